What follows belongs to an exercise in optimizing a design on an open flow for small area; a production flow would make more cautious choices. In this exercise RTL edits were held to simulation tests only and were not proved equivalent to the original. The runs stand in the order in which they began. Some may have run side by side, so a run need not build on the results above it, and the first need not be the original design. The series may have gaps, and a smaller design here may also do less where the tests do not look. Power is estimated from default activity; no workload was simulated.

==> flow/design.v <==
module regfile_32x32 #(
    parameter int DATA_WIDTH = 32,
    parameter int ADDR_WIDTH = 5,
    parameter int NUM_REGS   = 2**ADDR_WIDTH
) (
    input  logic                  clk,
    input  logic                  rst_n,
    input  logic [ADDR_WIDTH-1:0] readreg1,
    input  logic [ADDR_WIDTH-1:0] readreg2,
    input  logic [ADDR_WIDTH-1:0] writereg,
    input  logic [DATA_WIDTH-1:0] writedata,
    input  logic                  regwrite,
    output logic [DATA_WIDTH-1:0] read_data1,
    output logic [DATA_WIDTH-1:0] read_data2
);
    logic [DATA_WIDTH-1:0] regs [NUM_REGS];
    logic                  wr_live;
    assign wr_live = regwrite && (writereg != '0);
    always_ff @(posedge clk or negedge rst_n) begin
        if (!rst_n) begin
            for (int i = 0; i < NUM_REGS; i++) begin
                regs[i] <= '0;
            end
        end else if (wr_live) begin
            regs[writereg] <= writedata;
        end
    end
    function automatic logic [DATA_WIDTH-1:0] read_port(
        input logic                  live,
        input logic [ADDR_WIDTH-1:0] idx,
        input logic [DATA_WIDTH-1:0] stored,
        input logic                  wr_en,
        input logic [ADDR_WIDTH-1:0] wr_idx,
        input logic [DATA_WIDTH-1:0] wr_data
    );
        logic [DATA_WIDTH-1:0] val;
        val = stored;
        if (!live || idx == '0) begin
            val = '0;
        end else if (wr_en && wr_idx == idx) begin
            val = wr_data;
        end
        read_port = val;
    endfunction
    always_comb begin
        read_data1 = read_port(rst_n, readreg1, regs[readreg1],
                               wr_live, writereg, writedata);
    end
    always_comb begin
        read_data2 = read_port(rst_n, readreg2, regs[readreg2],
                               wr_live, writereg, writedata);
    end
endmodule
==> flow/run.sh <==
#!/bin/bash
# synth_recipe.tcl (not shown) runs the flow's synth.tcl, then flattens the netlist and writes it again
# the make line also repeats each setting of config.mk as NAME=value (left out here)
make -C /OpenROAD-flow-scripts/flow DESIGN_CONFIG=/design/flow/config.mk WORK_HOME=/design/flow/orfs CLKGATE_MAP_FILE= SYNTH_SCRIPT=/design/flow/synth_recipe.tcl finish
==> flow/config.mk <==
export PLATFORM = sky130hd
export DESIGN_NAME = regfile_32x32
export DESIGN_NICKNAME = regfile_32x32
export VERILOG_FILES = /design/flow/design.v
export SDC_FILE = /design/flow/constraint.sdc
export NUM_CORES = 4
export LEC_CHECK = 0
export CAP_MARGIN = 20
export CELL_PAD_IN_SITES_DETAIL_PLACEMENT = 1
export CELL_PAD_IN_SITES_GLOBAL_PLACEMENT = 2
export CORE_MARGIN = 2
export CORE_UTILIZATION = 30
export PLACE_DENSITY = 0.4
export SLEW_MARGIN = 20
==> flow/constraint.sdc <==
create_clock -name core_clock -period 10.0 [get_ports {clk}]
set_input_delay 2.0000 -clock core_clock [delete_from_list [all_inputs] [get_ports {clk}]]
set_output_delay 2.0000 -clock core_clock [all_outputs]
set_load 0.01 [all_outputs]
==> results.sh, run 1 <==
export IMPL_fmax_ghz=0.113
export IMPL_rsz0062_at_grt="no"
export IMPL_first_iter_violations=6670
export IMPL_ff2ff_path_depth=1
export IMPL_core_area_sq_um=169000
export IMPL_reg_largest_list="regs: 992 flops"
export IMPL_min_path_cells=1
export IMPL_overflow=0
export IMPL_r2r_start="regs[31][16]$_DFFE_PN0P_"
export IMPL_ir_drop_mv=0.145
export IMPL_synth_nets=4455
export IMPL_cp_max_fo=26
export IMPL_setup_tns_ps=0
export IMPL_fin_crit_ps=8880
export IMPL_min_path_type="reg -> reg"
export IMPL_reg2reg_slack_ps=9000
export IMPL_ys_types=70
export IMPL_syn_area_sq_um=51100
export IMPL_cts_buffers=121
export IMPL_synth_edf_count=0
export IMPL_arrival_ps=6880
export IMPL_synth_cells=4405
export IMPL_synthToLayoutAreaGrowth_pct=17.9
export IMPL_h_tree_depth=3
export IMPL_layout_commonest_cell="mux2_2"
export IMPL_slew_viol_final=0
export IMPL_vias=46815
export IMPL_route_detailed_drc=0
export IMPL_die_area_sq_um=174000
export IMPL_cts_tree="done"
export IMPL_synth_seq_cells=992
export IMPL_clk_latency_ps=790
export IMPL_registers_top_by_ff_count="regs"
export IMPL_largest_reg_flops=992
export IMPL_hold_path_endpoint="regs[10][16]$_DFFE_PN0P_"
export IMPL_cts_buffer_depth=3
export IMPL_antenna_left=0
export IMPL_max_slew_margin=0.121
export IMPL_startpoint_type="input pin"
export IMPL_fin_crit_sh=0.888
export IMPL_initial_utilization=0.302
export IMPL_hp_start="regs[10][16]$_DFFE_PN0P_"
export IMPL_grt_pass1_vias=45711
export IMPL_yosysWarnings=2
export IMPL_first_pass_iters=8
export IMPL_rows=151
export IMPL_cp_required_ps=8000
export IMPL_dieWidth_um=417
export IMPL_root_buffer="clkbuf_16"
export IMPL_grt_usage=0.413
export IMPL_synth_area_per_cell_sq_um=11.6
export IMPL_reg2reg_to="regs[31][16]$_DFFE_PN0P_"
export IMPL_hpwlAfterDp_um=232000
export IMPL_finalHoldViolCount=0
export IMPL_antenna_found_initial=42
export IMPL_final_nets=4513
export IMPL_place_ws_ps=1440
export IMPL_layout_common_cells="mux2_2 (1,003), dfrtp_1 (992), a22oi_1 (639)"
export IMPL_cts_resized=0
export IMPL_gp_congestion=0.907
export IMPL_cts_sinks=992
export IMPL_setup_worst_path_class="in -> out"
export IMPL_grt_pass1_wl_um=477000
export IMPL_setup_ws_ps=1120
export IMPL_wl_um=366000
export IMPL_synth_main_ff_cell="dfrtp_1"
export IMPL_leakage_nw=25.6
export IMPL_clk_pin_slew_ps=60
export IMPL_worstMarginPinSlew_ps=1310
export IMPL_wl_per_cell_um=53.8
export IMPL_portBuffers=113
export IMPL_drv_cap=0
export IMPL_holdBufCountCts=0
export IMPL_layout_drive_gt1_share=0.354
export IMPL_postCtsSetupRepairBufs=0
export IMPL_die_h_um=417
export IMPL_ioPinCount=114
export IMPL_status="timing/DRC/antenna clean"
export IMPL_ys_seq_area_frac=0.486
export IMPL_setup_viol=0
export IMPL_via_per_inst=6.88
export IMPL_power_density_nw_per_um2=205
export IMPL_grt_max_degree=140
export IMPL_async_reset_ff_frac=1.00
export IMPL_fin_worst_skew_ps=0
export IMPL_setup_worst_path_end_class="output port"
-- worst max-delay path, stage by stage --
cell and delay, ps:
buf_2 720, nand2b_1 710, nor2_4 970, buf_4 650, a22oi_1 210, nand4_1 120
and4b_1 220, a31oi_1 520, clkdlybuf4s50_1 660
-- through the flow --
| step | total power [W] | utilization | cell area (sq um) | std cells | hold WS, ps |
|---|---|---|---|---|---|
| after floorplan | 0.00639 | - | 51100 | 4405 | 479 |
| after global placement | 0.00750 | 0.330 | 55800 | 6550 | 496 |
| after detailed placement | 0.00753 | 0.331 | 56000 | 6558 | 507 |
| after CTS | 0.0123 | 0.356 | 60200 | 6783 | 526 |
| after global routing | 0.0127 | 0.356 | 60200 | 6784 | 539 |
| final | 0.0124 | 0.356 | 60300 | 6805 | 529 |
-- cells in the mapped netlist, types with 5 or more instances --
| master | instances | share of area |
|---|---|---|
| nor2b_1 | 12 | 0.0015 |
| o2bb2ai_1 | 6 | 0.0010 |
| or3b_1 | 6 | 0.0010 |
| buf_4 | 21 | 0.0031 |
| a211oi_1 | 6 | 0.00088 |
| nand4_1 | 133 | 0.016 |
| buf_2 | 137 | 0.013 |
| or3_1 | 11 | 0.0013 |
| a221oi_1 | 52 | 0.0089 |
| dfrtp_1 | 992 | 0.49 |
| and3b_1 | 5 | 0.00086 |
| a221o_1 | 11 | 0.0022 |
| and2_1 | 8 | 0.00098 |
| xnor2_1 | 10 | 0.0017 |
| clkbuf_1 | 235 | 0.017 |
| o211ai_1 | 5 | 0.00073 |
| and3_1 | 111 | 0.014 |
| nor4_1 | 44 | 0.0054 |
| a22oi_1 | 639 | 0.094 |
| and4_1 | 7 | 0.0012 |
| a2bb2oi_1 | 7 | 0.0012 |
| a2111oi_0 | 41 | 0.0070 |
| nor3_1 | 49 | 0.0048 |
| nor2_2 | 24 | 0.0029 |
| nor2_1 | 89 | 0.0065 |
| or2_2 | 5 | 0.00061 |
| o22ai_1 | 12 | 0.0015 |
| nand4b_1 | 6 | 0.0010 |
| inv_1 | 14 | 0.0010 |
| o21ai_0 | 77 | 0.0075 |
| mux2_2 | 1003 | 0.22 |
| buf_1 | 46 | 0.0034 |
| nand3b_1 | 12 | 0.0018 |
| nand2_1 | 144 | 0.011 |
| nand3_1 | 90 | 0.0088 |
| a31oi_1 | 16 | 0.0020 |
| a21oi_1 | 106 | 0.010 |
| a32oi_1 | 22 | 0.0038 |
| mux2i_1 | 41 | 0.0080 |
| nor3b_1 | 9 | 0.0013 |
| a22o_1 | 68 | 0.012 |
| nor2_4 | 8 | 0.0018 |
| nand2b_1 | 14 | 0.0017 |
-- logic make-up (layout without fill, tap and decap cells) --
family / count (synthesis) / count (layout) / share of synthesized area
AO/OA/AOI/OAI: 1098 / 1098 / 0.158
multiplexers: 1044 / 1044 / 0.229
flip-flops: 992 / 992 / 0.486
AND/OR/NAND/NOR: 803 / 803 / 0.0867
buffers and inverters: 458 / 618 / 0.0390
XOR/XNOR: 10 / 10 / 0.00171
other: 0 / 22 / 0
-- cell type report --
type / instances / area, sq um
Clock buffer: 177 / 3540
Clock inverter: 48 / 659
Multi-Input combinational cell: 2955 / 25000
Sequential cell: 992 / 24800
Tap cell: 2218 / 2780
Inverter: 14 / 52.6
Antenna cell: 22 / 55.1
Fill cell: 17973 / 109000
Timing Repair Buffer: 379 / 3370
-- worst max path at each step --
stage                      startpoint             end  slack (ps)  cells past startpoint
after global placement    readreg2[1]  read_data2[28]        1530                      9
after detailed placement  readreg2[1]  read_data2[28]        1440                      9
final                     readreg2[1]  read_data2[28]        1120                      9
after floorplan           readreg2[4]   read_data2[3]        4340                     10
after CTS                 readreg2[1]  read_data2[28]        1460                      9
after global routing      readreg2[1]  read_data2[28]        1250                      9
-- power breakdown --
part / internal, W / total (W) / leakage (nW) / switching (W)
Sequential: 0.00480 / 0.00571 / 12.7 / 0.000904
Clock: 0.00280 / 0.00480 / 2.05 / 0.00200
Combinational: 0.000867 / 0.00185 / 10.8 / 0.000980
Total: 0.00847 / 0.0124 / 25.6 / 0.00388
-- layer usage --
layer | up-vias | part of all wire | GRT usage | routed length (um)
li1 | 17212 | - | - | -
met1 | 25749 | 0.43 | 0.574 | 158000
met2 | 3017 | 0.43 | 0.608 | 157000
met3 | 815 | 0.084 | 0.0869 | 30900
met4 | 22 | 0.058 | 0.206 | 21100
met5 | - | 0.00045 | 0 | 164
==> run 2, diff against run 1 <==
==> flow/design.v (replaced) <==
module regfile_aoi222 (
    input  logic a1, a2, b1, b2, c1, c2,
    output logic y
);
    assign y = !((a1 && a2) || (b1 && b2) || (c1 && c2));
endmodule
module regfile_nand2 (
    input  logic a, b,
    output logic y
);
    assign y = !(a && b);
endmodule
module regfile_nand4 (
    input  logic a, b, c, d,
    output logic y
);
    assign y = !(a && b && c && d);
endmodule
module regfile_or3 (
    input  logic a, b, c,
    output logic y
);
    assign y = a || b || c;
endmodule
module regfile_rd_bit (
    input  logic [31:0] sel,
    input  logic [31:0] d,
    output logic        y
);
    logic [11:0] t;
    logic [2:0]  u;
    for (genvar k = 0; k < 10; k++) begin : g_aoi
        regfile_aoi222 u_aoi (
            .a1(sel[3*k]),   .a2(d[3*k]),
            .b1(sel[3*k+1]), .b2(d[3*k+1]),
            .c1(sel[3*k+2]), .c2(d[3*k+2]),
            .y(t[k])
        );
    end
    regfile_nand2 u_nd30 (.a(sel[30]), .b(d[30]), .y(t[10]));
    regfile_nand2 u_nd31 (.a(sel[31]), .b(d[31]), .y(t[11]));
    regfile_nand4 u_n0 (.a(t[0]), .b(t[1]), .c(t[2]), .d(t[3]), .y(u[0]));
    regfile_nand4 u_n1 (.a(t[4]), .b(t[5]), .c(t[6]), .d(t[7]), .y(u[1]));
    regfile_nand4 u_n2 (.a(t[8]), .b(t[9]), .c(t[10]), .d(t[11]), .y(u[2]));
    regfile_or3   u_o  (.a(u[0]), .b(u[1]), .c(u[2]), .y(y));
endmodule
module regfile_32x32 #(
    parameter int DATA_WIDTH = 32,
    parameter int ADDR_WIDTH = 5,
    parameter int NUM_REGS   = 2**ADDR_WIDTH
) (
    input  logic                  clk,
    input  logic                  rst_n,
    input  logic [ADDR_WIDTH-1:0] readreg1,
    input  logic [ADDR_WIDTH-1:0] readreg2,
    input  logic [ADDR_WIDTH-1:0] writereg,
    input  logic [DATA_WIDTH-1:0] writedata,
    input  logic                  regwrite,
    output logic [DATA_WIDTH-1:0] read_data1,
    output logic [DATA_WIDTH-1:0] read_data2
);
    logic [DATA_WIDTH-1:0] regs  [1:NUM_REGS-1];
    logic [NUM_REGS-1:1]   valid;
    logic [NUM_REGS-1:1]   wr_sel;
    always_comb begin
        for (int i = 1; i < NUM_REGS; i++) begin
            wr_sel[i] = regwrite && (writereg == ADDR_WIDTH'(i));
        end
    end
    always_ff @(posedge clk) begin
        for (int i = 1; i < NUM_REGS; i++) begin
            if (wr_sel[i]) regs[i] <= writedata;
        end
    end
    always_ff @(posedge clk or negedge rst_n) begin
        if (!rst_n) begin
            valid <= '0;
        end else begin
            valid <= valid | wr_sel;
        end
    end
    function automatic logic [NUM_REGS-1:0] read_sel(
        input logic [ADDR_WIDTH-1:0] idx
    );
        logic hit;
        hit = rst_n && regwrite && (writereg == idx) && (idx != '0);
        read_sel[0] = hit;
        for (int i = 1; i < NUM_REGS; i++) begin
            read_sel[i] = !hit && valid[i] && (idx == ADDR_WIDTH'(i));
        end
    endfunction
    logic [NUM_REGS-1:0] sel1, sel2;
    always_comb begin
        sel1 = read_sel(readreg1);
        sel2 = read_sel(readreg2);
    end
    for (genvar b = 0; b < DATA_WIDTH; b++) begin : g_bit
        logic [NUM_REGS-1:0] col;
        always_comb begin
            col[0] = writedata[b];
            for (int i = 1; i < NUM_REGS; i++) col[i] = regs[i][b];
        end
        regfile_rd_bit u_rd1 (.sel(sel1), .d(col), .y(read_data1[b]));
        regfile_rd_bit u_rd2 (.sel(sel2), .d(col), .y(read_data2[b]));
    end
endmodule
--- a/flow/config.mk
+++ b/flow/config.mk
@@ -14 +14,3 @@
 export SLEW_MARGIN = 20
+export SYNTH_HIERARCHICAL = 1
+export SYNTH_MINIMUM_KEEP_SIZE = 0
==> run 2 against run 1 <==
  * Area after synthesis is 21% lower
  * Critical path depth is 1 higher
  * Non-clock buffer count fell by 116
  * Sequential share of layout area up 21 points
  * Global-route usage is 13 points lower
  * Core utilization rose by 0.99 points
  * Die area fell by 20%
  * Total power fell by 20%
  * Routed wire length fell by 45%
  * Clock power is 9.6% lower
  * Sequential power shrank 15%
  * Via count fell by 35%
==> results.sh, run 2 <==
export IMPL_crit_start="readreg1[0]"
export IMPL_pwr_share_seq=0.492
export IMPL_holdBufCountCts=0
export IMPL_fin_worst_skew_ps=0
export IMPL_slew_viol_final=0
export IMPL_ioPinCount=114
export IMPL_drv_cap=0
export IMPL_registers_top_by_ff_count="regs"
export IMPL_intPower_w=0.00752
export IMPL_antenna_found_initial=14
export IMPL_cp_max_fo=18
export IMPL_fmax_ghz=0.115
export IMPL_setup_worst_path_end_class="output port"
export IMPL_first_pass_iters=10
export IMPL_final_nets=2733
export IMPL_rows=135
export IMPL_vias=30572
export IMPL_root_buffer="clkbuf_16"
export IMPL_core_area_sq_um=135000
export IMPL_max_slew_margin=0.224
export IMPL_ys_seq_area_frac=0.753
export IMPL_clk_latency_ps=730
export IMPL_grt_busiest_layer="met2"
export IMPL_yosysWarnings=8
export IMPL_wl_um=202000
export IMPL_setup_tns_ps=0
export IMPL_wl_per_cell_um=44.3
export IMPL_gp_congestion=0.792
export IMPL_power_density_nw_per_um2=199
export IMPL_leakage_nw=15.1
export IMPL_reg_largest_list="regs: 992 flops, valid: 31 flops"
export IMPL_startpoint_type="input pin"
export IMPL_final_util=0.366
export IMPL_fin_crit_sh=0.869
export IMPL_reg2reg_slack_ps=9150
export IMPL_ys_types=35
export IMPL_hpwlAfterDp_um=115000
export IMPL_layout_commonest_cell="edfxtp_1"
export IMPL_yosys_area_top_type="edfxtp_1"
export IMPL_die_h_um=372
export IMPL_place_ws_ps=1380
export IMPL_async_reset_ff_frac=0.0303
export IMPL_syn_area_sq_um=40600
export IMPL_grt_usage=0.287
export IMPL_synth_cells=2320
export IMPL_setup_viol=0
export IMPL_overflow=0
export IMPL_synth_main_ff_cell="edfxtp_1"
export IMPL_cts_buffer_depth=3
export IMPL_synth_most_common_cell="edfxtp_1"
export IMPL_fillers=13359
export IMPL_cts_resized=0
export IMPL_finalHoldViolCount=0
export IMPL_r2r_start="valid[14]$_DFF_PN0_"
export IMPL_cts_buffers=119
export IMPL_arrival_ps=6690
export IMPL_yosys_top_cells_count="edfxtp_1 (992), a222oi_1 (640), nand4_1 (200)"
export IMPL_reg2reg_to="valid[14]$_DFF_PN0_"
export IMPL_p_sw_frac=0.234
export IMPL_setup_worst_path_class="in -> out"
export IMPL_postCtsSetupRepairBufs=0
export IMPL_synth_area_per_cell_sq_um=17.5
export IMPL_met1_usage=0.387
export IMPL_min_path_type="reg -> reg"
export IMPL_gr_usage_met3=0.0566
export IMPL_antenna_left=0
export IMPL_pwr_share_clk=0.442
export IMPL_initial_utilization=0.301
export IMPL_synthToLayoutAreaGrowth_pct=21.7
export IMPL_h_tree_depth=3
export IMPL_largest_reg_flops=992
export IMPL_cts_tree="done"
export IMPL_placed_cell_area_sq_um=45600
export IMPL_endpoint="read_data1[23]"
export IMPL_synth_nets=2370
export IMPL_layout_drive_gt1_share=0.165
export IMPL_via_per_inst=6.69
export IMPL_route_detailed_drc=0
export IMPL_synth_seq_cells=1023
export IMPL_grt_util_met2=0.466
export IMPL_status="timing/DRC/antenna clean"
export IMPL_portBuffers=113
export IMPL_worstMarginPinSlew_ps=1160
export IMPL_ff2ff_path_depth=1
export IMPL_synth_edf_count=992
export IMPL_cts_sinks=1023
export IMPL_cp_required_ps=8000
export IMPL_rsz0062_at_grt="no"
export IMPL_grt_max_degree=34
export IMPL_synth_top_area_frac=0.734
export IMPL_netlist_top_cells_area="edfxtp_1 (73%), a222oi_1 (16%), nand4_1 (3.1%), dfrtp_1 (1.9%), nand2_1 (1.7%)"
export IMPL_design_area_sq_um=49400
export IMPL_clk_pin_slew_ps=50
export IMPL_ir_drop_mv=0.150
export IMPL_grt_pass1_vias=31252
export IMPL_first_iter_violations=5497
export IMPL_p_switching_w=0.00230
export IMPL_p_comb_frac=0.066
export IMPL_p_total_w=0.00982
export IMPL_setup_ws_ps=1310
export IMPL_grt_pass1_wl_um=269000
export IMPL_die_area_sq_um=138000
export IMPL_dieWidth_um=372
export IMPL_fin_crit_ps=8690
export IMPL_layout_common_cells="edfxtp_1 (992), a222oi_1 (640), nand4_1 (200)"
## run 2: cell types whose count changed after synthesis, sizes merged, moves of 68 or more
cell and change:
buf -194, a21oi -105, dfrtp -961, nand3 -71, a22oi -639, o21ai -77
a22o -68, clkbuf -229, edfxtp +992, a222oi +636, nor2 -76, mux2 -1003
and3 -111
## run 2: modules after synthesis, one instance, submodules excluded, excerpt
| module | times used | area, sq um | cells |
|---|---|---|---|
| regfile_32x32 | 1 | 32100 | 1296 |
| regfile_nand2 | 128 | 3.75 | 1 |
| regfile_aoi222 | 640 | 10.0 | 1 |
| regfile_or3 | 64 | 6.26 | 1 |
| regfile_nand4 | 192 | 6.26 | 1 |
## run 2: worst min path at each step
stage                                    from                  end  slack (ps)  cells after the start
after floorplan           valid[12]$_DFF_PN0_  valid[12]$_DFF_PN0_         460                      1
after global placement    valid[17]$_DFF_PN0_  valid[17]$_DFF_PN0_         480                      1
after CTS                 valid[16]$_DFF_PN0_  valid[16]$_DFF_PN0_         500                      1
final                      valid[9]$_DFF_PN0_   valid[9]$_DFF_PN0_         510                      1
after global routing       valid[8]$_DFF_PN0_   valid[8]$_DFF_PN0_         520                      1
after detailed placement   valid[9]$_DFF_PN0_   valid[9]$_DFF_PN0_         490                      1
## run 2: cell type report
type / instances / area (sq um) / area share
clock buffer: 153 / 3180 / 0.0643
antenna: 3 / 7.51 / 0.000152
sequential: 1023 / 30600 / 0.619
inverter: 1 / 6.26 / 0.000127
timing repair buffer: 263 / 2240 / 0.0454
tap: 1781 / 2230 / 0.0451
clock inverter: 69 / 651 / 0.0132
multi-input combinational: 1275 / 10500 / 0.213
## run 2: power groups by stage
stage | logic, W | registers, W | clock network [W]
2_1_floorplan | 0.000233 | 0.00490 | 0
3_3_place_gp | 0.000645 | 0.00492 | 0
3_5_place_dp | 0.000648 | 0.00492 | 0
4_1_cts | 0.000652 | 0.00483 | 0.00443
5_1_grt | 0.000681 | 0.00484 | 0.00457
6_report | 0.000650 | 0.00483 | 0.00434
## run 2: routing by layer
metal  vias to the layer above  wire, um
li1                      11965         -
met1                     16603     84000
met2                      1665     95400
met3                       335     16600
met4                         4      6260
met5                         -        23
## run 2: logic make-up (layout without fill, tap and decap cells)
logic type | Yosys count | after routing | share of synthesized area
simple gates | 621 | 621 | 0.0821
other cells | 0 | 3 | 0
compound gates | 646 | 646 | 0.160
flops | 1023 | 1023 | 0.753
buf+inv | 22 | 486 | 0.00299
xor+xnor | 8 | 8 | 0.00237
## run 2: metrics by stage
| stage | hold slack, ps | std cells |
|---|---|---|
| 3_5_place_dp | 490 | 4343 |
| 4_1_cts | 505 | 4565 |
| 3_3_place_gp | 483 | 4342 |
| 6_report | 507 | 4568 |
| 2_1_floorplan | 462 | 2320 |
| 5_1_grt | 518 | 4565 |
## run 2: critical path: stages
cell and delay (ps):
clkdlybuf4s50_1 990, nor2_1 250, a21o_1 260, a211oi_4 690
nor2_4 350, buf_4 390, a222oi_1 390, nand4_1 210
or3_1 480, clkdlybuf4s50_1 620
==> run 3, diff against run 2 <==
--- a/flow/config.mk
+++ b/flow/config.mk
@@ -7,3 +7,3 @@
 export LEC_CHECK = 0
-export CAP_MARGIN = 20
+export CAP_MARGIN = 0
 export CELL_PAD_IN_SITES_DETAIL_PLACEMENT = 1
@@ -12,4 +12,5 @@
 export CORE_UTILIZATION = 30
+export CTS_BUF_LIST = sky130_fd_sc_hd__clkbuf_4 sky130_fd_sc_hd__clkbuf_8
 export PLACE_DENSITY = 0.4
-export SLEW_MARGIN = 20
+export SLEW_MARGIN = 0
 export SYNTH_HIERARCHICAL = 1
==> run 3 against run 2 <==
  * Clock skew is the same
  * Die area is the same
  * Count of clock-buffer cells in the layout grew 90
  * Setup slack lost 61 ps
  * Still clean
  * Combinational power is essentially flat
  * Design area shrank 0.51%
  * Sequential power is essentially flat
  * Area after synthesis is the same
  * Critical path type unchanged
  * Via count grew 0.88%
==> results.sh, run 3 <==
export IMPL_p_comb_frac=0.069
export IMPL_slew_viol_final=0
export IMPL_cts_resized=0
export IMPL_route_detailed_drc=0
export IMPL_ff2ff_path_depth=1
export IMPL_synthMuxAreaShare=0
export IMPL_drv_cap=0
export IMPL_overflow=0
export IMPL_synthToLayoutAreaGrowth_pct=21.0
export IMPL_worstMarginPinSlew_ps=1210
export IMPL_hpwlAfterDp_um=114000
export IMPL_synth_seq_cells=1023
export IMPL_wl_um=204000
export IMPL_setup_tns_ps=0
export IMPL_wl_per_cell_um=43.6
export IMPL_initial_utilization=0.301
export IMPL_die_area_sq_um=138000
export IMPL_intPower_w=0.00710
export IMPL_final_util=0.364
export IMPL_layout_commonest_cell="edfxtp_1"
export IMPL_setup_worst_path_class="in -> out"
export IMPL_first_pass_iters=9
export IMPL_pwr_share_seq=0.513
export IMPL_status="timing/DRC/antenna clean"
export IMPL_grt_usage=0.290
export IMPL_p_total_w=0.00942
export IMPL_core_area_sq_um=135000
export IMPL_antenna_left=0
export IMPL_cp_required_ps=8000
export IMPL_die_h_um=372
export IMPL_synth_top_area_frac=0.734
export IMPL_yosysWarnings=8
export IMPL_synth_xor_area_frac=0.00237
export IMPL_async_reset_ff_frac=0.0303
export IMPL_setup_worst_path_end_class="output port"
export IMPL_synth_nets=2370
export IMPL_finalHoldViolCount=0
export IMPL_reg2reg_slack_ps=9150
export IMPL_cts_buffers=189
export IMPL_gp_congestion=0.792
export IMPL_arrival_ps=6750
export IMPL_rsz0062_at_grt="no"
export IMPL_layout_common_cells="edfxtp_1 (992), a222oi_1 (640), nand4_1 (200)"
export IMPL_hold_path_endpoint="valid[9]$_DFF_PN0_"
export IMPL_netlist_top_cells_area="edfxtp_1 (73%), a222oi_1 (16%), nand4_1 (3.1%), dfrtp_1 (1.9%), nand2_1 (1.7%)"
export IMPL_ir_drop_mv=0.128
export IMPL_leakage_nw=15.1
export IMPL_postCtsSetupRepairBufs=0
export IMPL_ys_types=35
export IMPL_root_buffer="clkbuf_8"
export IMPL_reg_largest_list="regs: 992 flops, valid: 31 flops"
export IMPL_clk_latency_ps=890
export IMPL_registers_top_by_ff_count="regs"
export IMPL_synth_cells=2320
export IMPL_dieWidth_um=372
export IMPL_fmax_ghz=0.114
export IMPL_h_tree_depth=4
export IMPL_min_path_type="reg -> reg"
export IMPL_synth_compound_area_frac=0.160
export IMPL_holdBufCountCts=0
export IMPL_min_path_cells=1
export IMPL_r2r_start="valid[28]$_DFF_PN0_"
export IMPL_fin_worst_skew_ps=0
export IMPL_fin_crit_sh=0.875
export IMPL_final_nets=2802
export IMPL_max_slew_margin=0.194
export IMPL_syn_area_sq_um=40600
export IMPL_synth_most_common_cell="edfxtp_1"
export IMPL_portBuffers=113
export IMPL_setup_viol=0
export IMPL_p_sw_frac=0.246
export IMPL_multi_input_area_sq_um=10500
export IMPL_synth_area_per_cell_sq_um=17.5
export IMPL_dp_cells=4342
export IMPL_vias=30841
export IMPL_synth_fa_ha_area_frac=0
export IMPL_first_iter_violations=5629
export IMPL_yosys_area_top_type="edfxtp_1"
export IMPL_grt_pass1_wl_um=272000
export IMPL_layout_drive_gt1_share=0.194
export IMPL_hp_start="valid[9]$_DFF_PN0_"
export IMPL_ff_latch_area_sq_um=30600
export IMPL_pwr_share_clk=0.418
export IMPL_synth_main_ff_cell="edfxtp_1"
export IMPL_crit_start="readreg1[0]"
export IMPL_ys_seq_area_frac=0.753
export IMPL_cp_max_fo=18
export IMPL_cts_sinks=1023
export IMPL_synth_simple_gate_area_share=0.0821
export IMPL_synth_edf_count=992
export IMPL_startpoint_type="input pin"
export IMPL_grt_pass1_vias=31956
export IMPL_stdcell_count=4680
export IMPL_reg2reg_to="valid[28]$_DFF_PN0_"
export IMPL_fin_crit_ps=8750
export IMPL_cts_tree="done"
export IMPL_yosys_top_cells_count="edfxtp_1 (992), a222oi_1 (640), nand4_1 (200)"
export IMPL_fillers=13492
export IMPL_clk_pin_slew_ps=50
export IMPL_antenna_found_initial=11
export IMPL_whs_ps=508
export IMPL_cts_buffer_depth=3
export IMPL_ioPinCount=114
export IMPL_p_switching_w=0.00232
export IMPL_rows=135
export IMPL_largest_reg_flops=992
export IMPL_synth_comb_area_leader="compound AO/OA/AOI/OAI gates"
export IMPL_grt_max_degree=34
export IMPL_power_density_nw_per_um2=192
export IMPL_via_per_inst=6.59
run 3: cell types whose count changed in the layout (fill, tap and decap cells not counted), sizes merged:
cell and change:
clkbuf +90, clkinv +21, bufinv -6, diode +6, buf -5, clkdlybuf4s50 +4
inv +2
run 3: modules after synthesis, one instance, submodules excluded, excerpt:
module	cell area [sq um]	cells inside
regfile_nand4	6.26	1
regfile_aoi222	10.0	1
regfile_nand2	3.75	1
regfile_or3	6.26	1
regfile_32x32	32100	1296
run 3: worst max-delay path by stage:
stage / depth (start not counted) / endpoint
floorplan: 8 / read_data1[0]
global placement: 10 / read_data1[7]
detailed placement: 10 / read_data1[7]
CTS: 10 / read_data1[7]
global route: 10 / read_data1[18]
finish: 10 / read_data1[7]
run 3: cell families after synthesis:
logic type | after synthesis
xor gates and xnor gates | 8
buffers and inverters | 22
DFF | 1023
and+or+nand+nor | 621
AOI/OAI and AO/OA | 646
run 3: cell type report:
cell class / instances / share of cell area
multi-input combinational: 1275 / 0.214
clock inverter: 86 / 0.0109
clock buffer: 243 / 0.0616
timing repair buffer: 262 / 0.0457
antenna: 9 / 0.000458
sequential: 1023 / 0.622
tap: 1781 / 0.0453
inverter: 1 / 0.000127
run 3: routing by layer:
metal  GRT usage  vias up  wire length [um]
met5     0.00420        -               105
met4       0.108        7              6950
met3      0.0662      379             17400
met2       0.464     1734             95300
met1       0.383    16609             84400
li1            -    12112                 -
run 3: power by group through the flow:
stage	registers [W]	logic, W	clock network (W)
finish	0.00483	0.000652	0.00394
global placement	0.00492	0.000645	0
CTS	0.00483	0.000652	0.00404
detailed placement	0.00492	0.000648	0
global route	0.00484	0.000682	0.00421
floorplan	0.00490	0.000233	0
run 3: critical path, stage by stage:
cell and delay (ps):
clkdlybuf4s50_1 1020, nor2_1 240, a21o_1 260, a211oi_4 680
nor2_4 360, buf_4 370, a222oi_1 390, nand4_1 260
or3_1 580, clkdlybuf4s50_1 570
run 3: through the flow:
| step | setup slack (ps) | instance area, sq um |
|---|---|---|
| after floorplan | 2170 | 40600 |
| after global placement | 1400 | 45600 |
| after detailed placement | 1350 | 45600 |
| after CTS | 1320 | 49100 |
| after global routing | 1210 | 49100 |
| final | 1250 | 49200 |
==> run 4, diff against run 3 <==
--- a/flow/design.v
+++ b/flow/design.v
@@ -46,2 +46,76 @@
 endmodule
+module regfile_and2 (
+    input  logic a, b,
+    output logic y
+);
+    assign y = a && b;
+endmodule
+module regfile_wr_pre (
+    input  logic [4:0] writereg,
+    input  logic       regwrite,
+    output logic [3:0] lo,
+    output logic [7:0] hi
+);
+    always_comb begin
+        for (int k = 0; k < 4; k++) lo[k] = regwrite && (writereg[1:0] == 2'(k));
+        for (int j = 0; j < 8; j++) hi[j] = (writereg[4:2] == 3'(j));
+    end
+endmodule
+module regfile_wr_dec (
+    input  logic [4:0]  writereg,
+    input  logic        regwrite,
+    output logic [31:1] wr_sel
+);
+    logic [3:0] lo;
+    logic [7:0] hi;
+    regfile_wr_pre u_pre (.writereg(writereg), .regwrite(regwrite), .lo(lo), .hi(hi));
+    for (genvar i = 1; i < 32; i++) begin : g_sel
+        regfile_and2 u_and (.a(lo[i % 4]), .b(hi[i / 4]), .y(wr_sel[i]));
+    end
+endmodule
+module regfile_and3 (
+    input  logic a, b, c,
+    output logic y
+);
+    assign y = a && b && c;
+endmodule
+module regfile_rd_hit (
+    input  logic       rst_n,
+    input  logic       wr_live,
+    input  logic [4:0] idx,
+    input  logic [4:0] writereg,
+    output logic       hit
+);
+    assign hit = rst_n && wr_live && (writereg == idx);
+endmodule
+module regfile_rd_pre (
+    input  logic [4:0] idx,
+    input  logic       hit,
+    output logic [3:0] lo,
+    output logic [7:0] hi
+);
+    always_comb begin
+        for (int k = 0; k < 4; k++) lo[k] = !hit && (idx[1:0] == 2'(k));
+        for (int j = 0; j < 8; j++) hi[j] = (idx[4:2] == 3'(j));
+    end
+endmodule
+module regfile_rd_sel (
+    input  logic        rst_n,
+    input  logic        wr_live,
+    input  logic [4:0]  idx,
+    input  logic [4:0]  writereg,
+    input  logic [31:1] valid,
+    output logic [31:0] sel
+);
+    logic       hit;
+    logic [3:0] lo;
+    logic [7:0] hi;
+    regfile_rd_hit u_hit (.rst_n(rst_n), .wr_live(wr_live), .idx(idx),
+                          .writereg(writereg), .hit(hit));
+    regfile_rd_pre u_pre (.idx(idx), .hit(hit), .lo(lo), .hi(hi));
+    assign sel[0] = hit;
+    for (genvar i = 1; i < 32; i++) begin : g_sel
+        regfile_and3 u_and (.a(lo[i % 4]), .b(hi[i / 4]), .c(valid[i]), .y(sel[i]));
+    end
+endmodule
 module regfile_32x32 #(
@@ -64,7 +138,5 @@
     logic [NUM_REGS-1:1]   wr_sel;
-    always_comb begin
-        for (int i = 1; i < NUM_REGS; i++) begin
-            wr_sel[i] = regwrite && (writereg == ADDR_WIDTH'(i));
-        end
-    end
+    logic                  wr_live;
+    assign wr_live = regwrite && (writereg != '0);
+    regfile_wr_dec u_wr_dec (.writereg(writereg), .regwrite(regwrite), .wr_sel(wr_sel));
     always_ff @(posedge clk) begin
@@ -81,17 +153,7 @@
     end
-    function automatic logic [NUM_REGS-1:0] read_sel(
-        input logic [ADDR_WIDTH-1:0] idx
-    );
-        logic hit;
-        hit = rst_n && regwrite && (writereg == idx) && (idx != '0);
-        read_sel[0] = hit;
-        for (int i = 1; i < NUM_REGS; i++) begin
-            read_sel[i] = !hit && valid[i] && (idx == ADDR_WIDTH'(i));
-        end
-    endfunction
     logic [NUM_REGS-1:0] sel1, sel2;
-    always_comb begin
-        sel1 = read_sel(readreg1);
-        sel2 = read_sel(readreg2);
-    end
+    regfile_rd_sel u_sel1 (.rst_n(rst_n), .idx(readreg1), .writereg(writereg),
+                           .wr_live(wr_live), .valid(valid), .sel(sel1));
+    regfile_rd_sel u_sel2 (.rst_n(rst_n), .idx(readreg2), .writereg(writereg),
+                           .wr_live(wr_live), .valid(valid), .sel(sel2));
     for (genvar b = 0; b < DATA_WIDTH; b++) begin : g_bit
==> flow/flow/run.sh (new file) <==
#!/bin/bash
# Standard ORFS layout (standard.sh) with these changes:
#  - port buffers are buf_1, the smallest buffer, rather than ORFS's pick;
#  - before repair_design, drivers of high-fanout nets are upsized
#    (flow/upsize.tcl) so that the nets need no buffer chains;
#  - clock tree synthesis adds no dummy loads and clusters sinks coarsely.
# ORFS writes each step's full log under orfs/logs; make's own output goes to
# standard.log here.
set -euo pipefail
here=$(pwd)
export BUFFER_PORTS_ARGS="-buffer_cell sky130_fd_sc_hd__buf_1"
export PRE_RESIZE_TCL="$here/flow/upsize.tcl"
export CTS_ARGS="-sink_clustering_enable -repair_clock_nets -dont_use_dummy_load -buf_list {sky130_fd_sc_hd__clkbuf_8 sky130_fd_sc_hd__clkbuf_16} -sink_clustering_size 24 -sink_clustering_max_diameter 60"
bash standard.sh finish > standard.log 2>&1
==> flow/flow/upsize.tcl (new file) <==
# Give every high-fanout net a driver strong enough for its load, so that
# repair_design does not have to split the net with chains of buffers.
proc my_upsize_drivers { min_fanout } {
  set n 0
  foreach net [get_nets *] {
    set loads [get_pins -of_objects $net -filter "direction==input"]
    if { [llength $loads] < $min_fanout } { continue }
    foreach drv [get_pins -of_objects $net -filter "direction==output"] {
      set inst [get_cells -of_objects $drv]
      set ref [get_property $inst ref_name]
      if { ![regexp {^(sky130_fd_sc_hd__\w+)_(\d+)$} $ref -> base size] } { continue }
      if { [string match "*clkbuf*" $base] || [string match "*df*" $base] } { continue }
      foreach want {4 2} {
        if { $want <= $size } { break }
        set cells [get_lib_cells -quiet */${base}_$want]
        if { [llength $cells] > 0 } {
          replace_cell $inst [lindex $cells 0]
          incr n
          break
        }
      }
    }
  }
  puts "my_upsize_drivers: resized $n drivers"
}
my_upsize_drivers 16
==> flow/standard.sh (new file) <==
#!/bin/bash
# synth_recipe.tcl (not shown) runs the flow's synth.tcl, then flattens the netlist and writes it again
# the make line also repeats each setting of config.mk as NAME=value (left out here)
make -C /OpenROAD-flow-scripts/flow DESIGN_CONFIG=/design/flow/config.mk WORK_HOME=/design/flow/orfs CLKGATE_MAP_FILE= SYNTH_SCRIPT=/design/flow/synth_recipe.tcl "${@:-finish}"
--- a/flow/config.mk
+++ b/flow/config.mk
@@ -8,8 +8,8 @@
 export CAP_MARGIN = 0
-export CELL_PAD_IN_SITES_DETAIL_PLACEMENT = 1
-export CELL_PAD_IN_SITES_GLOBAL_PLACEMENT = 2
+export CELL_PAD_IN_SITES_DETAIL_PLACEMENT = 0
+export CELL_PAD_IN_SITES_GLOBAL_PLACEMENT = 0
 export CORE_MARGIN = 2
-export CORE_UTILIZATION = 30
-export CTS_BUF_LIST = sky130_fd_sc_hd__clkbuf_4 sky130_fd_sc_hd__clkbuf_8
-export PLACE_DENSITY = 0.4
+export CORE_UTILIZATION = 50
+export GPL_TIMING_DRIVEN = 0
+export PLACE_DENSITY = 0.6
 export SLEW_MARGIN = 0
removed: flow/run.sh
==> run 4 against run 3 <==
  * Sequential power hardly changed
  * Critical path depth is 1 higher
  * Non-clock buffer count is 147 lower
  * First-iteration DRC count is 31% higher
  * Combinational power is about 20% lower
  * Die area is 40% lower
  * Flip-flop and latch count stayed put
  * Highest routed layer unchanged
  * Still clean
  * Critical endpoint is now read_data1[31]
  * Total power is 16% lower
==> results.sh, run 4 <==
export IMPL_reg_largest_list="regs: 992 flops, valid: 31 flops"
export IMPL_via_per_inst=8.19
export IMPL_synth_compound_area_frac=0.159
export IMPL_setup_worst_path_end_class="output port"
export IMPL_final_nets=2462
export IMPL_clk_pin_slew_ps=80
export IMPL_cp_required_ps=8000
export IMPL_wl_um=140000
export IMPL_portBuffers=113
export IMPL_hpwlAfterDp_um=75000
export IMPL_fin_crit_ps=8170
export IMPL_h_tree_depth=3
export IMPL_cts_buffers=70
export IMPL_slew_viol_final=0
export IMPL_leakage_nw=13.3
export IMPL_yosysWarnings=10
export IMPL_whs_ps=504
export IMPL_rows=104
export IMPL_die_h_um=288
export IMPL_ir_drop_mv=0.105
export IMPL_ff_latch_area_sq_um=30600
export IMPL_p_total_w=0.00793
export IMPL_layout_drive_gt1_share=0.102
export IMPL_fillers=6339
export IMPL_yosys_area_top_type="edfxtp_1"
export IMPL_fin_worst_skew_ps=0
export IMPL_arrival_ps=6170
export IMPL_yosys_top_cells_count="edfxtp_1 (992), a222oi_1 (640), nand4_1 (194)"
export IMPL_synth_top_area_frac=0.740
export IMPL_holdBufCountCts=0
export IMPL_syn_area_sq_um=40300
export IMPL_synth_most_common_cell="edfxtp_1"
export IMPL_startpoint_type="input pin"
export IMPL_ys_types=20
export IMPL_cp_max_fo=32
export IMPL_ioPinCount=114
export IMPL_grt_pass1_vias=27806
export IMPL_cts_tree="done"
export IMPL_grt_max_degree=34
export IMPL_vias=28424
export IMPL_synth_edf_count=992
export IMPL_gp_congestion=0.968
export IMPL_largest_reg_flops=992
export IMPL_synth_area_per_cell_sq_um=18.1
export IMPL_dp_cells=3400
export IMPL_layout_commonest_cell="edfxtp_1"
export IMPL_setup_tns_ps=0
export IMPL_drv_cap=0
export IMPL_setup_worst_path_class="in -> out"
export IMPL_clk_latency_ps=640
export IMPL_status="timing/DRC/antenna clean"
export IMPL_synth_fa_ha_area_frac=0
export IMPL_netlist_top_cells_area="edfxtp_1 (74%), a222oi_1 (16%), nand4_1 (3.0%), dfrtp_1 (1.9%), nand2_1 (1.2%)"
export IMPL_antenna_left=0
export IMPL_setup_viol=0
export IMPL_overflow=0
export IMPL_finalHoldViolCount=0
export IMPL_registers_top_by_ff_count="regs"
export IMPL_synth_main_ff_cell="edfxtp_1"
export IMPL_core_area_sq_um=80200
export IMPL_wl_per_cell_um=40.3
export IMPL_dieWidth_um=288
export IMPL_synth_xor_area_frac=0.00218
export IMPL_grt_usage=0.330
export IMPL_layout_common_cells="edfxtp_1 (992), a222oi_1 (640), nand4_1 (194)"
export IMPL_multi_input_area_sq_um=10100
export IMPL_first_pass_iters=13
export IMPL_first_iter_violations=7368
export IMPL_synth_comb_area_leader="compound AO/OA/AOI/OAI gates"
export IMPL_cts_sinks=1023
export IMPL_cts_resized=0
export IMPL_worstMarginPinSlew_ps=1410
export IMPL_synth_nets=2277
export IMPL_ys_seq_area_frac=0.759
export IMPL_synthToLayoutAreaGrowth_pct=10.0
export IMPL_max_slew_margin=0.0575
export IMPL_fin_crit_sh=0.817
export IMPL_async_reset_ff_frac=0.0303
export IMPL_cts_buffer_depth=3
export IMPL_synth_seq_cells=1023
export IMPL_root_buffer="clkbuf_16"
export IMPL_stdcell_count=3471
export IMPL_antenna_found_initial=10
export IMPL_grt_pass1_wl_um=194000
export IMPL_reg2reg_slack_ps=9180
export IMPL_fmax_ghz=0.122
export IMPL_min_path_type="reg -> reg"
export IMPL_power_density_nw_per_um2=179
export IMPL_route_detailed_drc=0
export IMPL_synth_simple_gate_area_share=0.0790
export IMPL_synth_cells=2227
export IMPL_synthMuxAreaShare=0
export IMPL_postCtsSetupRepairBufs=0
export IMPL_die_area_sq_um=82800
export IMPL_initial_utilization=0.502
export IMPL_rsz0062_at_grt="no"
## run 4: modules after synthesis (local to each module, per instance), excerpt
module	area, sq um	flops+latches	times used
regfile_wr_pre	96.3	0	1
regfile_rd_sel	7.51	0	2
regfile_aoi222	10.0	0	640
regfile_and2	6.26	0	31
regfile_or3	6.26	0	64
regfile_and3	6.26	0	62
regfile_32x32	30800	1023	1
regfile_nand2	3.75	0	128
regfile_rd_pre	93.8	0	2
regfile_nand4	6.26	0	192
regfile_rd_hit	58.8	0	2
## run 4: cell families (layout without fill, tap and decap cells)
group | after synthesis | count (layout)
buf+inv | 2 | 185
simple gates | 551 | 551
other cells | 0 | 1
compound gates | 641 | 641
xor+xnor | 10 | 10
flops | 1023 | 1023
## run 4: worst paths after layout
path,startpoint,end,depth (start not counted)
setup / recovery,writereg[3],read_data1[31],11
max in group asynchronous,rst_n,valid[19]$_DFF_PN0_,1
min in group asynchronous,rst_n,valid[24]$_DFF_PN0_,1
hold reg to reg,valid[24]$_DFF_PN0_,valid[24]$_DFF_PN0_,1
hold / removal,valid[24]$_DFF_PN0_,valid[24]$_DFF_PN0_,1
setup reg to reg,valid[8]$_DFF_PN0_,valid[8]$_DFF_PN0_,1
## run 4: final cells by class
| type | instances | area share |
|---|---|---|
| repair buffers | 113 | 0.0124 |
| plain buffers | 2 | 0.000339 |
| flip-flops and latches | 1023 | 0.690 |
| well taps | 1060 | 0.0299 |
| diodes | 1 | 0.0000565 |
| clock buffers | 70 | 0.0395 |
| multi-input cells | 1202 | 0.228 |
## run 4: metrics by stage
| stage | setup slack, ps | util | area [sq um] |
|---|---|---|---|
| 2_1_floorplan | 3580 | - | 40300 |
| 4_1_cts | 1820 | 0.552 | 44300 |
| 3_3_place_gp | 892 | 0.524 | 42000 |
| 3_5_place_dp | 1870 | 0.531 | 42500 |
| 6_report | 1830 | 0.553 | 44300 |
| 5_1_grt | 1850 | 0.553 | 44300 |
## run 4: worst max-delay path: stages
cell	delay, ps
buf_1	250
or4_1	570
o21a_1	200
nand3_1	70
nor2_1	100
nor3_1	1110
and3_4	770
a222oi_1	240
nand4_1	350
or3_1	270
buf_1	190
## run 4: metal layers
metal | vias to the layer above | track usage | routed length, um
met3 | 427 | 0.0838 | 20600
li1 | 11225 | - | -
met1 | 14263 | 0.435 | 48400
met5 | - | 0 | 9
met4 | 2 | 0.139 | 5600
met2 | 2507 | 0.524 | 65400
## run 4: power by group
group	internal, W	switching [W]	total [W]
combinational	0.000145	0.000376	0.000521
clock	0.00124	0.00134	0.00259
sequential	0.00478	0.0000459	0.00482
==> run 5, diff against run 4 <==
--- a/flow/flow/run.sh
+++ b/flow/flow/run.sh
@@ -12,3 +12,3 @@
 export PRE_RESIZE_TCL="$here/flow/upsize.tcl"
-export CTS_ARGS="-sink_clustering_enable -repair_clock_nets -dont_use_dummy_load -buf_list {sky130_fd_sc_hd__clkbuf_8 sky130_fd_sc_hd__clkbuf_16} -sink_clustering_size 24 -sink_clustering_max_diameter 60"
+export CTS_ARGS="-sink_clustering_enable -repair_clock_nets -dont_use_dummy_load -root_buf sky130_fd_sc_hd__clkbuf_16 -buf_list {sky130_fd_sc_hd__clkbuf_8} -sink_clustering_size 16 -sink_clustering_max_diameter 50"
 bash standard.sh finish > standard.log 2>&1
--- a/flow/flow/upsize.tcl
+++ b/flow/flow/upsize.tcl
@@ -1,3 +1,4 @@
 # Give every high-fanout net a driver strong enough for its load, so that
-# repair_design does not have to split the net with chains of buffers.
+# repair_design does not have to split the net with chains of buffers:
+# write-enable drivers (and2) go to size 4, other drivers to size 2.
 proc my_upsize_drivers { min_fanout } {
@@ -12,3 +13,5 @@
       if { [string match "*clkbuf*" $base] || [string match "*df*" $base] } { continue }
-      foreach want {4 2} {
+      set wants {2}
+      if { $base eq "sky130_fd_sc_hd__and2" } { set wants {4 2} }
+      foreach want $wants {
         if { $want <= $size } { break }
--- a/flow/config.mk
+++ b/flow/config.mk
@@ -7,3 +7,3 @@
 export LEC_CHECK = 0
-export CAP_MARGIN = 0
+export CAP_MARGIN = 15
 export CELL_PAD_IN_SITES_DETAIL_PLACEMENT = 0
@@ -14,3 +14,3 @@
 export PLACE_DENSITY = 0.6
-export SLEW_MARGIN = 0
+export SLEW_MARGIN = 15
 export SYNTH_HIERARCHICAL = 1
==> run 5 against run 4 <==
  * Still clean on timing, DRC and antenna
  * Register-to-register slack about the same
  * Core utilization fell by 0.82 points
  * Die area stayed put
  * Cell count increased by 0.78%
  * Clock skew did not move
  * Hold slack got worse by 26 ps
  * First-iteration DRC count down 0.53%
  * Non-clock buffer count is the same
  * Via count increased by 0.95%
  * Critical path type unchanged
==> results.sh, run 5 <==
export IMPL_final_nets=2486
export IMPL_gp_congestion=0.968
export IMPL_cp_top_family="simple AND/OR/NAND/NOR gates"
export IMPL_overflow=0
export IMPL_ff_latch_area_sq_um=30600
export IMPL_first_pass_iters=10
export IMPL_postCtsSetupRepairBufs=0
export IMPL_die_h_um=288
export IMPL_min_path_type="reg -> reg"
export IMPL_path_cells="buf_1 > or4_1 > o21a_1 > nand3_1 > nor2_1 > nor3_1 > and3_2 > a222oi_1 > nand4_1 > or3_1 > buf_1"
export IMPL_r2r_start="valid[8]$_DFF_PN0_"
export IMPL_fmax_ghz=0.118
export IMPL_yosys_area_top_type="edfxtp_1"
export IMPL_grt_pass1_vias=28042
export IMPL_grt_usage=0.330
export IMPL_finalHoldViolCount=0
export IMPL_arrival_ps=6450
export IMPL_antenna_left=0
export IMPL_leakage_nw=13.3
export IMPL_root_buffer="clkbuf_16"
export IMPL_p_switching_w=0.00173
export IMPL_power_density_nw_per_um2=174
export IMPL_hp_start="valid[3]$_DFF_PN0_"
export IMPL_wl_met2_um=64900
export IMPL_cts_tree="done"
export IMPL_hpwlAfterDp_um=75000
export IMPL_clk_pin_slew_ps=50
export IMPL_reg_largest_list="regs: 992 flops, valid: 31 flops"
export IMPL_fin_worst_skew_ps=0
export IMPL_synth_main_ff_cell="edfxtp_1"
export IMPL_drt_met1_wl_um=48000
export IMPL_p_sw_frac=0.229
export IMPL_rows=104
export IMPL_cts_buffers=94
export IMPL_setup_worst_path_end_class="output port"
export IMPL_wl_um=141000
export IMPL_rsz0062_at_grt="no"
export IMPL_layout_drive_gt1_share=0.111
export IMPL_crit_buf_inv=2
export IMPL_clk_latency_ps=580
export IMPL_route_detailed_drc=0
export IMPL_ioPinCount=114
export IMPL_setup_tns_ps=0
export IMPL_pwr_share_clk=0.296
export IMPL_portBuffers=113
export IMPL_fin_crit_sh=0.845
export IMPL_setup_viol=0
export IMPL_async_reset_ff_frac=0.0303
export IMPL_first_iter_violations=7329
export IMPL_crit_slowest_cell="and3_2"
export IMPL_core_area_sq_um=80200
export IMPL_startpoint_type="input pin"
export IMPL_fin_crit_ps=8450
export IMPL_registers_top_by_ff_count="regs"
export IMPL_synth_seq_cells=1023
export IMPL_cp_max_fo=32
export IMPL_h_tree_depth=3
export IMPL_initial_utilization=0.502
export IMPL_drv_cap=0
export IMPL_worstMarginPinSlew_ps=1190
export IMPL_netlist_top_cells_area="edfxtp_1 (74%), a222oi_1 (16%), nand4_1 (3.0%), dfrtp_1 (1.9%), nand2_1 (1.2%)"
export IMPL_multi_input_area_sq_um=9860
export IMPL_met3WireLength_um=21100
export IMPL_intPower_w=0.00584
export IMPL_synth_top_area_frac=0.740
export IMPL_max_slew_margin=0.199
export IMPL_crit_start="writereg[2]"
export IMPL_ys_seq_area_frac=0.759
export IMPL_vias=28694
export IMPL_place_ws_ps=1660
export IMPL_cp_required_ps=8000
export IMPL_die_area_sq_um=82800
export IMPL_pwr_share_seq=0.636
export IMPL_cts_buffer_depth=3
export IMPL_largest_reg_flops=992
export IMPL_holdBufCountCts=0
export IMPL_antenna_found_initial=15
export IMPL_layout_commonest_cell="edfxtp_1"
export IMPL_path_common_cell="buf_1"
export IMPL_synth_cells=2227
export IMPL_grt_max_degree=34
export IMPL_yosysWarnings=10
export IMPL_cts_resized=0
export IMPL_dieWidth_um=288
export IMPL_setup_worst_path_class="in -> out"
export IMPL_fillers=6407
export IMPL_synth_most_common_cell="edfxtp_1"
export IMPL_setup_ws_ps=1550
export IMPL_status="timing/DRC/antenna clean"
export IMPL_synth_area_per_cell_sq_um=18.1
export IMPL_layout_common_cells="edfxtp_1 (992), a222oi_1 (640), nand4_1 (194)"
export IMPL_slew_viol_final=0
export IMPL_top_layer="met5"
export IMPL_via_per_inst=8.20
export IMPL_grt_pass1_wl_um=194000
export IMPL_wl_per_cell_um=40.2
export IMPL_p_comb_frac=0.068
export IMPL_synth_edf_count=992
export IMPL_ir_drop_mv=0.0936
export IMPL_cts_sinks=1023
export IMPL_synthToLayoutAreaGrowth_pct=8.39
export IMPL_ys_types=20
export IMPL_yosys_top_cells_count="edfxtp_1 (992), a222oi_1 (640), nand4_1 (194)"
export IMPL_syn_area_sq_um=40300
export IMPL_cp_slowest_stage_delay_ps=1100
export IMPL_synth_nets=2277
==> run 5: cell counts after synthesis <==
No cell type changed its count.
==> run 5: per-stage QoR <==
step	total power, W	std cells	utilization	instance area (sq um)	hold WS, ps
final	0.00757	3498	0.544	43600	477
after global routing	0.00778	3496	0.544	43600	488
after global placement	0.00538	3400	0.524	42000	459
after floorplan	0.00511	2227	-	40300	445
after CTS	0.00757	3494	0.544	43600	477
after detailed placement	0.00540	3400	0.527	42200	463
==> run 5: cell families after synthesis <==
family | count (synthesis) | share of synthesized area
simple gates | 551 | 0.0790
compound gates | 641 | 0.159
flops | 1023 | 0.759
xor+xnor | 10 | 0.00218
buf+inv | 2 | 0.000373
==> run 5: final timing paths <==
check	endpoint	slack, ps	cells past startpoint
min in group asynchronous	valid[21]$_DFF_PN0_	1470	1
hold reg to reg	valid[3]$_DFF_PN0_	480	1
setup / recovery	read_data2[31]	1550	11
hold / removal	valid[3]$_DFF_PN0_	480	1
max in group asynchronous	valid[24]$_DFF_PN0_	7960	1
setup reg to reg	valid[8]$_DFF_PN0_	9180	1
==> run 5: power by group through the flow <==
stage	Combinational, W	Sequential (W)	Clock [W]
after floorplan	0.000214	0.00490	0
after global placement	0.000476	0.00491	0
after detailed placement	0.000492	0.00491	0
after CTS	0.000493	0.00481	0.00227
after global routing	0.000530	0.00482	0.00243
final	0.000513	0.00482	0.00224
==> run 5: cell type report <==
| cell class | count | share of cell area |
|---|---|---|
| Tap cell | 1060 | 0.0304 |
| Sequential cell | 1023 | 0.700 |
| Timing Repair Buffer | 113 | 0.0107 |
| Multi-Input combinational cell | 1202 | 0.226 |
| Clock buffer | 94 | 0.0320 |
| Antenna cell | 4 | 0.000229 |
| Buffer | 2 | 0.000344 |
==> run 5: modules after synthesis (local to each module, per instance), excerpt <==
| module | cell area, sq um | flops+latches | times used |
|---|---|---|---|
| regfile_rd_pre | 93.8 | 0 | 2 |
| regfile_rd_hit | 58.8 | 0 | 2 |
| regfile_rd_sel | 7.51 | 0 | 2 |
| regfile_or3 | 6.26 | 0 | 64 |
| regfile_nand4 | 6.26 | 0 | 192 |
| regfile_nand2 | 3.75 | 0 | 128 |
==> run 5: layer usage <==
layer | track usage | up-vias
li1 | - | 11244
met1 | 0.435 | 14434
met2 | 0.516 | 2548
met3 | 0.0872 | 460
met4 | 0.153 | 8
met5 | 0 | -
==> run 6, diff against run 5 <==
--- a/flow/flow/run.sh
+++ b/flow/flow/run.sh
@@ -12,3 +12,3 @@
 export PRE_RESIZE_TCL="$here/flow/upsize.tcl"
-export CTS_ARGS="-sink_clustering_enable -repair_clock_nets -dont_use_dummy_load -root_buf sky130_fd_sc_hd__clkbuf_16 -buf_list {sky130_fd_sc_hd__clkbuf_8} -sink_clustering_size 16 -sink_clustering_max_diameter 50"
+export CTS_ARGS="-sink_clustering_enable -repair_clock_nets -dont_use_dummy_load -root_buf sky130_fd_sc_hd__clkbuf_16 -buf_list {sky130_fd_sc_hd__clkbuf_8} -sink_clustering_size 16 -sink_clustering_max_diameter 80"
 bash standard.sh finish > standard.log 2>&1
--- a/flow/flow/upsize.tcl
+++ b/flow/flow/upsize.tcl
@@ -1,4 +1,4 @@
 # Give every high-fanout net a driver strong enough for its load, so that
-# repair_design does not have to split the net with chains of buffers:
-# write-enable drivers (and2) go to size 4, other drivers to size 2.
+# repair_design does not have to split the net with chains of buffers: each
+# driver goes to size 2, and repair_design resizes any that still fall short.
 proc my_upsize_drivers { min_fanout } {
@@ -14,3 +14,2 @@
       set wants {2}
-      if { $base eq "sky130_fd_sc_hd__and2" } { set wants {4 2} }
       foreach want $wants {
==> run 6 against run 5 <==
  * Count of clock-buffer cells in the layout decreased by 21
  * Critical path type unchanged
  * Via count decreased by 0.45%
  * Die area unchanged
  * Fmax decreased by 0.56%
  * Critical endpoint unchanged
  * Clock skew unchanged
  * Design area decreased by 0.67%
==> results.sh, run 6 <==
export IMPL_status="timing/DRC/antenna clean"
export IMPL_syn_area_sq_um=40300
export IMPL_die_h_um=288
export IMPL_cp_required_ps=8000
export IMPL_crit_buf_inv=2
export IMPL_fillers=6436
export IMPL_synth_seq_cells=1023
export IMPL_ys_seq_area_frac=0.759
export IMPL_cp_slowest_stage_delay_ps=1090
export IMPL_grt_pass1_wl_um=193000
export IMPL_setup_viol=0
export IMPL_multi_input_area_sq_um=9820
export IMPL_min_path_cells=1
export IMPL_ir_drop_mv=0.0932
export IMPL_yosys_top_cells_count="edfxtp_1 (992), a222oi_1 (640), nand4_1 (194)"
export IMPL_wl_um=140000
export IMPL_cts_tree="done"
export IMPL_power_density_nw_per_um2=170
export IMPL_path_common_cell="buf_1"
export IMPL_ff_latch_area_sq_um=30600
export IMPL_stdcell_count=3478
export IMPL_synthToLayoutAreaGrowth_pct=7.66
export IMPL_reg_largest_list="regs: 992 flops, valid: 31 flops"
export IMPL_path_cells="buf_1 > or4_1 > o21a_1 > nand3_1 > nor2_1 > nor3_1 > and3_2 > a222oi_1 > nand4_1 > or3_1 > buf_1"
export IMPL_path_depth=11
export IMPL_setup_tns_ps=0
export IMPL_max_slew_margin=0.148
export IMPL_holdBufCountCts=0
export IMPL_dieWidth_um=288
export IMPL_cp_top_family="simple AND/OR/NAND/NOR gates"
export IMPL_drv_cap=0
export IMPL_synth_edf_count=992
export IMPL_via_per_inst=8.21
export IMPL_cp_max_fo=32
export IMPL_rows=104
export IMPL_startpoint_type="input pin"
export IMPL_grt_usage=0.329
export IMPL_ioPinCount=114
export IMPL_cts_buffer_depth=3
export IMPL_ff2ff_path_depth=1
export IMPL_dp_cells=3400
export IMPL_yosysWarnings=10
export IMPL_rsz0062_at_grt="no"
export IMPL_portBuffers=113
export IMPL_clk_pin_slew_ps=100
export IMPL_wl_per_cell_um=40.3
export IMPL_vias=28566
export IMPL_synth_main_ff_cell="edfxtp_1"
export IMPL_largest_reg_flops=992
export IMPL_yosys_area_top_type="edfxtp_1"
export IMPL_leakage_nw=13.1
export IMPL_overflow=0
export IMPL_setup_worst_path_end_class="output port"
export IMPL_hpwlAfterDp_um=75000
export IMPL_arrival_ps=6490
export IMPL_die_area_sq_um=82800
export IMPL_core_area_sq_um=80200
export IMPL_clk_latency_ps=600
export IMPL_fin_worst_skew_ps=0
export IMPL_synth_top_area_frac=0.740
export IMPL_synth_nets=2277
export IMPL_async_reset_ff_frac=0.0303
export IMPL_route_detailed_drc=0
export IMPL_final_nets=2467
export IMPL_setup_worst_path_class="in -> out"
export IMPL_antenna_left=0
export IMPL_first_iter_violations=7288
export IMPL_finalHoldViolCount=0
export IMPL_synth_cells=2227
export IMPL_ys_types=20
export IMPL_whs_ps=491
export IMPL_fmax_ghz=0.118
export IMPL_layout_common_cells="edfxtp_1 (992), a222oi_1 (640), nand4_1 (194)"
export IMPL_registers_top_by_ff_count="regs"
export IMPL_cts_resized=0
export IMPL_crit_slowest_cell="and3_2"
export IMPL_netlist_top_cells_area="edfxtp_1 (74%), a222oi_1 (16%), nand4_1 (3.0%), dfrtp_1 (1.9%), nand2_1 (1.2%)"
export IMPL_initial_utilization=0.502
export IMPL_layout_commonest_cell="edfxtp_1"
export IMPL_worstMarginPinSlew_ps=1280
export IMPL_grt_pass1_vias=27898
export IMPL_cts_buffers=73
export IMPL_cts_sinks=1023
export IMPL_slew_viol_final=0
export IMPL_gp_congestion=0.968
export IMPL_min_path_type="reg -> reg"
export IMPL_postCtsSetupRepairBufs=0
export IMPL_synth_most_common_cell="edfxtp_1"
export IMPL_fin_crit_ps=8490
export IMPL_root_buffer="clkbuf_16"
export IMPL_first_pass_iters=12
export IMPL_antenna_found_initial=12
export IMPL_grt_max_degree=34
export IMPL_layout_drive_gt1_share=0.104
export IMPL_fin_crit_sh=0.849
export IMPL_h_tree_depth=3
export IMPL_synth_area_per_cell_sq_um=18.1
## run 6: where the power goes
| part | total, W | switching, W | internal [W] |
|---|---|---|---|
| sequential | 0.00482 | 0.0000412 | 0.00477 |
| clock | 0.00202 | 0.00128 | 0.000743 |
| combinational | 0.000514 | 0.000376 | 0.000138 |
| total | 0.00735 | 0.00170 | 0.00566 |
## run 6: stage by stage
| step | utilization | total power, W | area, sq um | worst slack [ps] |
|---|---|---|---|---|
| finish | 0.541 | 0.00735 | 43300 | 1510 |
| global route | 0.541 | 0.00754 | 43300 | 1540 |
| CTS | 0.540 | 0.00735 | 43300 | 1640 |
| detailed placement | 0.526 | 0.00540 | 42200 | 1680 |
| global placement | 0.524 | 0.00538 | 42000 | 892 |
| floorplan | - | 0.00511 | 40300 | 3580 |
## run 6: kinds of logic (layout without fill, tap and decap cells)
family	count (synthesis)	count (layout)	share of synthesized area
compound gates	641	641	0.159
xor+xnor	10	10	0.00218
buf+inv	2	190	0.000373
flops	1023	1023	0.759
other cells	0	3	0
simple gates	551	551	0.0790
## run 6: modules after synthesis, one instance, submodules excluded, excerpt
module	cell area (sq um)	cells inside	flops+latches
regfile_32x32	30800	1056	1023
regfile_rd_pre	93.8	12	0
regfile_rd_hit	58.8	8	0
regfile_aoi222	10.0	1	0
regfile_rd_sel	7.51	1	0
regfile_nand4	6.26	1	0
regfile_and2	6.26	1	0
## run 6: area by class of cell
| type | count | share of cell area |
|---|---|---|
| Multi-Input combinational cell | 1202 | 0.227 |
| Buffer | 2 | 0.000346 |
| Clock buffer | 73 | 0.0255 |
| Antenna cell | 3 | 0.000173 |
| Sequential cell | 1023 | 0.705 |
| Tap cell | 1060 | 0.0306 |
| Timing Repair Buffer | 115 | 0.0117 |
## run 6: final timing paths
check	start	end	slack (ps)
max	writereg[3]	read_data2[31]	1510
max in group asynchronous	rst_n	valid[25]$_DFF_PN0_	8010
max reg2reg	valid[8]$_DFF_PN0_	valid[8]$_DFF_PN0_	9180
min	valid[25]$_DFF_PN0_	valid[25]$_DFF_PN0_	490
min in group asynchronous	rst_n	valid[22]$_DFF_PN0_	1480
min reg2reg	valid[25]$_DFF_PN0_	valid[25]$_DFF_PN0_	490
## run 6: metal layers
metal	vias up	wire length (um)	GRT usage
li1	11197	-	-
met1	14391	48500	0.430
met2	2552	65200	0.518
met3	422	20500	0.0845
met4	4	6050	0.155
met5	-	23	0
==> run 7, diff against run 6 <==
--- a/flow/design.v
+++ b/flow/design.v
@@ -6,7 +6,7 @@
 endmodule
-module regfile_nand2 (
-    input  logic a, b,
+module regfile_aoi22 (
+    input  logic a1, a2, b1, b2,
     output logic y
 );
-    assign y = !(a && b);
+    assign y = !((a1 && a2) || (b1 && b2));
 endmodule
@@ -17,2 +17,8 @@
     assign y = !(a && b && c && d);
+endmodule
+module regfile_nand3 (
+    input  logic a, b, c,
+    output logic y
+);
+    assign y = !(a && b && c);
 endmodule
@@ -29,3 +35,3 @@
 );
-    logic [11:0] t;
+    logic [10:0] t;
     logic [2:0]  u;
@@ -39,7 +45,8 @@
     end
-    regfile_nand2 u_nd30 (.a(sel[30]), .b(d[30]), .y(t[10]));
-    regfile_nand2 u_nd31 (.a(sel[31]), .b(d[31]), .y(t[11]));
+    regfile_aoi22 u_aoi_last (
+        .a1(sel[30]), .a2(d[30]), .b1(sel[31]), .b2(d[31]), .y(t[10])
+    );
     regfile_nand4 u_n0 (.a(t[0]), .b(t[1]), .c(t[2]), .d(t[3]), .y(u[0]));
     regfile_nand4 u_n1 (.a(t[4]), .b(t[5]), .c(t[6]), .d(t[7]), .y(u[1]));
-    regfile_nand4 u_n2 (.a(t[8]), .b(t[9]), .c(t[10]), .d(t[11]), .y(u[2]));
+    regfile_nand3 u_n2 (.a(t[8]), .b(t[9]), .c(t[10]), .y(u[2]));
     regfile_or3   u_o  (.a(u[0]), .b(u[1]), .c(u[2]), .y(y));
--- a/flow/flow/upsize.tcl
+++ b/flow/flow/upsize.tcl
@@ -28 +28,12 @@
 my_upsize_drivers 16
+
+# Synthesis sizes the read slices' 2-pair AND-OR-invert up to a22oi_2 for
+# its own load model; it drives a single gate input, so size 1 is enough.
+set n 0
+foreach inst [get_cells *] {
+  if { [get_property $inst ref_name] eq "sky130_fd_sc_hd__a22oi_2" } {
+    replace_cell $inst [lindex [get_lib_cells */sky130_fd_sc_hd__a22oi_1] 0]
+    incr n
+  }
+}
+puts "my_downsize: resized $n a22oi_2 to a22oi_1"
==> run 7 against run 6 <==
  * Still clean on timing, DRC and antenna
  * Combinational power is essentially flat
  * Total power grew 0.32%
  * Global-route usage grew 0.79 points
  * Critical path type unchanged
  * Critical endpoint is now read_data2[22]
==> results.sh, run 7 <==
export IMPL_registers_top_by_ff_count="regs"
export IMPL_min_path_type="reg -> reg"
export IMPL_synth_compound_area_frac=0.178
export IMPL_drv_cap=0
export IMPL_setup_viol=0
export IMPL_cts_buffer_depth=3
export IMPL_synth_most_common_cell="edfxtp_1"
export IMPL_synth_cells=2163
export IMPL_status="timing/DRC/antenna clean"
export IMPL_clk_latency_ps=610
export IMPL_synth_edf_count=992
export IMPL_async_reset_ff_frac=0.0303
export IMPL_cts_tree="done"
export IMPL_setup_worst_path_end_class="output port"
export IMPL_whs_ps=488
export IMPL_synth_xor_area_frac=0.00216
export IMPL_die_area_sq_um=83300
export IMPL_antenna_left=0
export IMPL_grt_max_degree=34
export IMPL_clk_pin_slew_ps=110
export IMPL_synth_nets=2213
export IMPL_synthToLayoutAreaGrowth_pct=6.77
export IMPL_root_buffer="clkbuf_16"
export IMPL_design_area_sq_um=43200
export IMPL_ioPinCount=114
export IMPL_ys_seq_area_frac=0.755
export IMPL_layout_drive_gt1_share=0.105
export IMPL_worstMarginPinSlew_ps=1300
export IMPL_ys_types=20
export IMPL_synth_top_area_frac=0.736
export IMPL_h_tree_depth=3
export IMPL_hpwlAfterDp_um=75300
export IMPL_reg_largest_list="regs: 992 flops, valid: 31 flops"
export IMPL_die_h_um=289
export IMPL_rsz0062_at_grt="no"
export IMPL_core_area_sq_um=80400
export IMPL_fin_crit_ps=8430
export IMPL_synthMuxAreaShare=0
export IMPL_grt_pass1_vias=27247
export IMPL_grt_usage=0.337
export IMPL_synth_fa_ha_area_frac=0
export IMPL_netlist_top_cells_area="edfxtp_1 (74%), a222oi_1 (16%), nand4_1 (2.0%), a22oi_2 (2.0%), dfrtp_1 (1.9%)"
export IMPL_first_iter_violations=7247
export IMPL_place_ws_ps=1490
export IMPL_route_detailed_drc=0
export IMPL_largest_reg_flops=992
export IMPL_via_per_inst=8.33
export IMPL_layout_commonest_cell="edfxtp_1"
export IMPL_yosys_area_top_type="edfxtp_1"
export IMPL_cts_buffers=73
export IMPL_grt_pass1_wl_um=197000
export IMPL_finalHoldViolCount=0
export IMPL_fin_crit_sh=0.843
export IMPL_antenna_found_initial=13
export IMPL_synth_main_ff_cell="edfxtp_1"
export IMPL_first_pass_iters=12
export IMPL_max_slew_margin=0.136
export IMPL_setup_tns_ps=0
export IMPL_cts_resized=0
export IMPL_final_util=0.538
export IMPL_arrival_ps=6430
export IMPL_cp_max_fo=32
export IMPL_vias=28399
export IMPL_syn_area_sq_um=40500
export IMPL_final_nets=2402
export IMPL_dieWidth_um=289
export IMPL_leakage_nw=13.1
export IMPL_postCtsSetupRepairBufs=0
export IMPL_wl_um=144000
export IMPL_startpoint_type="input pin"
export IMPL_synth_area_per_cell_sq_um=18.7
export IMPL_setup_ws_ps=1570
export IMPL_synth_simple_gate_area_share=0.0647
export IMPL_overflow=0
export IMPL_placed_cell_area_sq_um=42100
export IMPL_fmax_ghz=0.119
export IMPL_setup_worst_path_class="in -> out"
export IMPL_rows=104
export IMPL_yosysWarnings=10
export IMPL_fin_worst_skew_ps=0
export IMPL_yosys_top_cells_count="edfxtp_1 (992), a222oi_1 (640), nand4_1 (130)"
export IMPL_wl_per_cell_um=42.2
export IMPL_slew_viol_final=0
export IMPL_synth_seq_cells=1023
export IMPL_power_density_nw_per_um2=171
export IMPL_holdBufCountCts=0
export IMPL_initial_utilization=0.504
export IMPL_cts_sinks=1023
export IMPL_gp_congestion=0.897
export IMPL_layout_common_cells="edfxtp_1 (992), a222oi_1 (640), nand4_1 (130)"
export IMPL_portBuffers=113
export IMPL_cp_required_ps=8000
export IMPL_ir_drop_mv=0.0782
export IMPL_synth_comb_area_leader="compound AO/OA/AOI/OAI gates"
## run 7: final cells by class
type / count / area (sq um)
well taps: 1060 / 1330
fillers: 6404 / 37200
diodes: 1 / 2.50
repair buffers: 114 / 485
flip-flops and latches: 1023 / 30600
plain buffers: 2 / 15.0
multi-input cells: 1138 / 9740
clock buffers: 73 / 1110
## run 7: worst paths after layout
| path | startpoint | endpoint | slack, ps | cells after the start |
|---|---|---|---|---|
| min in group asynchronous | rst_n | valid[19]$_DFF_PN0_ | 1460 | 1 |
| max | writereg[3] | read_data2[22] | 1570 | 11 |
| min reg2reg | valid[15]$_DFF_PN0_ | valid[15]$_DFF_PN0_ | 490 | 1 |
| max in group asynchronous | rst_n | valid[26]$_DFF_PN0_ | 8030 | 1 |
| min | valid[15]$_DFF_PN0_ | valid[15]$_DFF_PN0_ | 490 | 1 |
| max reg2reg | valid[13]$_DFF_PN0_ | valid[13]$_DFF_PN0_ | 9200 | 1 |
## run 7: report_power, final
group	internal (W)	total [W]	leakage, nW	switching [W]
sequential	0.00477	0.00481	9.29	0.0000400
clock	0.000744	0.00205	0.571	0.00130
combinational	0.000138	0.000514	3.27	0.000375
## run 7: cell families (layout without fill, tap and decap cells)
kind of cell | Yosys count | count (layout)
flops | 1023 | 1023
compound gates | 705 | 705
simple gates | 423 | 423
xor+xnor | 10 | 10
buf+inv | 2 | 189
other cells | 0 | 1
## run 7: Yosys stat by module (local to each module, per instance), excerpt
| module | area [sq um] | flops+latches | copies in the design |
|---|---|---|---|
| regfile_and3 | 6.26 | 0 | 62 |
| regfile_or3 | 6.26 | 0 | 64 |
| regfile_aoi22 | 12.5 | 0 | 64 |
| regfile_and2 | 6.26 | 0 | 31 |
| regfile_rd_hit | 58.8 | 0 | 2 |
| regfile_aoi222 | 10.0 | 0 | 640 |
## run 7: metrics by stage
step	std cells	total power, W
finish	3411	0.00737
global route	3411	0.00755
CTS	3410	0.00736
detailed placement	3337	0.00540
global placement	3336	0.00539
floorplan	2163	0.00512
## run 7: routing by layer
layer | up-vias | routed length [um] | GRT usage
li1 | 11064 | - | -
met1 | 14337 | 49000 | 0.449
met2 | 2610 | 67200 | 0.535
met3 | 386 | 21600 | 0.0818
met4 | 2 | 6020 | 0.138
met5 | - | 13 | 0
## run 7: critical path, stage by stage
cell	delay, ps
buf_1	240
or4_1	570
o21a_1	200
nand3_1	70
nor2_1	110
nor3_1	940
and3_2	1240
a222oi_1	220
nand4_1	300
or3_1	300
buf_1	200

==> what the ideal ports hide <==
No port has a modelled driver above. Below, the same layouts with a new extraction and two added sets of constraints. Step 1: set_driving_cell puts a clkbuf_16 on clk and a buf_2 on each other input, an assumption about the parent block. Step 2 moves the port delays by t, midway between the first and last clock arrival at a register: inputs arrive t later, outputs are due t later. That takes back most of the time a late clock gives input paths. Slacks: ideal ports / drivers / drivers and shift; pairs: ideal ports / drivers.
run | t, ns | setup slack, ns | hold WS [ns]
run 1 | 0.871 | 1.124 / 1.094 / 1.094 | 0.529 / 0.529 / 0.529
run 2 | 0.806 | 1.310 / 1.208 / 1.208 | 0.507 / 0.507 / 0.507
run 3 | 0.957 | 1.249 / 1.156 / 1.156 | 0.508 / 0.508 / 0.508
run 4 | 0.693 | 1.826 / 1.801 / 1.801 | 0.504 / 0.504 / 0.504
run 5 | 0.669 | 1.554 / 1.532 / 1.532 | 0.477 / 0.477 / 0.477
run 6 | 0.670 | 1.506 / 1.480 / 1.480 | 0.491 / 0.491 / 0.491
run 7 | 0.675 | 1.569 / 1.543 / 1.543 | 0.488 / 0.488 / 0.488
After both steps setup and hold are still met in every run listed. The setup slack of run 2, which loses most, moves by -0.102 ns with the drivers and by -0.102 ns with both steps.
